From an optimization exercise on the open Yosys and OpenROAD flow, aimed at small area, a short achievable clock period and few clock cycles per item; shortcuts taken in it are not production practice.
RTL that was checked went through simulation tests only; none was proved equivalent to the original.
Order is by start time. A run may have started before the one above it ended, and the first run may already hold edits.
Not every run is shown, and edits may drop behaviour that the tests do not exercise.
The RTL of runs 2 and 3 was laid out without a check of its function.

File: flow/config.mk
export PLATFORM = sky130hd
export DESIGN_NAME = msort_top
export DESIGN_NICKNAME = msort_top
export VERILOG_FILES = /design/flow/design.v
export SDC_FILE = /design/flow/constraint.sdc
export NUM_CORES = 4
export LEC_CHECK = 0
export CAP_MARGIN = 20
export CORE_MARGIN = 2
export CORE_UTILIZATION = 40
export SLEW_MARGIN = 20
File: flow/constraint.sdc
create_clock -name core_clock -period 10.0 [get_ports {clk}]
set_input_delay 2.0000 -clock core_clock [delete_from_list [all_inputs] [get_ports {clk}]]
set_output_delay 2.0000 -clock core_clock [all_outputs]
set_load 0.01 [all_outputs]
File: flow/design.v
`default_nettype none
package msort_pkg;
  localparam int KEY_W = 32;  
  localparam int PAY_W = 32;  
  typedef struct packed {
    logic [KEY_W-1:0] key;
    logic [PAY_W-1:0] payload;
  } rec_t;
  typedef enum logic {
    ST_IDLE = 1'b0,
    ST_FIRE = 1'b1
  } stage_state_e;
  function automatic logic key_less(logic [KEY_W+PAY_W-1:0] a, logic [KEY_W+PAY_W-1:0] b);
    key_less = (a[KEY_W+PAY_W-1:PAY_W] < b[KEY_W+PAY_W-1:PAY_W]);
  endfunction
endpackage
`default_nettype wire
`timescale 1ns/1ps
`default_nettype none
module record_fifo #(
  parameter int FIFO_LOG = 2
) (
  input  wire              CLK,
  input  wire              RST,
  input  wire              i_enq,
  input  wire              i_deq,
  input  logic [63:0]  i_rec,
  output logic [63:0]  o_rec,
  output logic             o_empty,
  output logic             o_full
);
  logic [63:0]              mem [2**FIFO_LOG];
  logic [FIFO_LOG:0] head;  
  logic [FIFO_LOG:0] tail;
  assign o_empty = (head == tail);
  assign o_full  = (head == {~tail[FIFO_LOG], tail[FIFO_LOG-1:0]});
  assign o_rec   = mem[head[FIFO_LOG-1:0]];
  always_ff @(posedge CLK) begin
    if (RST) begin
      head <= '0;
      tail <= '0;
    end else begin
      if (i_enq) tail <= tail + 1'b1;
      if (i_deq) head <= head + 1'b1;
    end
  end
  always_ff @(posedge CLK) begin
    if (i_enq) mem[tail[FIFO_LOG-1:0]] <= i_rec;
  end
endmodule
`default_nettype wire
`timescale 1ns/1ps
`default_nettype none
module channel_fifo #(
  parameter int CH_LOG   = 1,
  parameter int FIFO_LOG = 2
) (
  input  wire                     CLK,
  input  wire                     RST,
  input  wire                     i_enq,
  input  wire [CH_LOG-1:0]        i_enq_ch,
  input  wire                     i_deq,
  input  wire [CH_LOG-1:0]        i_deq_ch,
  input  logic [63:0]         i_rec,
  output logic [63:0]         o_rec,
  output logic [(2**CH_LOG)-1:0]  o_empty,
  output logic [(2**CH_LOG)-1:0]  o_full
);
  localparam int NCH = 2**CH_LOG;
  logic [63:0]              mem [2**(CH_LOG+FIFO_LOG)];
  logic [FIFO_LOG:0] head [NCH];  
  logic [FIFO_LOG:0] tail [NCH];
  logic [CH_LOG+FIFO_LOG-1:0] raddr;
  logic [CH_LOG+FIFO_LOG-1:0] waddr;
  for (genvar c = 0; c < NCH; c++) begin : g_flags
    assign o_empty[c] = (head[c] == tail[c]);
    assign o_full[c]  = (head[c] == {~tail[c][FIFO_LOG], tail[c][FIFO_LOG-1:0]});
  end
  assign raddr = {i_deq_ch, head[i_deq_ch][FIFO_LOG-1:0]};
  assign waddr = {i_enq_ch, tail[i_enq_ch][FIFO_LOG-1:0]};
  always_ff @(posedge CLK) begin
    if (RST) begin
      for (int c = 0; c < NCH; c++) begin
        head[c] <= '0;
        tail[c] <= '0;
      end
    end else begin
      if (i_enq) tail[i_enq_ch] <= tail[i_enq_ch] + 1'b1;
      if (i_deq) head[i_deq_ch] <= head[i_deq_ch] + 1'b1;
    end
  end
  always_ff @(posedge CLK) begin
    if (i_enq) mem[waddr] <= i_rec;
    o_rec <= mem[raddr];  
  end
endmodule
`default_nettype wire
`timescale 1ns/1ps
`default_nettype none
module request_queue #(
  parameter int IDX_W = 1
) (
  input  wire              CLK,
  input  wire              RST,
  input  wire              i_enq,
  input  wire              i_deq,
  input  wire [IDX_W-1:0]  i_idx,
  output logic [IDX_W-1:0] o_idx,
  output logic             o_empty,
  output logic             o_full
);
  logic [IDX_W-1:0] mem [2];
  logic             head;
  logic             tail;
  logic [1:0]       cnt;
  assign o_empty = (cnt == 2'd0);
  assign o_full  = (cnt == 2'd2);
  assign o_idx   = mem[head];
  always_ff @(posedge CLK) begin
    if (RST) begin
      head <= 1'b0;
      tail <= 1'b0;
      cnt  <= 2'd0;
    end else begin
      if (i_enq) tail <= ~tail;
      if (i_deq) head <= ~head;
      case ({i_enq, i_deq})
        2'b10:   cnt <= cnt + 2'd1;
        2'b01:   cnt <= cnt - 2'd1;
        default: cnt <= cnt;  
      endcase
    end
  end
  always_ff @(posedge CLK) begin
    if (i_enq) mem[tail] <= i_idx;
  end
endmodule
`default_nettype wire
`timescale 1ns/1ps
`default_nettype none
module merge_stage_body #(
  parameter int STAGE_LOG = 2,  
  parameter int FIFO_LOG  = 2
) (
  input  wire                    CLK,
  input  wire                    RST,
  input  wire                    i_q_full,
  input  wire [STAGE_LOG-2:0]    i_req_idx,
  input  wire                    i_req_valid,
  input  logic [63:0]        i_rec,
  input  wire                    i_rec_valid,
  input  wire [STAGE_LOG-1:0]    i_rec_idx,
  output logic                   o_q_full,
  output logic [STAGE_LOG-1:0]   o_req_idx,
  output logic                   o_req_valid,
  output logic [63:0]        o_rec,
  output logic                   o_valid,
  output logic [STAGE_LOG-2:0]   o_rec_idx
);
  localparam int CH_LOG = STAGE_LOG - 1;
  logic [CH_LOG-1:0]      q_idx;  
  logic                   q_empty;
  logic                   fire;
  logic                   take_even;
  logic [63:0]                   even_rec, odd_rec;
  logic [(2**CH_LOG)-1:0] even_empty, odd_empty;
  logic                   emp0, emp1;
  logic [STAGE_LOG-1:0]   req_for_empty;
  msort_pkg::stage_state_e           fire_st, req_st;
  request_queue #(.IDX_W(CH_LOG)) u_req_q (
    .CLK(CLK), .RST(RST),
    .i_enq(i_req_valid), .i_deq(fire), .i_idx(i_req_idx),
    .o_idx(q_idx), .o_empty(q_empty), .o_full(o_q_full)
  );
  channel_fifo #(.CH_LOG(CH_LOG), .FIFO_LOG(FIFO_LOG)) u_even (
    .CLK(CLK), .RST(RST),
    .i_enq(i_rec_valid & ~i_rec_idx[0]), .i_enq_ch(i_rec_idx[STAGE_LOG-1:1]),
    .i_deq(fire & take_even), .i_deq_ch(q_idx), .i_rec(i_rec),
    .o_rec(even_rec), .o_empty(even_empty), .o_full()
  );
  channel_fifo #(.CH_LOG(CH_LOG), .FIFO_LOG(FIFO_LOG)) u_odd (
    .CLK(CLK), .RST(RST),
    .i_enq(i_rec_valid & i_rec_idx[0]), .i_enq_ch(i_rec_idx[STAGE_LOG-1:1]),
    .i_deq(fire & ~take_even), .i_deq_ch(q_idx), .i_rec(i_rec),
    .o_rec(odd_rec), .o_empty(odd_empty), .o_full()
  );
  assign emp0      = even_empty[q_idx];
  assign emp1      = odd_empty[q_idx];
  assign fire      = (fire_st == msort_pkg::ST_FIRE);
  assign take_even = msort_pkg::key_less(even_rec, odd_rec);  
  always_ff @(posedge CLK) begin
    if (RST) req_for_empty <= '0;
    else if (emp0) req_for_empty <= {q_idx, 1'b0};
    else if (emp1) req_for_empty <= {q_idx, 1'b1};
  end
  always_ff @(posedge CLK) begin
    if (RST) fire_st <= msort_pkg::ST_IDLE;
    else begin
      case (fire_st)
        msort_pkg::ST_IDLE: if (!(i_q_full || q_empty || emp0 || emp1)) fire_st <= msort_pkg::ST_FIRE;
        default: fire_st <= msort_pkg::ST_IDLE;
      endcase
    end
  end
  always_ff @(posedge CLK) begin
    if (RST) req_st <= msort_pkg::ST_IDLE;
    else begin
      case (req_st)
        msort_pkg::ST_IDLE: if (!(i_q_full || q_empty)) req_st <= msort_pkg::ST_FIRE;
        default: req_st <= msort_pkg::ST_IDLE;
      endcase
    end
  end
  assign o_req_idx   = fire ? {q_idx, ~take_even} : req_for_empty;
  assign o_req_valid = (req_st == msort_pkg::ST_FIRE);
  assign o_rec       = take_even ? even_rec : odd_rec;
  assign o_valid     = fire;
  assign o_rec_idx   = q_idx;
endmodule
`default_nettype wire
`timescale 1ns/1ps
`default_nettype none
module merge_stage_root #(
  parameter int FIFO_LOG = 2
) (
  input  wire              CLK,
  input  wire              RST,
  input  logic [63:0]  i_rec,
  input  wire              i_rec_valid,
  input  wire              i_src,
  input  wire              i_q_full,
  input  wire              i_out_full,
  output logic             o_req,
  output logic             o_req_valid,
  output logic [63:0]  o_rec,
  output logic             o_valid
);
  logic [63:0] head0, head1;
  logic emp0, emp1;
  logic fire;
  logic take0;
  record_fifo #(.FIFO_LOG(FIFO_LOG)) u_side0 (
    .CLK(CLK), .RST(RST),
    .i_enq(i_rec_valid & ~i_src), .i_deq(fire & take0), .i_rec(i_rec),
    .o_rec(head0), .o_empty(emp0), .o_full()
  );
  record_fifo #(.FIFO_LOG(FIFO_LOG)) u_side1 (
    .CLK(CLK), .RST(RST),
    .i_enq(i_rec_valid & i_src), .i_deq(fire & ~take0), .i_rec(i_rec),
    .o_rec(head1), .o_empty(emp1), .o_full()
  );
  assign fire  = !(i_out_full || emp0 || emp1);
  assign take0 = msort_pkg::key_less(head0, head1);  
  assign o_rec       = take0 ? head0 : head1;
  assign o_valid     = fire;
  assign o_req       = fire ? ~take0 : ~emp0;  
  assign o_req_valid = !(i_q_full || i_out_full);
endmodule
`default_nettype wire
`timescale 1ns/1ps
`default_nettype none
module merge_tree #(
  parameter int W_LOG    = 2,
  parameter int FIFO_LOG = 2
) (
  input  wire              CLK,
  input  wire              RST,
  input  logic [63:0]  i_rec,
  input  wire              i_rec_valid,
  input  wire [W_LOG-1:0]  i_rec_idx,
  input  wire              i_req_full,
  input  wire              i_out_full,
  output logic [W_LOG-1:0] o_req_idx,
  output logic             o_req_valid,
  output logic [63:0]  o_rec,
  output logic             o_valid
);
  wire [63:0]                   lnk_rec   [W_LOG];
  wire [W_LOG-1:0]       lnk_valid;
  wire [W_LOG-1:0]       lnk_idx   [W_LOG];
  wire [W_LOG-1:0]       req_idx   [W_LOG];
  wire [W_LOG-1:0]       req_valid;
  wire [W_LOG-1:0]       q_full;    
  assign lnk_rec[W_LOG-1]   = i_rec;
  assign lnk_valid[W_LOG-1] = i_rec_valid;
  assign lnk_idx[W_LOG-1]   = i_rec_idx;
  assign q_full[W_LOG-1]    = i_req_full;
  assign o_req_idx          = req_idx[W_LOG-1];
  assign o_req_valid        = req_valid[W_LOG-1];
  for (genvar k = 0; k < W_LOG; k++) begin : g_stage
    if (k == 0) begin : g_root
      wire root_req;
      merge_stage_root #(.FIFO_LOG(FIFO_LOG)) u_root (
        .CLK(CLK), .RST(RST),
        .i_rec(lnk_rec[0]), .i_rec_valid(lnk_valid[0]), .i_src(lnk_idx[0][0]),
        .i_q_full(q_full[0]), .i_out_full(i_out_full),
        .o_req(root_req), .o_req_valid(req_valid[0]), .o_rec(o_rec), .o_valid(o_valid)
      );
      assign req_idx[0] = W_LOG'(root_req);
    end else begin : g_body
      wire [k:0]   req_k;
      wire [k-1:0] rec_idx_k;
      merge_stage_body #(.STAGE_LOG(k+1), .FIFO_LOG(FIFO_LOG)) u_body (
        .CLK(CLK), .RST(RST),
        .i_q_full(q_full[k]),
        .i_req_idx(req_idx[k-1][k-1:0]), .i_req_valid(req_valid[k-1]),
        .i_rec(lnk_rec[k]), .i_rec_valid(lnk_valid[k]), .i_rec_idx(lnk_idx[k][k:0]),
        .o_q_full(q_full[k-1]), .o_req_idx(req_k), .o_req_valid(req_valid[k]),
        .o_rec(lnk_rec[k-1]), .o_valid(lnk_valid[k-1]), .o_rec_idx(rec_idx_k)
      );
      assign req_idx[k]   = W_LOG'(req_k);
      assign lnk_idx[k-1] = W_LOG'(rec_idx_k);
    end
  end
endmodule
`default_nettype wire
`timescale 1ns/1ps
`default_nettype none
module msort_top (
  input  wire        clk,
  input  wire        rst,
  input  wire [63:0] i_rec,
  input  wire        i_rec_valid,
  input  wire [2:0]  i_rec_idx,
  input  wire        i_req_full,
  input  wire        i_out_full,
  output wire [2:0]  o_req_idx,
  output wire        o_req_valid,
  output wire [63:0] o_rec,
  output wire        o_valid
);
  merge_tree #(.W_LOG(3), .FIFO_LOG(2)) u_tree (
    .CLK(clk), .RST(rst),
    .i_rec(i_rec), .i_rec_valid(i_rec_valid), .i_rec_idx(i_rec_idx),
    .i_req_full(i_req_full), .i_out_full(i_out_full),
    .o_req_idx(o_req_idx), .o_req_valid(o_req_valid),
    .o_rec(o_rec), .o_valid(o_valid)
  );
endmodule
`default_nettype wire
File: flow/run.sh
#!/bin/bash
# synth_recipe.tcl (not shown) runs the flow's synth.tcl, then flattens the netlist and writes it again
# the make line also repeats each setting of config.mk as NAME=value (left out here)
make -C /OpenROAD-flow-scripts/flow DESIGN_CONFIG=/design/flow/config.mk WORK_HOME=/design/flow/orfs CLKGATE_MAP_FILE= SYNTH_SCRIPT=/design/flow/synth_recipe.tcl finish
==> impl_metrics.env, run 1 <==
export IMPL_status="timing/DRC/antenna clean"
export IMPL_reg2reg_setup_slack_ns=4.69
export IMPL_timing_rr_end="u_tree.g_stage[2].g_body.u_body.u_even.o_rec[63]"
export IMPL_synth_edf_count=3662
export IMPL_hold_path_class="register to register"
export IMPL_synth_fp_nets=10400
export IMPL_drcViolationCount=0
export IMPL_firstDrtPassIters=5
export IMPL_top_usage_layer="met2"
export IMPL_globalRouteMet1Util=0.296
export IMPL_groute_usage_overall=0.207
export IMPL_hold_viol=0
export IMPL_avgRoutedWirePerCell_um=26.2
export IMPL_clkTransAtPathRegs_ns=0.06
export IMPL_worstPathArrival_ns=5.76
export IMPL_met2_usage=0.330
export IMPL_path_buf_inv=4
export IMPL_clock_path_buffers=4
export IMPL_fin_crit_sh=0.776
export IMPL_cts_tree="built"
export IMPL_worstRegToRegCells=10
export IMPL_cp_top_family="buffers and inverters"
export IMPL_grt_pass1_wl_um=595000
export IMPL_critPathMostFrequentCell="buf_4"
export IMPL_holdBufCountCts=0
export IMPL_critPathCapture="o_rec[18]"
export IMPL_layout_commonest_cell="edfxtp_1"
export IMPL_cts_sinks=3953
export IMPL_finalMaxSlewViolations=0
export IMPL_cts_resized=0
export IMPL_setup_tns_ns=0
export IMPL_overflow=0
export IMPL_crit_slowest_cell="dfxtp_4"
export IMPL_synthArstFlopShare=0
export IMPL_gp_congestion=0.817
export IMPL_setup_violations=0
export IMPL_drv_cap=0
export IMPL_numCtsBuffers=392
export IMPL_finalCriticalPeriod_ns=7.76
export IMPL_die_w_um=623
export IMPL_netlist_instances=10200
export IMPL_drt_iter0_markers=10300
export IMPL_syn_avg_cell_area_um2=15.0
export IMPL_slowest_delay_ns=0.94
export IMPL_skew_ns=0.0524
export IMPL_io_pins=141
export IMPL_cts_htree_levels=5
export IMPL_tightest_slew_ns=1.15
export IMPL_clkLatencyLatePin_ns=0.91
export IMPL_yosysWarnings=9
export IMPL_dieArea_um2=388000
export IMPL_cts_setup_buffers=0
export IMPL_crit_path_max_fanout=58
export IMPL_start_util=0.401
export IMPL_vias=88100
export IMPL_critical_path_class="register to output pin"
export IMPL_start_kind="register"
export IMPL_die_h_um=623
export IMPL_synthToLayoutAreaGrowth_pct=13.1
export IMPL_coreArea_um2=382000
export IMPL_seq_area_frac_synth=0.756
export IMPL_synth_flop_cell="edfxtp_1"
export IMPL_io_buffers=140
export IMPL_grt_setup_unrepaired="false"
export IMPL_crit_path_cell_trace="buf_4, mux4_2, inv_1, ha_1, nand3_1, a21oi_1, a211o_1, o21ai_1, nor3b_2, buf_4, mux2_2, clkdlybuf4s50_1"
export IMPL_synthesis_area_um2=153000
export IMPL_worst_path_stages=12
export IMPL_synthDistinctLibCells=60
export IMPL_layout_drive_gt1_share=0.130
export IMPL_cp_required_ns=8.00
export IMPL_detailed_place_hpwl_um=229000
export IMPL_rows=227
export IMPL_grt_pass1_vias=85900
export IMPL_root_buffer="clkbuf_16"
export IMPL_grt_antenna_before_repair=27
export IMPL_grt_max_degree=146
export IMPL_end_kind="output pin"
export IMPL_fmax_ghz=0.129
export IMPL_max_slew_margin=0.227
export IMPL_mostFrequentLayoutCells="3662 x edfxtp_1, 2291 x nand2_1, 918 x nand3_1"
export IMPL_vias_per_cell=5.59
export IMPL_synth_seq_cells=3953
export IMPL_use_met3=0.0292
export IMPL_ant_nets=0
export IMPL_wirelength_um=412000
export IMPL_nNetsFinal=10600
-- cell usage after synthesis, drive strengths merged (3+ instances only) --
master   count  area (um2)
clkinv       4        15.0
o211ai       6        45.0
nor2       236         886
a21oi      368        1840
dfxtp      291        5830
mux4       199        4480
nand2     2296        8620
nor3b       12        90.1
nand2b      15        93.8
or2          5        31.3
buf        158         896
or3          4        25.0
and2        18         113
xnor2       33         289
ha         119        1490
nor3        25         125
edfxtp    3662      110000
o21bai      12        90.1
mux2i      330        3300
nand4       14        87.6
a311oi     130        1140
a221oi       3        26.3
and3        83         519
o21a         5        37.5
nand3      918        4590
a211o        4        35.0
xor2        32         280
nor2b       12        75.1
mux2       301        3400
a21o        25         188
a31oi        3        18.8
a211oi       6        45.0
clkbuf     436        1640
a2111oi      3        26.3
and4        10        87.6
nor4        71         444
inv        122         458
o21ai      117         586
o221ai     127        1110
-- worst min-delay path by stage --
stage          cells after the start  slack, ns                                endpoint                              startpoint
3_3_place_gp                       1       0.41  u_tree.g_stage[2].g_body.u_body.req_st  u_tree.g_stage[2].g_body.u_body.req_st
3_5_place_dp                       1       0.40  u_tree.g_stage[2].g_body.u_body.req_st  u_tree.g_stage[2].g_body.u_body.req_st
5_1_grt                            1       0.44  u_tree.g_stage[2].g_body.u_body.req_st  u_tree.g_stage[2].g_body.u_body.req_st
4_1_cts                            1       0.41  u_tree.g_stage[2].g_body.u_body.req_st  u_tree.g_stage[2].g_body.u_body.req_st
2_1_floorplan                      2       0.43                                register                                register
6_report                           1       0.41  u_tree.g_stage[2].g_body.u_body.req_st  u_tree.g_stage[2].g_body.u_body.req_st
-- sequential cells by signal, indices dropped and copies added (netlist names), 6 cells and up, named ones only --
| signal | count |
|---|---|
| u_tree.g_stage.g_body.u_body.u_even.mem | 1536 |
| u_tree.g_stage.g_root.u_root.u_side0.mem | 256 |
| u_tree.g_stage.g_body.u_body.u_even.tail | 18 |
| u_tree.g_stage.g_body.u_body.u_even.head | 18 |
| u_tree.g_stage.g_body.u_body.u_odd.tail | 18 |
| u_tree.g_stage.g_body.u_body.u_even.o_rec | 128 |
| u_tree.g_stage.g_body.u_body.u_odd.head | 18 |
| u_tree.g_stage.g_body.u_body.u_odd.o_rec | 128 |
| u_tree.g_stage.g_root.u_root.u_side1.mem | 256 |
| u_tree.g_stage.g_body.u_body.u_req_q.mem | 6 |
| u_tree.g_stage.g_body.u_body.u_odd.mem | 1536 |
-- area by class of cell --
| type | instances | area (um2) |
|---|---|---|
| Timing Repair Buffer | 356 | 2960 |
| Antenna cell | 11 | 27.5 |
| Clock inverter | 194 | 2040 |
| Sequential cell | 3953 | 116000 |
| Clock buffer | 522 | 10600 |
| Fill cell | 32900 | 209000 |
| Inverter | 126 | 508 |
| Tap cell | 5038 | 6300 |
| Multi-Input combinational cell | 5559 | 35000 |
-- stage by stage --
step           utilization  hold WS (ns)  cell area, um2  cells  setup slack, ns
5_1_grt              0.454         0.442          173000  15800             1.87
3_5_place_dp         0.421         0.402          161000  15000             3.04
2_1_floorplan            -         0.432          153000  10200             2.99
3_3_place_gp         0.421         0.411          161000  15000             3.07
6_report             0.454         0.412          173000  15800             2.24
4_1_cts              0.454         0.412          173000  15700             2.06
-- worst reg2reg max path: cells and delay by family, from the launching register on --
family	cells	cell delay [ns]
AO/OA/AOI/OAI	2	0.66
AND/OR/NAND/NOR	2	0.27
flip-flops	1	0.65
multiplexers	3	1.38
buffers and inverters	3	2.15
-- cells by family after synthesis --
group,after synthesis,synth area share
simple gates,3722,0.103
buf+inv,720,0.0196
mux,830,0.0730
compound gates,823,0.0348
xor+xnor,65,0.00372
fa+ha+maj,119,0.00972
flops,3953,0.756
-- per-layer routing --
metal / wire, um / vias up
met1: 178000 / 45300
met5: 97 / -
met2: 191000 / 3666
met4: 11000 / 18
li1: - / 38500
met3: 32500 / 637
Testbench counts, summed over its fixed seeds: cycles 27,588, records 12,966.
Power of run 1 is not shown: the default activity estimate is doubtful for this run.
==> run 2, diff against run 1 <==
==> flow/design.v (replaced) <==
`default_nettype none
package msort_pkg;
  localparam int KEY_W = 32;  
  localparam int PAY_W = 32;  
endpackage
`default_nettype wire
`timescale 1ns/1ps
`default_nettype none
module merge_tree #(
  parameter int W_LOG    = 3,
  parameter int FIFO_LOG = 2
) (
  input  wire              CLK,
  input  wire              RST,
  input  logic [63:0]      i_rec,
  input  wire              i_rec_valid,
  input  wire [W_LOG-1:0]  i_rec_idx,
  input  wire              i_req_full,
  input  wire              i_out_full,
  output logic [W_LOG-1:0] o_req_idx,
  output logic             o_req_valid,
  output logic [63:0]      o_rec,
  output logic             o_valid
);
  localparam int NL    = 2**W_LOG;
  localparam int DEPTH = 2**FIFO_LOG;
  logic [63:0]       mem  [NL][DEPTH];
  logic [FIFO_LOG-1:0] hp [NL];         
  logic [FIFO_LOG-1:0] tp [NL];         
  logic [FIFO_LOG:0]   cnt [NL];        
  logic [FIFO_LOG:0]   owed [NL];       
  logic                req_ok;          
  logic [63:0]       head [NL];
  logic [NL-1:0]     nonempty;
  logic [NL-1:0]     win;               
  logic [NL-1:0]     pop;
  logic              fire;
  logic [NL-1:0]     owe;               
  logic [NL-1:0]     req;               
  for (genvar l = 0; l < NL; l++) begin : g_head
    assign head[l]     = mem[l][hp[l]];
    assign nonempty[l] = (cnt[l] != '0);
    assign owe[l]      = (owed[l] != '0);
  end
  always_comb begin
    for (int i = 0; i < NL; i++) begin
      win[i] = 1'b1;
      for (int j = 0; j < NL; j++) begin
        if (j < i && (head[j][63:32] <  head[i][63:32])) win[i] = 1'b0;
        if (j > i && (head[j][63:32] <= head[i][63:32])) win[i] = 1'b0;
      end
    end
  end
  assign fire = &nonempty;
  assign pop  = fire ? win : '0;
  always_comb begin
    req = '0;
    o_req_idx = '0;
    for (int l = NL - 1; l >= 0; l--) begin
      if (owe[l]) begin
        req = '0;
        req[l] = 1'b1;
        o_req_idx = W_LOG'(l);
      end
    end
    if (!req_ok) req = '0;
  end
  assign o_req_valid = req_ok & (|owe);
  always_ff @(posedge CLK) begin
    if (RST) begin
      req_ok <= 1'b0;
      o_valid <= 1'b0;
      for (int l = 0; l < NL; l++) begin
        hp[l]   <= '0;
        tp[l]   <= '0;
        cnt[l]  <= '0;
        owed[l] <= '0;
      end
    end else begin
      req_ok  <= ~i_req_full;
      o_valid <= fire;
      for (int l = 0; l < NL; l++) begin
        logic enq;
        enq = i_rec_valid && (i_rec_idx == W_LOG'(l));
        if (enq)    tp[l] <= tp[l] + 1'b1;
        if (pop[l]) hp[l] <= hp[l] + 1'b1;
        cnt[l]  <= cnt[l] + (FIFO_LOG+1)'(enq) - (FIFO_LOG+1)'(pop[l]);
        owed[l] <= owed[l] + (FIFO_LOG+1)'(pop[l]) - (FIFO_LOG+1)'(req[l]);
      end
    end
  end
  always_ff @(posedge CLK) begin
    for (int l = 0; l < NL; l++) begin
      if (i_rec_valid && (i_rec_idx == W_LOG'(l))) mem[l][tp[l]] <= i_rec;
    end
  end
  always_ff @(posedge CLK) begin
    logic [63:0] sel;
    sel = '0;
    for (int l = 0; l < NL; l++) sel = sel | (win[l] ? head[l] : 64'd0);
    o_rec <= sel;
  end
endmodule
`default_nettype wire
`timescale 1ns/1ps
`default_nettype none
module msort_top (
  input  wire        clk,
  input  wire        rst,
  input  wire [63:0] i_rec,
  input  wire        i_rec_valid,
  input  wire [2:0]  i_rec_idx,
  input  wire        i_req_full,
  input  wire        i_out_full,
  output wire [2:0]  o_req_idx,
  output wire        o_req_valid,
  output wire [63:0] o_rec,
  output wire        o_valid
);
  merge_tree #(.W_LOG(3), .FIFO_LOG(2)) u_tree (
    .CLK(clk), .RST(rst),
    .i_rec(i_rec), .i_rec_valid(i_rec_valid), .i_rec_idx(i_rec_idx),
    .i_req_full(i_req_full), .i_out_full(i_out_full),
    .o_req_idx(o_req_idx), .o_req_valid(o_req_valid),
    .o_rec(o_rec), .o_valid(o_valid)
  );
endmodule
`default_nettype wire
==> impl_metrics.env, run 2 <==
export IMPL_status="timing/DRC/antenna clean"
export IMPL_timing_rr_end="u_tree.o_rec[63]"
export IMPL_vias=64800
export IMPL_cp_required_ns=10.73
export IMPL_finalMaxSlewViolations=0
export IMPL_io_buffers=139
export IMPL_num_fill_cells=22100
export IMPL_layout_commonest_cell="edfxtp_1"
export IMPL_critPathMostFrequentCell="nand4_1"
export IMPL_synth_comb_area_leader="adder cells"
export IMPL_holdCritStartpoint="u_tree.tp[6][1]"
export IMPL_io_pins=141
export IMPL_syn_avg_cell_area_um2=16.2
export IMPL_synthArstFlopShare=0
export IMPL_synthSimpleGateAreaFrac=0.0599
export IMPL_synth_compound_area_frac=0.0610
export IMPL_netlist_instances=6357
export IMPL_slowest_delay_ns=1.00
export IMPL_grt_setup_unrepaired="false"
export IMPL_fmax_ghz=0.120
export IMPL_dieArea_um2=261000
export IMPL_grt_antenna_before_repair=39
export IMPL_cts_sinks=2196
export IMPL_die_h_um=511
export IMPL_mostFrequentLayoutCells="2048 x edfxtp_1, 928 x ha_1, 489 x mux4_2"
export IMPL_drv_cap=0
export IMPL_grt_max_degree=80
export IMPL_synthesis_area_um2=103000
export IMPL_crit_path_max_fanout=33
export IMPL_setup_tns_ns=0
export IMPL_coreArea_um2=256000
export IMPL_synth_edf_count=2048
export IMPL_clkTransAtPathRegs_ns=0.06
export IMPL_nNetsFinal=7700
export IMPL_synthDistinctLibCells=94
export IMPL_cts_htree_levels=4
export IMPL_setup_violations=0
export IMPL_numCtsBuffers=221
export IMPL_synth_flop_cell="edfxtp_1"
export IMPL_synth_fa_ha_area_frac=0.116
export IMPL_grt_pass1_vias=62400
export IMPL_yosysMostFrequentCell="edfxtp_1"
export IMPL_gp_congestion=1.04
export IMPL_dpl_instance_area_um2=110000
export IMPL_cts_tree="built"
export IMPL_reg2reg_setup_slack_ns=1.65
export IMPL_fin_crit_sh=0.835
export IMPL_holdPathStages=2
export IMPL_cts_resized=0
export IMPL_max_slew_margin=0.132
export IMPL_finalCriticalPeriod_ns=8.35
export IMPL_start_kind="register"
export IMPL_hold_viol=0
export IMPL_clkLatencyLatePin_ns=0.95
export IMPL_drcViolationCount=0
export IMPL_synth_largest_area_cell="edfxtp_1"
export IMPL_ant_nets=0
export IMPL_crit_path_cell_trace="mux2_2, o21ai_0, inv_1, ha_1, nand4_1, nor4_1, nor4bb_1, a21oi_1, or4_1, nor3_4, buf_4, a22oi_1, nand4_1"
export IMPL_start_util=0.401
export IMPL_fin_area_um2=117000
export IMPL_worstPathArrival_ns=9.08
export IMPL_tightest_slew_ns=1.27
export IMPL_yosys_top_cells_count="2048 x edfxtp_1, 928 x ha_1, 489 x mux4_2, 342 x a21oi_1, 341 x inv_1"
export IMPL_rows=186
export IMPL_holdBufCountCts=0
export IMPL_grt_pass1_wl_um=513000
export IMPL_largest_register_ffs=2048
export IMPL_synth_top_area_frac=0.597
export IMPL_root_buffer="clkbuf_16"
export IMPL_drt_iter0_markers=8633
export IMPL_critical_path_class="register to register"
export IMPL_vias_per_cell=6.30
export IMPL_groute_usage_overall=0.284
export IMPL_skew_ns=0.120
export IMPL_wirelength_um=379000
export IMPL_seq_area_frac_synth=0.626
export IMPL_clock_path_buffers=3
export IMPL_synth_seq_cells=2196
export IMPL_reg2reg_from="u_tree.hp[7][0]"
export IMPL_synth_area_top_cells="edfxtp_1 60%, ha_1 11%, mux4_2 11%, dfxtp_1 2.9%, a21oi_1 1.7%"
export IMPL_end_kind="register"
export IMPL_layout_drive_gt1_share=0.163
export IMPL_overflow=0
export IMPL_yosysWarnings=6
export IMPL_whs_endpoint="u_tree.tp[6][1]"
export IMPL_worstRegToRegCells=13
export IMPL_avgRoutedWirePerCell_um=36.8
export IMPL_cts_setup_buffers=0
export IMPL_detailed_place_hpwl_um=251000
export IMPL_firstDrtPassIters=6
export IMPL_die_w_um=511
export IMPL_synthMuxAreaShare=0.112
export IMPL_synth_fp_nets=7373
export IMPL_hold_path_class="register to register"
export IMPL_synthToLayoutAreaGrowth_pct=13.7
export IMPL_synth_xor_area_share=0.00442
export IMPL_crit_slowest_cell="nor3_4"
-- run 2: kinds of logic after synthesis --
family,count (synthesis)
DFF,2196
and+or+nand+nor,1134
AOI/OAI and AO/OA,953
buffers and inverters,541
xor gates and xnor gates,52
muxes,537
adders and majority gates,944
-- run 2: per-stage QoR --
step,std cells,worst slack [ns],hold WS [ns],util
floorplan,6357,2.23,0.478,-
global placement,9844,2.12,0.494,0.427
detailed placement,9844,2.09,0.500,0.427
CTS,10300,2.08,0.512,0.457
global route,10300,1.82,0.533,0.456
finish,10300,1.65,0.510,0.456
-- run 2: final cells by class --
class	count	area, um2	share of cell area
multi-input combinational	3620	36700	0.313
clock inverter	128	1690	0.0145
timing repair buffer	302	2720	0.0232
sequential	2196	64500	0.551
antenna	11	27.5	0.000235
inverter	343	1290	0.0110
tap	3384	4230	0.0362
clock buffer	292	5920	0.0505
-- run 2: how the worst max path moves through the flow --
stage | cells after the start | startpoint | endpoint | slack [ns]
after floorplan | 3 | i_rec_idx[0] | u_tree.mem[30][0] | 2.23
after global placement | 20 | u_tree.hp[7][0] | u_tree.cnt[7][2] | 2.12
after detailed placement | 20 | u_tree.hp[7][0] | u_tree.cnt[7][2] | 2.09
after CTS | 20 | u_tree.hp[7][0] | u_tree.cnt[7][2] | 2.08
after global routing | 20 | u_tree.hp[7][0] | u_tree.cnt[7][2] | 1.82
final | 13 | u_tree.hp[7][0] | u_tree.o_rec[63] | 1.65
-- run 2: per-layer routing --
| metal | up-vias | global-route usage | share of wire |
|---|---|---|---|
| li1 | 26600 | - | - |
| met1 | 34200 | 0.396 | 0.42 |
| met2 | 3336 | 0.443 | 0.46 |
| met3 | 648 | 0.0582 | 0.087 |
| met4 | 32 | 0.0997 | 0.039 |
| met5 | - | 0 | 0.00054 |
-- run 2: critical path, delay by kind of cell (launching register included) --
family	cells	cell delay (ns)
AO/OA/AOI/OAI	3	1.09
adder cells (fa/ha/maj)	1	0.42
AND/OR/NAND/NOR	6	4.00
buffers and inverters	2	1.21
multiplexers	1	0.40
flip-flops	1	0.86
Power of run 2 is not shown: the default activity estimate is doubtful for this run.
==> run 3, diff against run 2 <==
==> flow/design.v (replaced) <==
`default_nettype none
package msort_pkg;
  localparam int KEY_W = 32;  
  localparam int PAY_W = 32;  
  function automatic logic key_lt(logic [31:0] a, logic [31:0] b);
    logic [31:0] l0, g0;
    logic [15:0] l1, g1;
    logic [7:0]  l2, g2;
    logic [3:0]  l3, g3;
    logic [1:0]  l4, g4;
    l0 = ~a & b;
    g0 = a & ~b;
    for (int i = 0; i < 16; i++) begin
      l1[i] = l0[2*i+1] | (~g0[2*i+1] & l0[2*i]);
      g1[i] = g0[2*i+1] | (~l0[2*i+1] & g0[2*i]);
    end
    for (int i = 0; i < 8; i++) begin
      l2[i] = l1[2*i+1] | (~g1[2*i+1] & l1[2*i]);
      g2[i] = g1[2*i+1] | (~l1[2*i+1] & g1[2*i]);
    end
    for (int i = 0; i < 4; i++) begin
      l3[i] = l2[2*i+1] | (~g2[2*i+1] & l2[2*i]);
      g3[i] = g2[2*i+1] | (~l2[2*i+1] & g2[2*i]);
    end
    for (int i = 0; i < 2; i++) begin
      l4[i] = l3[2*i+1] | (~g3[2*i+1] & l3[2*i]);
      g4[i] = g3[2*i+1] | (~l3[2*i+1] & g3[2*i]);
    end
    key_lt = l4[1] | (~g4[1] & l4[0]);
  endfunction
endpackage
`default_nettype wire
`timescale 1ns/1ps
`default_nettype none
module merge_tree #(
  parameter int W_LOG = 3
) (
  input  wire              CLK,
  input  wire              RST,
  input  logic [63:0]      i_rec,
  input  wire              i_rec_valid,
  input  wire [W_LOG-1:0]  i_rec_idx,
  input  wire              i_req_full,
  input  wire              i_out_full,
  output logic [W_LOG-1:0] o_req_idx,
  output logic             o_req_valid,
  output logic [63:0]      o_rec,
  output logic             o_valid
);
  localparam int NL = 2**W_LOG;
  localparam int NB = 3;                
  logic [63:0]       head [NL];
  logic [NL-1:0]     hv;                
  logic [63:0]       buff [NL][NB];
  logic [NB-1:0]     rp   [NL];         
  logic [NB-1:0]     wp   [NL];         
  logic [NB-1:0]     bcnt [NL];         
  logic [NB:0]       owed [NL];         
  logic              req_ok;            
  logic [63:0]       bhead [NL];        
  logic [NL-1:0]     win;               
  logic [NL-1:0]     pop;
  logic [NL-1:0]     enq;
  logic [NL-1:0]     hload;             
  logic [NL-1:0]     bnz;               
  logic              fire;
  logic [NL-1:0]     owe;               
  logic [NL-1:0]     req;               
  logic              lt [NL][NL];       
  for (genvar l = 0; l < NL; l++) begin : g_leaf
    always_comb begin
      bhead[l] = '0;
      for (int s = 0; s < NB; s++) bhead[l] = bhead[l] | (rp[l][s] ? buff[l][s] : 64'd0);
    end
    assign bnz[l]   = bcnt[l][0];
    assign owe[l]   = owed[l][0];
    assign enq[l]   = i_rec_valid && (i_rec_idx == W_LOG'(l));
    assign hload[l] = pop[l] | ~hv[l];
  end
  for (genvar i = 0; i < NL; i++) begin : g_row
    for (genvar j = 0; j < NL; j++) begin : g_col
      if (i < j) begin : g_cmp
        assign lt[i][j] = msort_pkg::key_lt(head[i][63:32], head[j][63:32]);
      end else begin : g_none
        assign lt[i][j] = 1'b0;
      end
    end
  end
  always_comb begin
    for (int i = 0; i < NL; i++) begin
      win[i] = 1'b1;
      for (int j = 0; j < NL; j++) begin
        if (j < i && lt[j][i])  win[i] = 1'b0;
        if (j > i && !lt[i][j]) win[i] = 1'b0;
      end
    end
  end
  assign fire = &hv;
  assign pop  = fire ? win : '0;
  always_comb begin
    req = '0;
    o_req_idx = '0;
    for (int l = NL - 1; l >= 0; l--) begin
      if (owe[l]) begin
        req = '0;
        req[l] = 1'b1;
        o_req_idx = W_LOG'(l);
      end
    end
    if (!req_ok) req = '0;
  end
  assign o_req_valid = req_ok & (|owe);
  always_ff @(posedge CLK) begin
    if (RST) begin
      req_ok  <= 1'b0;
      o_valid <= 1'b0;
      hv      <= '0;
      for (int l = 0; l < NL; l++) begin
        rp[l]   <= NB'(1);
        wp[l]   <= NB'(1);
        bcnt[l] <= '0;
        owed[l] <= '0;
      end
    end else begin
      req_ok  <= ~i_req_full;
      o_valid <= fire;
      for (int l = 0; l < NL; l++) begin
        logic bdeq, benq;
        benq = enq[l] & hv[l];
        bdeq = hload[l] & (bnz[l] | enq[l]) & hv[l];
        if (hload[l]) hv[l] <= bnz[l] | enq[l];
        if (bdeq) rp[l] <= {rp[l][NB-2:0], rp[l][NB-1]};
        if (benq) wp[l] <= {wp[l][NB-2:0], wp[l][NB-1]};
        case ({benq, bdeq})
          2'b10:   bcnt[l] <= {bcnt[l][NB-2:0], 1'b1};
          2'b01:   bcnt[l] <= {1'b0, bcnt[l][NB-1:1]};
          default: ;
        endcase
        case ({pop[l], req[l]})
          2'b10:   owed[l] <= {owed[l][NB-1:0], 1'b1};
          2'b01:   owed[l] <= {1'b0, owed[l][NB:1]};
          default: ;
        endcase
      end
    end
  end
  always_ff @(posedge CLK) begin
    for (int l = 0; l < NL; l++) begin
      if (hload[l]) head[l] <= bnz[l] ? bhead[l] : i_rec;
      for (int s = 0; s < NB; s++) begin
        if (enq[l] && hv[l] && wp[l][s]) buff[l][s] <= i_rec;
      end
    end
  end
  always_ff @(posedge CLK) begin
    logic [63:0] sel;
    sel = '0;
    for (int l = 0; l < NL; l++) sel = sel | (win[l] ? head[l] : 64'd0);
    o_rec <= sel;
  end
endmodule
`default_nettype wire
`timescale 1ns/1ps
`default_nettype none
module msort_top (
  input  wire        clk,
  input  wire        rst,
  input  wire [63:0] i_rec,
  input  wire        i_rec_valid,
  input  wire [2:0]  i_rec_idx,
  input  wire        i_req_full,
  input  wire        i_out_full,
  output wire [2:0]  o_req_idx,
  output wire        o_req_valid,
  output wire [63:0] o_rec,
  output wire        o_valid
);
  merge_tree #(.W_LOG(3)) u_tree (
    .CLK(clk), .RST(rst),
    .i_rec(i_rec), .i_rec_valid(i_rec_valid), .i_rec_idx(i_rec_idx),
    .i_req_full(i_req_full), .i_out_full(i_out_full),
    .o_req_idx(o_req_idx), .o_req_valid(o_req_valid),
    .o_rec(o_rec), .o_valid(o_valid)
  );
endmodule
`default_nettype wire
==> impl_metrics.env, run 3 <==
export IMPL_status="timing/DRC/antenna clean"
export IMPL_grt_antenna_before_repair=30
export IMPL_largest_register_ffs=1536
export IMPL_synthArstFlopShare=0
export IMPL_overflow=0
export IMPL_clkLatencyLatePin_ns=0.92
export IMPL_drt_iter0_markers=13700
export IMPL_synth_fp_nets=8361
export IMPL_root_buffer="clkbuf_16"
export IMPL_multi_input_area_um2=31800
export IMPL_hold_viol=0
export IMPL_synth_comb_area_leader="compound AO/OA/AOI/OAI gates"
export IMPL_ant_nets=0
export IMPL_synthToLayoutAreaGrowth_pct=11.3
export IMPL_layout_commonest_cell="edfxtp_1"
export IMPL_ff_latch_area_um2=65200
export IMPL_synth_top_area_frac=0.611
export IMPL_holdWs_ns=0.476
export IMPL_setup_violations=0
export IMPL_coreArea_um2=251000
export IMPL_cts_htree_levels=4
export IMPL_mostFrequentLayoutCells="2048 x edfxtp_1, 898 x a21oi_1, 893 x nor2_1"
export IMPL_cts_resized=0
export IMPL_yosys_top_cells_count="2048 x edfxtp_1, 898 x a21oi_1, 893 x nor2_1, 598 x a222oi_1, 563 x clkbuf_1"
export IMPL_num_fill_cells=22600
export IMPL_gp_congestion=0.966
export IMPL_finalMaxSlewViolations=0
export IMPL_cts_sinks=2226
export IMPL_firstDrtPassIters=13
export IMPL_finalCriticalPeriod_ns=7.03
export IMPL_grt_setup_unrepaired="false"
export IMPL_max_slew_margin=0.203
export IMPL_cts_setup_buffers=0
export IMPL_io_pins=141
export IMPL_synth_largest_area_cell="edfxtp_1"
export IMPL_netlist_instances=8273
export IMPL_drv_cap=0
export IMPL_tightest_slew_ns=1.19
export IMPL_critical_path_class="register to register"
export IMPL_stdcell_count=11600
export IMPL_cp_required_ns=10.51
export IMPL_synth_fa_ha_area_frac=0.0333
export IMPL_numCtsBuffers=223
export IMPL_fmax_ghz=0.142
export IMPL_synthSimpleGateAreaFrac=0.0866
export IMPL_synthDistinctLibCells=89
export IMPL_clock_path_buffers=3
export IMPL_detailed_place_hpwl_um=248000
export IMPL_crit_path_max_fanout=46
export IMPL_syn_avg_cell_area_um2=12.2
export IMPL_holdBufCountCts=0
export IMPL_drcViolationCount=0
export IMPL_wirelength_um=394000
export IMPL_synth_compound_area_frac=0.191
export IMPL_synth_area_top_cells="edfxtp_1 61%, a222oi_1 5.9%, a21oi_1 4.5%, dfxtp_1 3.5%, nor2_1 3.3%"
export IMPL_vias=75900
export IMPL_start_kind="register"
export IMPL_synthesis_area_um2=101000
export IMPL_reg2reg_setup_slack_ns=2.97
export IMPL_synth_edf_count=2048
export IMPL_dieArea_um2=256000
export IMPL_yosysMostFrequentCell="edfxtp_1"
export IMPL_setup_tns_ns=0
export IMPL_start_util=0.401
export IMPL_seq_area_frac_synth=0.646
export IMPL_die_h_um=506
export IMPL_synth_flop_cell="edfxtp_1"
export IMPL_synth_xor_area_share=0
export IMPL_grt_pass1_wl_um=547000
export IMPL_synth_seq_cells=2226
export IMPL_nNetsFinal=8136
export IMPL_grt_max_degree=83
export IMPL_end_kind="register"
export IMPL_grt_pass1_vias=71200
export IMPL_placed_cells=11200
export IMPL_vias_per_cell=6.54
export IMPL_synthMuxAreaShare=0.00248
export IMPL_die_w_um=506
export IMPL_rows=184
export IMPL_hold_path_class="register to register"
export IMPL_cts_tree="built"
export IMPL_skew_ns=0.0544
export IMPL_clkTransAtPathRegs_ns=0.06
export IMPL_fin_crit_sh=0.703
export IMPL_io_buffers=139
export IMPL_avgRoutedWirePerCell_um=34.0
export IMPL_worstPathArrival_ns=7.54
export IMPL_groute_usage_overall=0.298
export IMPL_layout_drive_gt1_share=0.0833
export IMPL_yosysWarnings=9
-- run 3: logic make-up (layout without fill, tap and decap cells) --
logic type / after synthesis / in the layout
muxes: 25 / 25
buffers and inverters: 1035 / 1006
other: 0 / 10
and+or+nand+nor: 1926 / 1926
adders and majority gates: 329 / 329
AOI/OAI and AO/OA: 2732 / 2732
DFF: 2226 / 2226
-- run 3: worst paths after layout --
kind	endpoint	depth (start not counted)	start
setup / recovery	u_tree.head[0][33]	12	u_tree.head[7][37]
hold / removal	u_tree.wp[3][0]	1	u_tree.wp[3][0]
setup reg to reg	u_tree.head[0][33]	12	u_tree.head[7][37]
hold reg to reg	u_tree.wp[3][0]	1	u_tree.wp[3][0]
-- run 3: stage by stage --
stage          utilization  setup slack [ns]  instance area, um2
2_1_floorplan            -              5.21              101000
3_3_place_gp         0.418              3.17              105000
3_5_place_dp         0.418              3.10              105000
4_1_cts              0.447              3.07              112000
5_1_grt              0.447              2.88              112000
6_report             0.447              2.97              112000
-- run 3: metal layers --
metal  vias to the layer above  wire, um  GRT usage
met5                         -        23          0
li1                      32300         -          -
met4                         4     19800      0.141
met1                     38100    160000      0.416
met2                      4819    175000      0.450
met3                       770     39700     0.0536
-- run 3: cell type report --
| cell class | instances | area share |
|---|---|---|
| sequential | 2226 | 0.582 |
| multi-input combinational | 5012 | 0.284 |
| clock buffer | 284 | 0.0530 |
| tap | 3348 | 0.0374 |
| timing repair buffer | 326 | 0.0238 |
| clock inverter | 137 | 0.0116 |
| inverter | 259 | 0.00868 |
| antenna | 10 | 0.000223 |
-- run 3: critical path: stages, from the launching register on --
cell	delay, ns
edfxtp_1	0.74
inv_1	0.32
maj3_1	0.42
a311oi_1	0.25
o21ai_0	0.23
a2111oi_1	1.10
o2111ai_1	0.44
a41o_1	0.34
nor4_1	0.39
nand2_1	0.30
or4_1	0.65
nand2_4	0.78
buf_4	0.57
Power of run 3 is not shown: the default activity estimate is doubtful for this run.
==> run 4, diff against run 3 <==
--- a/flow/design.v
+++ b/flow/design.v
@@ -32,6 +32,33 @@
 `default_nettype wire
 `timescale 1ns/1ps
 `default_nettype none
+module edge_fifo (
+  input  wire         CLK,
+  input  wire         RST,
+  input  wire         i_push,
+  input  logic [63:0] i_rec,
+  input  wire         i_pop,
+  output logic [63:0] o_head,
+  output logic        o_valid,
+  output logic        o_full
+);
+  logic [63:0] extra;
+  logic        xv;
+  assign o_full = xv;
+  always_ff @(posedge CLK) begin
+    if (RST) begin
+      o_valid <= 1'b0;
+      xv      <= 1'b0;
+    end else begin
+      if (i_pop | ~o_valid) o_valid <= xv | i_push;
+      xv <= xv ? ~i_pop : (i_push & o_valid & ~i_pop);
+    end
+  end
+  always_ff @(posedge CLK) begin
+    if (!xv) extra <= i_rec;
+    if (i_pop | ~o_valid) o_head <= xv ? extra : i_rec;
+  end
+endmodule
 module merge_tree #(
   parameter int W_LOG = 3
 ) (
@@ -58,7 +85,6 @@
   logic [NB:0]       owed [NL];         
   logic              req_ok;            
   logic [63:0]       bhead [NL];        
-  logic [NL-1:0]     win;               
   logic [NL-1:0]     pop;
   logic [NL-1:0]     enq;
   logic [NL-1:0]     hload;             
@@ -66,7 +92,6 @@
   logic              fire;
   logic [NL-1:0]     owe;               
   logic [NL-1:0]     req;               
-  logic              lt [NL][NL];       
   for (genvar l = 0; l < NL; l++) begin : g_leaf
     always_comb begin
       bhead[l] = '0;
@@ -77,26 +102,37 @@
     assign enq[l]   = i_rec_valid && (i_rec_idx == W_LOG'(l));
     assign hload[l] = pop[l] | ~hv[l];
   end
-  for (genvar i = 0; i < NL; i++) begin : g_row
-    for (genvar j = 0; j < NL; j++) begin : g_col
-      if (i < j) begin : g_cmp
-        assign lt[i][j] = msort_pkg::key_lt(head[i][63:32], head[j][63:32]);
-      end else begin : g_none
-        assign lt[i][j] = 1'b0;
-      end
-    end
-  end
-  always_comb begin
-    for (int i = 0; i < NL; i++) begin
-      win[i] = 1'b1;
-      for (int j = 0; j < NL; j++) begin
-        if (j < i && lt[j][i])  win[i] = 1'b0;
-        if (j > i && !lt[i][j]) win[i] = 1'b0;
-      end
-    end
-  end
-  assign fire = &hv;
-  assign pop  = fire ? win : '0;
+  logic [63:0] e1_head [4];
+  logic [3:0]  e1_v, e1_full, e1_pop;
+  logic [63:0] e2_head [2];
+  logic [1:0]  e2_v, e2_full, e2_pop;
+  for (genvar k = 0; k < 4; k++) begin : g_n1
+    logic lt, f;
+    assign lt = msort_pkg::key_lt(head[2*k][63:32], head[2*k+1][63:32]);
+    assign f  = hv[2*k] & hv[2*k+1] & ~e1_full[k];
+    assign pop[2*k]   = f & lt;
+    assign pop[2*k+1] = f & ~lt;
+    edge_fifo u_e1 (
+      .CLK(CLK), .RST(RST), .i_push(f), .i_rec(lt ? head[2*k] : head[2*k+1]),
+      .i_pop(e1_pop[k]), .o_head(e1_head[k]), .o_valid(e1_v[k]), .o_full(e1_full[k])
+    );
+  end
+  for (genvar m = 0; m < 2; m++) begin : g_n2
+    logic lt, f;
+    assign lt = msort_pkg::key_lt(e1_head[2*m][63:32], e1_head[2*m+1][63:32]);
+    assign f  = e1_v[2*m] & e1_v[2*m+1] & ~e2_full[m];
+    assign e1_pop[2*m]   = f & lt;
+    assign e1_pop[2*m+1] = f & ~lt;
+    edge_fifo u_e2 (
+      .CLK(CLK), .RST(RST), .i_push(f), .i_rec(lt ? e1_head[2*m] : e1_head[2*m+1]),
+      .i_pop(e2_pop[m]), .o_head(e2_head[m]), .o_valid(e2_v[m]), .o_full(e2_full[m])
+    );
+  end
+  logic root_lt;
+  assign root_lt = msort_pkg::key_lt(e2_head[0][63:32], e2_head[1][63:32]);
+  assign fire      = e2_v[0] & e2_v[1];
+  assign e2_pop[0] = fire & root_lt;
+  assign e2_pop[1] = fire & ~root_lt;
   always_comb begin
     req = '0;
     o_req_idx = '0;
@@ -153,10 +189,7 @@
     end
   end
   always_ff @(posedge CLK) begin
-    logic [63:0] sel;
-    sel = '0;
-    for (int l = 0; l < NL; l++) sel = sel | (win[l] ? head[l] : 64'd0);
-    o_rec <= sel;
+    o_rec <= root_lt ? e2_head[0] : e2_head[1];
   end
 endmodule
 `default_nettype wire
==> impl_metrics.env, run 4 <==
export IMPL_synth_top_area_frac=0.643
export IMPL_critPathMostFrequentCell="buf_4"
export IMPL_vias=69900
export IMPL_synth_edf_count=2432
export IMPL_vias_per_cell=5.83
export IMPL_drv_cap=0
export IMPL_crit_path_max_fanout=38
export IMPL_grt_setup_unrepaired="false"
export IMPL_rows=195
export IMPL_grt_max_degree=97
export IMPL_grt_pass1_wl_um=456000
export IMPL_crit_slowest_cell="a21oi_4"
export IMPL_end_kind="register"
export IMPL_start_util=0.402
export IMPL_finalMaxSlewViolations=0
export IMPL_overflow=0
export IMPL_dieArea_um2=288000
export IMPL_layout_drive_gt1_share=0.103
export IMPL_synthArstFlopShare=0
export IMPL_avgRoutedWirePerCell_um=26.5
export IMPL_largest_register_ffs=1536
export IMPL_use_met3=0.0368
export IMPL_cts_setup_buffers=0
export IMPL_synth_flop_cell="edfxtp_1"
export IMPL_clkLatencyLatePin_ns=0.88
export IMPL_synthDistinctLibCells=78
export IMPL_yosysMostFrequentCell="edfxtp_1"
export IMPL_worstPathArrival_ns=6.09
export IMPL_synth_fp_nets=8069
export IMPL_max_slew_margin=0.188
export IMPL_cts_sinks=3006
export IMPL_firstDrtPassIters=9
export IMPL_io_pins=141
export IMPL_drcViolationCount=0
export IMPL_synth_area_top_cells="edfxtp_1 64%, dfxtp_1 10%, a222oi_1 4.5%, nor2_1 3.1%, a21oi_1 2.8%"
export IMPL_syn_avg_cell_area_um2=14.2
export IMPL_cp_top_family="compound AO/OA/AOI/OAI gates"
export IMPL_setup_tns_ns=0
export IMPL_grt_pass1_vias=67800
export IMPL_skew_ns=0.0444
export IMPL_status="timing/DRC/antenna clean"
export IMPL_synthesis_area_um2=113000
export IMPL_fmax_ghz=0.179
export IMPL_coreArea_um2=282000
export IMPL_drt_iter0_markers=9820
export IMPL_cts_tree="built"
export IMPL_numCtsBuffers=304
export IMPL_setup_violations=0
export IMPL_die_h_um=537
export IMPL_critical_path_class="register to register"
export IMPL_globalRouteMet1Util=0.288
export IMPL_slowest_delay_ns=0.94
export IMPL_cts_resized=0
export IMPL_netlist_instances=7981
export IMPL_grt_antenna_before_repair=29
export IMPL_met2_usage=0.344
export IMPL_mostFrequentLayoutCells="2432 x edfxtp_1, 951 x nor2_1, 638 x a21oi_1"
export IMPL_cp_required_ns=10.49
export IMPL_layout_commonest_cell="edfxtp_1"
export IMPL_synth_largest_area_cell="edfxtp_1"
export IMPL_crit_path_cell_trace="nor2b_1, a21boi_0, o31ai_1, a211oi_1, o221ai_1, a21oi_4, buf_4, o21ai_0, nand2_4, buf_4"
export IMPL_fin_crit_sh=0.560
export IMPL_holdBufCountCts=0
export IMPL_hold_path_class="register to register"
export IMPL_synthToLayoutAreaGrowth_pct=13.5
export IMPL_detailed_place_hpwl_um=188000
export IMPL_wirelength_um=317000
export IMPL_top_usage_layer="met2"
export IMPL_path_buf_inv=2
export IMPL_root_buffer="clkbuf_16"
export IMPL_reg2reg_setup_slack_ns=4.40
export IMPL_nNetsFinal=8057
export IMPL_synth_seq_cells=3006
export IMPL_hold_viol=0
export IMPL_cts_htree_levels=5
export IMPL_io_buffers=139
export IMPL_start_kind="register"
export IMPL_tightest_slew_ns=1.22
export IMPL_seq_area_frac_synth=0.745
export IMPL_clock_path_buffers=4
export IMPL_ant_nets=0
export IMPL_clkTransAtPathRegs_ns=0.06
export IMPL_gp_congestion=0.847
export IMPL_groute_usage_overall=0.214
export IMPL_finalCriticalPeriod_ns=5.60
export IMPL_yosysWarnings=18
export IMPL_yosys_top_cells_count="2432 x edfxtp_1, 952 x nor2_1, 640 x a21oi_1, 574 x dfxtp_1, 512 x a222oi_1"
export IMPL_die_w_um=537
run 4: kinds of logic (layout without fill, tap and decap cells):
family                   after synthesis  count (layout)  synth area share
flip-flops                          3006            3006             0.745
multiplexers                         160             160            0.0147
adder cells (fa/ha/maj)              199             199            0.0181
other                                  0              17                 0
AND/OR/NAND/NOR                     1733            1733            0.0713
buffers and inverters                880            1118            0.0300
AO/OA/AOI/OAI                       2003            2003             0.121
run 4: routing by layer:
metal | routed length [um] | up-vias
li1 | - | 31100
met1 | 128000 | 34800
met2 | 147000 | 3338
met3 | 29500 | 579
met4 | 12700 | 32
met5 | 151 | -
run 4: path summary, 6_finish.rpt:
check,from,to,depth (start not counted)
setup / recovery,u_tree.head[3][36],u_tree.head[3][21],10
hold / removal,u_tree.wp[5][0],u_tree.wp[5][0],1
setup reg to reg,u_tree.head[3][36],u_tree.head[3][21],10
hold reg to reg,u_tree.wp[5][0],u_tree.wp[5][0],1
run 4: cell type report:
type / count / area, um2
Inverter: 247 / 937
Multi-Input combinational cell: 4095 / 25900
Timing Repair Buffer: 315 / 2650
Tap cell: 3743 / 4680
Clock inverter: 120 / 1450
Sequential cell: 3006 / 84600
Antenna cell: 17 / 42.5
Fill cell: 24300 / 153000
Clock buffer: 436 / 8600
run 4: worst reg2reg max path, cell delays in order, from the launching register on:
cell      delay, ns
edfxtp_1       0.39
nor2b_1        0.17
a21boi_0       0.29
o31ai_1        0.12
a211oi_1       0.49
o221ai_1       0.47
a21oi_4        0.94
buf_4          0.62
o21ai_0        0.48
nand2_4        0.57
buf_4          0.58
run 4: through the flow:
stage | util | worst slack [ns] | area [um2] | cells | hold WS (ns)
after detailed placement | 0.421 | 4.43 | 119000 | 11400 | 0.454
after CTS | 0.456 | 4.42 | 129000 | 12000 | 0.463
final | 0.457 | 4.40 | 129000 | 12000 | 0.467
after global routing | 0.456 | 4.21 | 129000 | 12000 | 0.484
after global placement | 0.421 | 4.32 | 119000 | 11400 | 0.444
after floorplan | - | 0.706 | 113000 | 7981 | 0.428
Testbench counts for the RTL of run 4, summed over its fixed seeds: cycles 15,286, records 12,966.
Power of run 4 is not shown: the default activity estimate is doubtful for this run.
==> run 5, diff against run 4 <==
--- a/flow/config.mk
+++ b/flow/config.mk
@@ -7,5 +7,6 @@
 export LEC_CHECK = 0
 export CAP_MARGIN = 20
 export CORE_MARGIN = 2
-export CORE_UTILIZATION = 40
+export CORE_UTILIZATION = 55
+export SETUP_SLACK_MARGIN = 5
 export SLEW_MARGIN = 20
==> impl_metrics.env, run 5 <==
export IMPL_stdcell_count=10900
export IMPL_timing_rr_end="u_tree.head[7][32]"
export IMPL_synth_area_top_cells="edfxtp_1 64%, dfxtp_1 10%, a222oi_1 4.5%, nor2_1 3.1%, a21oi_1 2.8%"
export IMPL_clkTransAtPathRegs_ns=0.06
export IMPL_fmax_ghz=0.203
export IMPL_fin_crit_sh=0.493
export IMPL_root_buffer="clkbuf_16"
export IMPL_synthMuxAreaShare=0.0147
export IMPL_worstPathArrival_ns=5.50
export IMPL_start_util=0.554
export IMPL_start_kind="register"
export IMPL_synth_xor_area_share=0
export IMPL_yosysMostFrequentCell="edfxtp_1"
export IMPL_firstDrtPassIters=10
export IMPL_cts_sinks=3006
export IMPL_clock_path_buffers=4
export IMPL_cts_htree_levels=5
export IMPL_grt_setup_unrepaired="true"
export IMPL_reg2reg_from="u_tree.head[7][40]"
export IMPL_holdPathStages=1
export IMPL_placed_cells=10400
export IMPL_rows=166
export IMPL_synth_fp_nets=8069
export IMPL_netlist_instances=7981
export IMPL_wl_met3_um=34000
export IMPL_io_pins=141
export IMPL_wirelength_um=330000
export IMPL_detailed_place_hpwl_um=190000
export IMPL_synthesis_area_um2=113000
export IMPL_skew_ns=0.0471
export IMPL_holdBufCountCts=0
export IMPL_overflow=0
export IMPL_cp_required_ns=10.57
export IMPL_finalMaxSlewViolations=0
export IMPL_dr_max_layer_used="met4"
export IMPL_whs_endpoint="u_tree.wp[7][0]"
export IMPL_syn_avg_cell_area_um2=14.2
export IMPL_drt_iter0_markers=10600
export IMPL_status="timing/DRC/antenna clean"
export IMPL_coreArea_um2=205000
export IMPL_gp_congestion=0.854
export IMPL_clkLatencyLatePin_ns=0.96
export IMPL_synth_flop_cell="edfxtp_1"
export IMPL_worstRegToRegCells=10
export IMPL_grt_max_degree=95
export IMPL_grt_pass1_vias=68100
export IMPL_wl_met1_um=134000
export IMPL_die_w_um=458
export IMPL_drv_cap=0
export IMPL_nNetsFinal=8075
export IMPL_synth_fa_ha_area_frac=0.0181
export IMPL_synthSimpleGateAreaFrac=0.0713
export IMPL_synthArstFlopShare=0
export IMPL_crit_path_max_fanout=34
export IMPL_layout_drive_gt1_share=0.101
export IMPL_tightest_slew_ns=1.25
export IMPL_seq_area_frac_synth=0.745
export IMPL_synthDistinctLibCells=78
export IMPL_setup_violations=0
export IMPL_holdCritStartpoint="u_tree.wp[7][0]"
export IMPL_mostFrequentLayoutCells="2432 x edfxtp_1, 951 x nor2_1, 638 x a21oi_1"
export IMPL_numCtsBuffers=319
export IMPL_reg2reg_setup_slack_ns=5.07
export IMPL_cts_tree="built"
export IMPL_avgRoutedWirePerCell_um=30.2
export IMPL_hold_path_class="register to register"
export IMPL_vias=71100
export IMPL_hold_viol=0
export IMPL_synth_seq_cells=3006
export IMPL_groute_usage_overall=0.310
export IMPL_dieArea_um2=210000
export IMPL_synth_top_area_frac=0.643
export IMPL_layout_commonest_cell="edfxtp_1"
export IMPL_wl_met2_um=150000
export IMPL_die_h_um=458
export IMPL_io_buffers=139
export IMPL_drcViolationCount=0
export IMPL_synth_edf_count=2432
export IMPL_end_kind="register"
export IMPL_max_slew_margin=0.168
export IMPL_setup_tns_ns=0
export IMPL_yosys_top_cells_count="2432 x edfxtp_1, 952 x nor2_1, 640 x a21oi_1, 574 x dfxtp_1, 512 x a222oi_1"
export IMPL_critical_path_class="register to register"
export IMPL_ant_nets=0
export IMPL_largest_register_ffs=1536
export IMPL_synthToLayoutAreaGrowth_pct=12.4
export IMPL_vias_per_cell=6.51
export IMPL_synth_compound_area_frac=0.121
export IMPL_synth_comb_area_leader="compound AO/OA/AOI/OAI gates"
export IMPL_synth_largest_area_cell="edfxtp_1"
export IMPL_finalCriticalPeriod_ns=4.93
export IMPL_grt_pass1_wl_um=470000
export IMPL_grt_antenna_before_repair=10
export IMPL_yosysWarnings=18
==> run 5: cell counts after synthesis <==
No cell type changed its count.
==> run 5: what timing repair did <==
action,in CTS,in global routing
cloned,1,0
setup endpoints to repair,67,135
setup buffers,1,0
pin swaps,1,0
gates resized for setup,3,5
==> run 5: critical path, stage by stage, from the launching register on <==
cell and delay (ns):
edfxtp_1 0.42, nor2b_1 0.16, maj3_1 0.35, maj3_1 0.36
maj3_1 0.37, nor4b_2 0.85, o21a_2 0.44, o21ai_0 0.14
buf_4 0.19, nand2_4 0.50, buf_4 0.62
==> run 5: worst max-delay path by stage <==
stage | startpoint | to | slack (ns) | cells past startpoint
floorplan | u_tree.g_n1[1].u_e1.o_head[36] | u_tree.g_n1[1].u_e1.o_head[0] | 5.33 | 9
global placement | u_tree.g_n1[3].u_e1.o_head[44] | u_tree.g_n1[3].u_e1.o_head[31] | 4.47 | 11
detailed placement | u_tree.g_n1[3].u_e1.o_head[44] | u_tree.g_n1[3].u_e1.o_head[31] | 4.41 | 11
CTS | u_tree.head[5][60] | u_tree.owed[4][2] | 5.01 | 15
global route | u_tree.head[7][40] | u_tree.head[7][32] | 4.98 | 10
finish | u_tree.head[7][40] | u_tree.head[7][32] | 5.07 | 10
==> run 5: area by class of cell <==
cell class,instances,area [um2]
flip-flops and latches,3006,84600
fillers,15200,77300
multi-input cells,4096,26000
clock buffers,471,9140
well taps,2688,3360
repair buffers,317,2680
inverters,247,937
clock inverters,91,828
diodes,6,15.0
==> run 5: cell families after synthesis <==
| logic type | Yosys count |
|---|---|
| adders and majority gates | 199 |
| muxes | 160 |
| and+or+nand+nor | 1733 |
| AOI/OAI and AO/OA | 2003 |
| DFF | 3006 |
| buffers and inverters | 880 |
==> run 5: per-layer routing <==
layer	up-vias	track usage
li1	31100	-
met1	35600	0.437
met2	3782	0.481
met3	567	0.0603
met4	0	0.113
met5	-	0
==> run 5: per-stage QoR <==
step	instance area [um2]	setup WS, ns	utilization	hold slack (ns)
after floorplan	114000	5.33	-	0.428
after global placement	118000	4.47	0.574	0.445
after detailed placement	118000	4.41	0.574	0.450
after CTS	128000	5.01	0.623	0.464
after global routing	128000	4.98	0.623	0.478
final	128000	5.07	0.623	0.465
Power of run 5 is not shown: the default activity estimate is doubtful for this run.
==> run 6, diff against run 5 <==
--- a/flow/design.v
+++ b/flow/design.v
@@ -32,33 +32,6 @@
 `default_nettype wire
 `timescale 1ns/1ps
 `default_nettype none
-module edge_fifo (
-  input  wire         CLK,
-  input  wire         RST,
-  input  wire         i_push,
-  input  logic [63:0] i_rec,
-  input  wire         i_pop,
-  output logic [63:0] o_head,
-  output logic        o_valid,
-  output logic        o_full
-);
-  logic [63:0] extra;
-  logic        xv;
-  assign o_full = xv;
-  always_ff @(posedge CLK) begin
-    if (RST) begin
-      o_valid <= 1'b0;
-      xv      <= 1'b0;
-    end else begin
-      if (i_pop | ~o_valid) o_valid <= xv | i_push;
-      xv <= xv ? ~i_pop : (i_push & o_valid & ~i_pop);
-    end
-  end
-  always_ff @(posedge CLK) begin
-    if (!xv) extra <= i_rec;
-    if (i_pop | ~o_valid) o_head <= xv ? extra : i_rec;
-  end
-endmodule
 module merge_tree #(
   parameter int W_LOG = 3
 ) (
@@ -83,14 +56,12 @@
   logic [NB-1:0]     wp   [NL];         
   logic [NB-1:0]     bcnt [NL];         
   logic [NB:0]       owed [NL];         
-  logic              req_ok;            
   logic [63:0]       bhead [NL];        
   logic [NL-1:0]     pop;
   logic [NL-1:0]     enq;
   logic [NL-1:0]     hload;             
   logic [NL-1:0]     bnz;               
   logic              fire;
-  logic [NL-1:0]     owe;               
   logic [NL-1:0]     req;               
   for (genvar l = 0; l < NL; l++) begin : g_leaf
     always_comb begin
@@ -98,57 +69,80 @@
       for (int s = 0; s < NB; s++) bhead[l] = bhead[l] | (rp[l][s] ? buff[l][s] : 64'd0);
     end
     assign bnz[l]   = bcnt[l][0];
-    assign owe[l]   = owed[l][0];
     assign enq[l]   = i_rec_valid && (i_rec_idx == W_LOG'(l));
     assign hload[l] = pop[l] | ~hv[l];
   end
-  logic [63:0] e1_head [4];
-  logic [3:0]  e1_v, e1_full, e1_pop;
-  logic [63:0] e2_head [2];
-  logic [1:0]  e2_v, e2_full, e2_pop;
-  for (genvar k = 0; k < 4; k++) begin : g_n1
-    logic lt, f;
-    assign lt = msort_pkg::key_lt(head[2*k][63:32], head[2*k+1][63:32]);
-    assign f  = hv[2*k] & hv[2*k+1] & ~e1_full[k];
-    assign pop[2*k]   = f & lt;
-    assign pop[2*k+1] = f & ~lt;
-    edge_fifo u_e1 (
-      .CLK(CLK), .RST(RST), .i_push(f), .i_rec(lt ? head[2*k] : head[2*k+1]),
-      .i_pop(e1_pop[k]), .o_head(e1_head[k]), .o_valid(e1_v[k]), .o_full(e1_full[k])
-    );
-  end
-  for (genvar m = 0; m < 2; m++) begin : g_n2
-    logic lt, f;
-    assign lt = msort_pkg::key_lt(e1_head[2*m][63:32], e1_head[2*m+1][63:32]);
-    assign f  = e1_v[2*m] & e1_v[2*m+1] & ~e2_full[m];
-    assign e1_pop[2*m]   = f & lt;
-    assign e1_pop[2*m+1] = f & ~lt;
-    edge_fifo u_e2 (
-      .CLK(CLK), .RST(RST), .i_push(f), .i_rec(lt ? e1_head[2*m] : e1_head[2*m+1]),
-      .i_pop(e2_pop[m]), .o_head(e2_head[m]), .o_valid(e2_v[m]), .o_full(e2_full[m])
-    );
+  logic [63:0] e2_head [2];           
+  logic [1:0]  e2_v, e2_pop;
+  for (genvar m = 0; m < 2; m++) begin : g_n1
+    logic       lt [4][4];
+    logic [3:0] w;
+    logic [63:0] sel;
+    logic       f;
+    for (genvar i = 0; i < 4; i++) begin : g_row
+      for (genvar j = 0; j < 4; j++) begin : g_col
+        if (i < j) begin : g_cmp
+          assign lt[i][j] = msort_pkg::key_lt(head[4*m+i][63:32], head[4*m+j][63:32]);
+        end else begin : g_none
+          assign lt[i][j] = 1'b0;
+        end
+      end
+    end
+    always_comb begin
+      for (int i = 0; i < 4; i++) begin
+        w[i] = 1'b1;
+        for (int j = 0; j < 4; j++) begin
+          if (j < i && lt[j][i])  w[i] = 1'b0;
+          if (j > i && !lt[i][j]) w[i] = 1'b0;
+        end
+      end
+      sel = '0;
+      for (int i = 0; i < 4; i++) sel = sel | (w[i] ? head[4*m+i] : 64'd0);
+    end
+    assign f = (&hv[4*m+3:4*m]) & (~e2_v[m] | e2_pop[m]);
+    assign pop[4*m+3:4*m] = f ? w : 4'b0;
+    always_ff @(posedge CLK) begin
+      if (RST) e2_v[m] <= 1'b0;
+      else if (f | e2_pop[m]) e2_v[m] <= f;
+    end
+    always_ff @(posedge CLK) begin
+      if (f) e2_head[m] <= sel;
+    end
   end
   logic root_lt;
   assign root_lt = msort_pkg::key_lt(e2_head[0][63:32], e2_head[1][63:32]);
   assign fire      = e2_v[0] & e2_v[1];
   assign e2_pop[0] = fire & root_lt;
   assign e2_pop[1] = fire & ~root_lt;
+  logic [NB:0]   owed_nx [NL];
+  logic [NL-1:0] owe_nx;
+  logic [NL-1:0] req_nx;
+  logic [W_LOG-1:0] req_idx_nx;
+  for (genvar l = 0; l < NL; l++) begin : g_owed
+    always_comb begin
+      case ({pop[l], req[l]})
+        2'b10:   owed_nx[l] = {owed[l][NB-1:0], 1'b1};
+        2'b01:   owed_nx[l] = {1'b0, owed[l][NB:1]};
+        default: owed_nx[l] = owed[l];
+      endcase
+    end
+    assign owe_nx[l] = owed_nx[l][0];
+  end
   always_comb begin
-    req = '0;
-    o_req_idx = '0;
+    req_nx = '0;
+    req_idx_nx = '0;
     for (int l = NL - 1; l >= 0; l--) begin
-      if (owe[l]) begin
-        req = '0;
-        req[l] = 1'b1;
-        o_req_idx = W_LOG'(l);
-      end
-    end
-    if (!req_ok) req = '0;
-  end
-  assign o_req_valid = req_ok & (|owe);
+      if (owe_nx[l]) begin
+        req_nx = '0;
+        req_nx[l] = 1'b1;
+        req_idx_nx = W_LOG'(l);
+      end
+    end
+  end
   always_ff @(posedge CLK) begin
     if (RST) begin
-      req_ok  <= 1'b0;
+      o_req_valid <= 1'b0;
+      req         <= '0;
       o_valid <= 1'b0;
       hv      <= '0;
       for (int l = 0; l < NL; l++) begin
@@ -158,7 +152,8 @@
         owed[l] <= '0;
       end
     end else begin
-      req_ok  <= ~i_req_full;
+      o_req_valid <= ~i_req_full & (|owe_nx);
+      req         <= i_req_full ? '0 : req_nx;
       o_valid <= fire;
       for (int l = 0; l < NL; l++) begin
         logic bdeq, benq;
@@ -172,13 +167,12 @@
           2'b01:   bcnt[l] <= {1'b0, bcnt[l][NB-1:1]};
           default: ;
         endcase
-        case ({pop[l], req[l]})
-          2'b10:   owed[l] <= {owed[l][NB-1:0], 1'b1};
-          2'b01:   owed[l] <= {1'b0, owed[l][NB:1]};
-          default: ;
-        endcase
-      end
-    end
+        owed[l] <= owed_nx[l];
+      end
+    end
+  end
+  always_ff @(posedge CLK) begin
+    o_req_idx <= req_idx_nx;
   end
   always_ff @(posedge CLK) begin
     for (int l = 0; l < NL; l++) begin
==> flow/flow/run.sh (new file) <==
#!/bin/bash
set -euo pipefail
MARGIN=6
sed -e "s/SETUP_SLACK_MARGIN=[0-9.]*/SETUP_SLACK_MARGIN=${MARGIN}/" standard.sh > standard_margin.sh
grep -q "SETUP_SLACK_MARGIN=${MARGIN}" standard_margin.sh
bash standard_margin.sh > flow.log 2>&1
==> flow/standard.sh (new file) <==
#!/bin/bash
# synth_recipe.tcl (not shown) runs the flow's synth.tcl, then flattens the netlist and writes it again
# the make line also repeats each setting of config.mk as NAME=value (left out here)
make -C /OpenROAD-flow-scripts/flow DESIGN_CONFIG=/design/flow/config.mk WORK_HOME=/design/flow/orfs CLKGATE_MAP_FILE= SYNTH_SCRIPT=/design/flow/synth_recipe.tcl "${@:-finish}"
--- a/flow/config.mk
+++ b/flow/config.mk
@@ -7,6 +7,6 @@
 export LEC_CHECK = 0
 export CAP_MARGIN = 20
 export CORE_MARGIN = 2
-export CORE_UTILIZATION = 55
+export CORE_UTILIZATION = 45
 export SETUP_SLACK_MARGIN = 5
 export SLEW_MARGIN = 20
removed: flow/run.sh
==> impl_metrics.env, run 6 <==
export IMPL_cp_startpoint="u_tree.head[2][32]"
export IMPL_die_h_um=463
export IMPL_holdCritStartpoint="u_tree.wp[7][0]"
export IMPL_clkTransAtPathRegs_ns=0.06
export IMPL_clkLatencyLatePin_ns=0.95
export IMPL_gp_congestion=0.903
export IMPL_status="failed layout checks"
export IMPL_fmax_ghz=0.244
export IMPL_synthDistinctLibCells=80
export IMPL_vias=63400
export IMPL_layout_drive_gt1_share=0.160
export IMPL_drcViolationCount=0
export IMPL_firstDrtPassIters=10
export IMPL_dpl_instance_area_um2=99600
export IMPL_synth_fp_nets=6682
export IMPL_fin_ws_ns=5.89
export IMPL_cts_sinks=2367
export IMPL_avgRoutedWirePerCell_um=31.7
export IMPL_cts_htree_levels=4
export IMPL_mostFrequentLayoutCells="2176 x edfxtp_1, 717 x nor2_1, 661 x a21oi_1"
export IMPL_setup_tns_ns=0
export IMPL_seq_area_frac_synth=0.728
export IMPL_start_util=0.453
export IMPL_tightest_slew_ns=1.51
export IMPL_detailed_place_hpwl_um=165000
export IMPL_synth_flop_cell="edfxtp_1"
export IMPL_drt_iter0_markers=11100
export IMPL_drv_cap=1
export IMPL_num_fill_cells=17200
export IMPL_cp_top_family="compound AO/OA/AOI/OAI gates"
export IMPL_end_kind="register"
export IMPL_io_pins=141
export IMPL_synthesis_area_um2=95000
export IMPL_cp_required_ns=10.63
export IMPL_synth_top_area_frac=0.688
export IMPL_slowest_delay_ns=0.45
export IMPL_critical_path_class="register to register"
export IMPL_dp_slack_ns=3.64
export IMPL_grt_pass1_vias=59400
export IMPL_start_kind="register"
export IMPL_clock_path_buffers=3
export IMPL_violations="max-capacitance violations, max-slew violations"
export IMPL_groute_usage_overall=0.274
export IMPL_synth_edf_count=2176
export IMPL_syn_avg_cell_area_um2=14.4
export IMPL_critPathMostFrequentCell="maj3_2"
export IMPL_nNetsFinal=6951
export IMPL_io_buffers=139
export IMPL_worstPathArrival_ns=4.73
export IMPL_crit_path_cell_trace="nor2b_4, maj3_2, maj3_2, maj3_2, a21oi_4, o211ai_1, a31oi_2, buf_4, nor4b_4, buf_6, buf_12, buf_16, a222oi_1, nand2_1"
export IMPL_skew_ns=0.119
export IMPL_yosys_top_cells_count="2176 x edfxtp_1, 738 x nor2_1, 694 x a21oi_1, 584 x a222oi_1, 367 x clkbuf_1"
export IMPL_wirelength_um=313000
export IMPL_hold_path_class="register to register"
export IMPL_rows=168
export IMPL_root_buffer="clkbuf_16"
export IMPL_netlist_instances=6586
export IMPL_grt_setup_unrepaired="true"
export IMPL_dieArea_um2=215000
export IMPL_holdBufCountCts=0
export IMPL_numCtsBuffers=236
export IMPL_path_buf_inv=4
export IMPL_die_w_um=463
export IMPL_fin_area_um2=112000
export IMPL_largest_register_ffs=1536
export IMPL_crit_path_max_fanout=5
export IMPL_setup_violations=0
export IMPL_vias_per_cell=6.42
export IMPL_reg2reg_from="u_tree.head[2][32]"
export IMPL_synth_area_top_cells="edfxtp_1 69%, a222oi_1 6.2%, dfxtp_1 4.0%, a21oi_1 3.7%, nor2_1 2.9%"
export IMPL_cts_tree="built"
export IMPL_crit_slowest_cell="edfxtp_1"
export IMPL_yosysMostFrequentCell="edfxtp_1"
export IMPL_synth_seq_cells=2367
export IMPL_ant_nets=0
export IMPL_overflow=0
export IMPL_max_slew_margin=-0.00729
export IMPL_coreArea_um2=210000
export IMPL_synthToLayoutAreaGrowth_pct=17.4
export IMPL_finalCriticalPeriod_ns=4.11
export IMPL_yosysWarnings=12
export IMPL_grt_antenna_before_repair=27
export IMPL_synth_largest_area_cell="edfxtp_1"
export IMPL_grt_max_degree=93
export IMPL_synthArstFlopShare=0
export IMPL_finalMaxSlewViolations=9
export IMPL_layout_commonest_cell="edfxtp_1"
export IMPL_grt_pass1_wl_um=427000
export IMPL_hold_viol=0
export IMPL_fin_crit_sh=0.411
-- run 6: cell count changes after synthesis, sizes merged, moves of 75 or more --
| cell | change |
|---|---|
| clkbuf | -90 |
| nand2 | +105 |
| nor2 | -214 |
| mux2i | -75 |
| edfxtp | -256 |
| dfxtp | -383 |
| nand3 | -284 |
| a31oi | -270 |
| o21ai | -219 |
-- run 6: final timing paths --
kind	endpoint	slack [ns]	depth (start not counted)
min	u_tree.wp[7][0]	0.47	1
min reg2reg	u_tree.wp[7][0]	0.47	1
max reg2reg	u_tree.e2_head[0][58]	5.89	14
max	u_tree.e2_head[0][58]	5.89	14
-- run 6: area by class of cell --
cell class / count / area, um2 / share of cell area
inverters: 234 / 893 / 0.00801
multi-input cells: 3522 / 25000 / 0.224
repair buffers: 492 / 4950 / 0.0443
well taps: 2805 / 3510 / 0.0315
flip-flops and latches: 2367 / 69300 / 0.621
clock buffers: 334 / 6550 / 0.0588
repair inverters: 2 / 12.5 / 0.000112
diodes: 9 / 22.5 / 0.000202
clock inverters: 114 / 1360 / 0.0122
-- run 6: per-stage QoR --
stage / std cells / hold slack (ns) / utilization
after floorplan: 6586 / 0.427 / -
after global placement: 9158 / 0.443 / 0.475
after detailed placement: 9159 / 0.451 / 0.475
after CTS: 9746 / 0.465 / 0.524
final: 9879 / 0.466 / 0.532
after global routing: 9871 / 0.487 / 0.532
-- run 6: what timing repair did --
action | CTS | global route
setup buffers | 113 | 106
pin swaps | 60 | 113
endpoints found under the setup margin | 1375 | 973
cloned | 26 | 18
hold endpoints to repair | 0 | 0
resized for setup | 231 | 166
-- run 6: logic make-up (layout without fill, tap and decap cells) --
| kind of cell | after synthesis | in the layout | share of synthesized area |
|---|---|---|---|
| muxes | 80 | 80 | 0.00910 |
| DFF | 2367 | 2367 | 0.728 |
| AOI/OAI and AO/OA | 1847 | 1849 | 0.143 |
| buffers and inverters | 719 | 1176 | 0.0291 |
| and+or+nand+nor | 1295 | 1315 | 0.0607 |
| other | 0 | 9 | 0 |
| adders and majority gates | 278 | 278 | 0.0300 |
-- run 6: worst reg2reg max path, cell delays in order, from the launching register on --
cell and delay [ns]:
edfxtp_1 0.45, nor2b_4 0.16, maj3_2 0.31, maj3_2 0.31, maj3_2 0.35, a21oi_4 0.24
o211ai_1 0.31, a31oi_2 0.37, buf_4 0.17, nor4b_4 0.06, buf_6 0.18, buf_12 0.17
buf_16 0.18, a222oi_1 0.38, nand2_1 0.19
-- run 6: per-layer routing --
layer	track usage	up-vias	part of all wire
met2	0.421	3943	0.45
met1	0.389	31900	0.40
met3	0.0548	553	0.12
met5	0	-	0.00026
met4	0.0957	12	0.036
li1	-	27000	-
Testbench counts for the RTL of run 6, summed over its fixed seeds: cycles 15,389, records 12,966.
Power of run 6 is not shown: the default activity estimate is doubtful for this run.
==> run 7, diff against run 6 <==
==> flow/run.sh (new file) <==
#!/bin/bash
# synth_recipe.tcl (not shown) runs the flow's synth.tcl, then flattens the netlist and writes it again
# the make line also repeats each setting of config.mk as NAME=value (left out here)
make -C /OpenROAD-flow-scripts/flow DESIGN_CONFIG=/design/flow/config.mk WORK_HOME=/design/flow/orfs CLKGATE_MAP_FILE= SYNTH_SCRIPT=/design/flow/synth_recipe.tcl finish
removed: flow/flow/run.sh
removed: flow/standard.sh
==> impl_metrics.env, run 7 <==
export IMPL_fmax_ghz=0.202
export IMPL_finalMaxSlewViolations=0
export IMPL_synthArstFlopShare=0
export IMPL_synth_flop_cell="edfxtp_1"
export IMPL_firstDrtPassIters=10
export IMPL_crit_path_max_fanout=16
export IMPL_max_slew_margin=0.216
export IMPL_cp_required_ns=10.73
export IMPL_layout_commonest_cell="edfxtp_1"
export IMPL_synth_fp_nets=6682
export IMPL_io_pins=141
export IMPL_status="timing/DRC/antenna clean"
export IMPL_die_w_um=463
export IMPL_root_buffer="clkbuf_16"
export IMPL_tightest_slew_ns=1.18
export IMPL_gp_congestion=0.924
export IMPL_vias=60500
export IMPL_synth_largest_area_cell="edfxtp_1"
export IMPL_skew_ns=0.0874
export IMPL_overflow=0
export IMPL_dieArea_um2=215000
export IMPL_grt_antenna_before_repair=13
export IMPL_grt_pass1_wl_um=410000
export IMPL_seq_area_frac_synth=0.728
export IMPL_wirelength_um=292000
export IMPL_grt_max_degree=101
export IMPL_largest_register_ffs=1536
export IMPL_critical_path_class="register to register"
export IMPL_clkTransAtPathRegs_ns=0.06
export IMPL_setup_tns_ns=0
export IMPL_worstPathArrival_ns=5.69
export IMPL_syn_avg_cell_area_um2=14.4
export IMPL_drv_cap=0
export IMPL_yosysWarnings=12
export IMPL_synthDistinctLibCells=80
export IMPL_detailed_place_hpwl_um=172000
export IMPL_synthesis_area_um2=95000
export IMPL_grt_pass1_vias=57900
export IMPL_synth_area_top_cells="edfxtp_1 69%, a222oi_1 6.2%, dfxtp_1 4.0%, a21oi_1 3.7%, nor2_1 2.9%"
export IMPL_synth_top_area_frac=0.688
export IMPL_die_h_um=463
export IMPL_hold_viol=0
export IMPL_end_kind="register"
export IMPL_drt_iter0_markers=10100
export IMPL_ant_nets=0
export IMPL_cts_htree_levels=4
export IMPL_grt_setup_unrepaired="true"
export IMPL_hold_path_class="register to register"
export IMPL_numCtsBuffers=235
export IMPL_vias_per_cell=6.28
export IMPL_synth_edf_count=2176
export IMPL_coreArea_um2=210000
export IMPL_start_kind="register"
export IMPL_synthToLayoutAreaGrowth_pct=13.1
export IMPL_layout_drive_gt1_share=0.102
export IMPL_start_util=0.453
export IMPL_io_buffers=139
export IMPL_mostFrequentLayoutCells="2176 x edfxtp_1, 737 x nor2_1, 687 x a21oi_1"
export IMPL_netlist_instances=6586
export IMPL_yosysMostFrequentCell="edfxtp_1"
export IMPL_fin_crit_sh=0.496
export IMPL_drcViolationCount=0
export IMPL_cts_sinks=2367
export IMPL_cts_tree="built"
export IMPL_nNetsFinal=6721
export IMPL_groute_usage_overall=0.262
export IMPL_synth_seq_cells=2367
export IMPL_clock_path_buffers=3
export IMPL_yosys_top_cells_count="2176 x edfxtp_1, 738 x nor2_1, 694 x a21oi_1, 584 x a222oi_1, 367 x clkbuf_1"
export IMPL_clkLatencyLatePin_ns=0.93
export IMPL_avgRoutedWirePerCell_um=30.3
export IMPL_rows=168
export IMPL_setup_violations=0
export IMPL_finalCriticalPeriod_ns=4.96
-- run 7: cell count changes in the layout (fill, tap and decap cells not counted), moves of 14 or more --
cell,change
a21oi_1,+26
a21oi_2,-18
buf_12,-17
buf_16,-15
buf_4,-127
buf_6,-34
clkinv_1,+14
ha_1,+17
maj3_1,+32
maj3_2,-32
nor2_1,+20
o21ai_0,+31
o21ai_1,-24
-- run 7: timing repair --
action,CTS,global route
cloned,3,4
gates resized for setup,38,33
setup buffers,9,8
setup endpoints to repair,503,118
hold buffers,0,0
pin swaps,5,9
endpoints found under the hold margin,0,0
-- run 7: path summary, 6_finish.rpt --
check             depth (start not counted)                from                end  slack (ns)
setup / recovery                         15  u_tree.head[4][48]  u_tree.bcnt[4][1]        5.04
hold / removal                            1     u_tree.wp[1][0]    u_tree.wp[1][0]        0.46
setup reg to reg                         15  u_tree.head[4][48]  u_tree.bcnt[4][1]        5.04
hold reg to reg                           1     u_tree.wp[1][0]    u_tree.wp[1][0]        0.46
-- run 7: kinds of logic after synthesis --
family	synth area share
mux	0.00910
fa+ha+maj	0.0300
compound gates	0.143
simple gates	0.0607
flops	0.728
buf+inv	0.0291
-- run 7: through the flow --
stage | utilization | std cells | setup WS [ns] | hold WS (ns) | instance area, um2
5_1_grt | 0.512 | 9643 | 4.92 | 0.480 | 107000
2_1_floorplan | - | 6586 | 5.02 | 0.428 | 95000
4_1_cts | 0.511 | 9627 | 4.80 | 0.466 | 107000
3_3_place_gp | 0.473 | 9167 | 3.57 | 0.444 | 99300
6_report | 0.512 | 9645 | 5.04 | 0.464 | 107000
3_5_place_dp | 0.473 | 9167 | 3.47 | 0.451 | 99300
-- run 7: layer usage --
layer,vias to the layer above,track usage,share of wire
met1,30500,0.366,0.41
met4,12,0.0833,0.034
met2,3095,0.421,0.46
li1,26500,-,-
met5,-,0,0.00027
met3,473,0.0444,0.093
-- run 7: critical path, cell delays in order, from the launching register on --
cell	delay [ns]
edfxtp_1	0.53
nor2b_1	0.20
maj3_1	0.38
maj3_1	0.37
maj3_1	0.36
nor4_1	0.39
o31a_1	0.33
a211oi_4	0.13
or3_1	0.60
buf_4	0.37
nor3_4	0.36
ha_1	0.28
mux2i_1	0.20
nor2_1	0.06
a21oi_1	0.14
nor2_1	0.05
-- run 7: layout make-up --
type                            instances  area, um2
Inverter                              234        886
Multi-Input combinational cell       3502      23600
Timing Repair inverter                  1       5.00
Fill cell                           17500     102000
Clock buffer                          321       6460
Timing Repair Buffer                  284       2530
Clock inverter                        127       1210
Sequential cell                      2367      69300
Antenna cell                            4       10.0
Tap cell                             2805       3510
Power of run 7 is not shown: the default activity estimate is doubtful for this run.
==> run 8, diff against run 7 <==
==> flow/flow/run.sh (new file) <==
#!/bin/bash
set -euo pipefail
MARGIN=6
sed -e "s/SETUP_SLACK_MARGIN=[0-9.]*/SETUP_SLACK_MARGIN=${MARGIN}/" standard.sh > standard_margin.sh
grep -q "SETUP_SLACK_MARGIN=${MARGIN}" standard_margin.sh
bash standard_margin.sh > flow.log 2>&1
==> flow/standard.sh (new file) <==
#!/bin/bash
# synth_recipe.tcl (not shown) runs the flow's synth.tcl, then flattens the netlist and writes it again
# the make line also repeats each setting of config.mk as NAME=value (left out here)
make -C /OpenROAD-flow-scripts/flow DESIGN_CONFIG=/design/flow/config.mk WORK_HOME=/design/flow/orfs CLKGATE_MAP_FILE= SYNTH_SCRIPT=/design/flow/synth_recipe.tcl "${@:-finish}"
--- a/flow/config.mk
+++ b/flow/config.mk
@@ -8,5 +8,8 @@
 export CAP_MARGIN = 20
 export CORE_MARGIN = 2
 export CORE_UTILIZATION = 45
+export CTS_BUF_LIST = sky130_fd_sc_hd__clkbuf_16
+export CTS_CLUSTER_DIAMETER = 50
+export CTS_CLUSTER_SIZE = 20
 export SETUP_SLACK_MARGIN = 5
 export SLEW_MARGIN = 20
removed: flow/run.sh
==> impl_metrics.env, run 8 <==
export IMPL_clkTransAtPathRegs_ns=0.07
export IMPL_slowest_delay_ns=0.69
export IMPL_worstRegToRegCells=21
export IMPL_fmax_ghz=0.241
export IMPL_synthesis_area_um2=95000
export IMPL_start_kind="register"
export IMPL_largest_register_ffs=1536
export IMPL_layout_drive_gt1_share=0.169
export IMPL_max_slew_margin=-0.00946
export IMPL_globalRouteMet1Util=0.391
export IMPL_overflow=0
export IMPL_avgRoutedWirePerCell_um=31.7
export IMPL_tightest_slew_ns=1.51
export IMPL_timing_rr_end="u_tree.req[6]"
export IMPL_crit_path_cell_trace="buf_4, nand2b_4, maj3_2, maj3_2, o21ai_2, a21oi_4, o211ai_1, a31oi_4, buf_6, nor4b_4, buf_12, buf_12, nand2_8, ha_4, a21oi_4, nor2_4, a21oi_4, nand2_2, nor2_4, nand2_4, nor3b_2"
export IMPL_synth_flop_cell="edfxtp_1"
export IMPL_wirelength_um=313000
export IMPL_coreArea_um2=210000
export IMPL_io_pins=141
export IMPL_firstDrtPassIters=9
export IMPL_synthArstFlopShare=0
export IMPL_seq_area_frac_synth=0.728
export IMPL_yosysMostFrequentCell="edfxtp_1"
export IMPL_synthDistinctLibCells=80
export IMPL_layout_commonest_cell="edfxtp_1"
export IMPL_path_buf_inv=4
export IMPL_end_kind="register"
export IMPL_ant_nets=0
export IMPL_hold_viol=0
export IMPL_cts_tree="built"
export IMPL_fin_crit_sh=0.416
export IMPL_setup_violations=0
export IMPL_synth_largest_area_cell="edfxtp_1"
export IMPL_top_usage_layer="met2"
export IMPL_cts_htree_levels=4
export IMPL_reg2reg_from="u_tree.head[2][36]"
export IMPL_root_buffer="clkbuf_16"
export IMPL_cts_sinks=2367
export IMPL_synth_area_top_cells="edfxtp_1 69%, a222oi_1 6.2%, dfxtp_1 4.0%, a21oi_1 3.7%, nor2_1 2.9%"
export IMPL_vias_per_cell=6.43
export IMPL_clock_path_buffers=3
export IMPL_cp_top_family="compound AO/OA/AOI/OAI gates"
export IMPL_die_w_um=463
export IMPL_grt_antenna_before_repair=25
export IMPL_dieArea_um2=215000
export IMPL_yosys_top_cells_count="2176 x edfxtp_1, 738 x nor2_1, 694 x a21oi_1, 584 x a222oi_1, 367 x clkbuf_1"
export IMPL_nNetsFinal=6961
export IMPL_drcViolationCount=0
export IMPL_vias=63500
export IMPL_synth_fp_nets=6682
export IMPL_drt_iter0_markers=11200
export IMPL_critical_path_class="register to register"
export IMPL_met2_usage=0.422
export IMPL_mostFrequentLayoutCells="2176 x edfxtp_1, 721 x nor2_1, 660 x a21oi_1"
export IMPL_cp_required_ns=10.82
export IMPL_reg2reg_setup_slack_ns=5.84
export IMPL_netlist_instances=6586
export IMPL_holdPathStages=1
export IMPL_clkLatencyLatePin_ns=0.91
export IMPL_grt_pass1_vias=59300
export IMPL_start_util=0.453
export IMPL_detailed_place_hpwl_um=165000
export IMPL_finalCriticalPeriod_ns=4.16
export IMPL_skew_ns=0.0685
export IMPL_violations="max-capacitance violations, max-slew violations"
export IMPL_gp_congestion=0.903
export IMPL_whs_endpoint="u_tree.wp[6][0]"
export IMPL_grt_setup_unrepaired="true"
export IMPL_rows=168
export IMPL_numCtsBuffers=220
export IMPL_drv_cap=1
export IMPL_grt_max_degree=93
export IMPL_yosysWarnings=12
export IMPL_critPathMostFrequentCell="a21oi_4"
export IMPL_grt_pass1_wl_um=428000
export IMPL_finalMaxSlewViolations=14
export IMPL_crit_path_max_fanout=4
export IMPL_syn_avg_cell_area_um2=14.4
export IMPL_die_h_um=463
export IMPL_crit_slowest_cell="o211ai_1"
export IMPL_groute_usage_overall=0.275
export IMPL_status="failed layout checks"
export IMPL_hold_path_class="register to register"
export IMPL_worst_path_stages=21
export IMPL_worstPathArrival_ns=4.97
export IMPL_io_buffers=139
export IMPL_synthToLayoutAreaGrowth_pct=17.7
export IMPL_holdCritStartpoint="u_tree.wp[6][0]"
export IMPL_synth_seq_cells=2367
export IMPL_setup_tns_ns=0
export IMPL_synth_top_area_frac=0.688
export IMPL_use_met3=0.0571
export IMPL_synth_edf_count=2176
run 8: worst max path at each step:
stage	from	endpoint
2_1_floorplan	u_tree.e2_head[1][44]	u_tree.head[5][0]
3_3_place_gp	u_tree.e2_head[1][52]	u_tree.o_req_idx[0]
3_5_place_dp	u_tree.e2_head[1][52]	u_tree.o_req_idx[0]
4_1_cts	u_tree.head[7][52]	u_tree.o_req_idx[0]
5_1_grt	u_tree.head[2][32]	u_tree.req[6]
6_report	u_tree.head[2][36]	u_tree.req[6]
run 8: per-layer routing:
metal / up-vias / wire (um) / share of wire
met1: 32000 / 125000 / 0.40
met5: - / 54 / 0.00017
li1: 27000 / - / -
met4: 8 / 10400 / 0.033
met2: 3961 / 140000 / 0.45
met3: 528 / 37800 / 0.12
run 8: cell families after synthesis:
| logic type | Yosys count | share of synthesized area |
|---|---|---|
| fa+ha+maj | 278 | 0.0300 |
| compound gates | 1847 | 0.143 |
| mux | 80 | 0.00910 |
| flops | 2367 | 0.728 |
| buf+inv | 719 | 0.0291 |
| simple gates | 1295 | 0.0607 |
run 8: layout make-up:
class / count / area (um2)
Fill cell: 17100 / 98000
Sequential cell: 2367 / 69300
Multi-Input combinational cell: 3524 / 25000
Clock buffer: 225 / 5630
Timing Repair Buffer: 516 / 5170
Tap cell: 2805 / 3510
Clock inverter: 194 / 2290
Inverter: 234 / 891
Antenna cell: 8 / 20.0
Timing Repair inverter: 2 / 12.5
run 8: worst reg2reg max path, delay by kind of cell, from the launching register on:
family	cells	cell delay (ns)
flip-flops	1	0.40
AO/OA/AOI/OAI	6	1.30
AND/OR/NAND/NOR	8	0.99
adder cells (fa/ha/maj)	3	0.78
buffers and inverters	4	0.62
run 8: what timing repair did:
| item | in CTS | in global routing |
|---|---|---|
| hold buffers | 0 | 0 |
| setup endpoints to repair | 1405 | 993 |
| gates resized for setup | 255 | 129 |
| setup buffers | 154 | 90 |
| gates cloned | 26 | 18 |
| pin swaps | 94 | 93 |
run 8: per-stage QoR:
stage,utilization,hold WS [ns],area [um2],instances,setup WS [ns]
2_1_floorplan,-,0.427,95600,6586,5.23
5_1_grt,0.533,0.492,112000,9868,5.78
3_3_place_gp,0.475,0.443,99600,9158,3.62
4_1_cts,0.526,0.465,110000,9758,5.84
3_5_place_dp,0.475,0.451,99600,9159,3.64
6_report,0.533,0.469,112000,9875,5.84
Power of run 8 is not shown: the default activity estimate is doubtful for this run.
==> run 9, diff against run 8 <==
==> flow/flow/run.sh (replaced) <==
#!/bin/bash
set -euo pipefail
MARGIN=6
sed -e "s/SETUP_SLACK_MARGIN=[0-9.]*/SETUP_SLACK_MARGIN=${MARGIN} SKIP_GATE_CLONING=1/" standard.sh > standard_margin.sh
grep -q "SETUP_SLACK_MARGIN=${MARGIN} SKIP_GATE_CLONING=1" standard_margin.sh
bash standard_margin.sh > flow.log 2>&1
--- a/flow/config.mk
+++ b/flow/config.mk
@@ -8,8 +8,5 @@
 export CAP_MARGIN = 20
 export CORE_MARGIN = 2
 export CORE_UTILIZATION = 45
-export CTS_BUF_LIST = sky130_fd_sc_hd__clkbuf_16
-export CTS_CLUSTER_DIAMETER = 50
-export CTS_CLUSTER_SIZE = 20
 export SETUP_SLACK_MARGIN = 5
 export SLEW_MARGIN = 20
==> impl_metrics.env, run 9 <==
export IMPL_status="timing/DRC/antenna clean"
export IMPL_dieArea_um2=215000
export IMPL_grt_antenna_before_repair=19
export IMPL_critical_path_class="register to register"
export IMPL_yosys_top_cells_count="2176 x edfxtp_1, 738 x nor2_1, 694 x a21oi_1, 584 x a222oi_1, 367 x clkbuf_1"
export IMPL_rows=168
export IMPL_vias_per_cell=6.36
export IMPL_finalCriticalPeriod_ns=4.12
export IMPL_root_buffer="clkbuf_16"
export IMPL_yosysMostFrequentCell="edfxtp_1"
export IMPL_hold_path_class="register to register"
export IMPL_crit_slowest_cell="edfxtp_1"
export IMPL_fmax_ghz=0.243
export IMPL_timing_rr_end="u_tree.o_req_valid"
export IMPL_holdWs_ns=0.464
export IMPL_synth_seq_cells=2367
export IMPL_io_buffers=139
export IMPL_grt_setup_unrepaired="true"
export IMPL_grt_pass1_wl_um=424000
export IMPL_crit_path_cell_trace="nor2b_2, a21oi_1, o32a_1, maj3_2, a2111oi_4, buf_4, nor3b_2, o31a_1, buf_4, nor3_4, buf_12, nand2_8, ha_4, a21oi_2, o21a_1, and2_4, nand2_2, nor2_2, a21boi_1"
export IMPL_synth_top_area_frac=0.688
export IMPL_clock_path_buffers=3
export IMPL_reg2reg_from="u_tree.head[7][37]"
export IMPL_cp_required_ns=10.82
export IMPL_firstDrtPassIters=9
export IMPL_hold_viol=0
export IMPL_synth_area_top_cells="edfxtp_1 69%, a222oi_1 6.2%, dfxtp_1 4.0%, a21oi_1 3.7%, nor2_1 2.9%"
export IMPL_groute_usage_overall=0.272
export IMPL_finalMaxSlewViolations=0
export IMPL_largest_register_ffs=1536
export IMPL_synth_largest_area_cell="edfxtp_1"
export IMPL_clkTransAtPathRegs_ns=0.06
export IMPL_nNetsFinal=6906
export IMPL_holdPathStages=1
export IMPL_synthArstFlopShare=0
export IMPL_synthToLayoutAreaGrowth_pct=17.1
export IMPL_seq_area_frac_synth=0.728
export IMPL_synth_edf_count=2176
export IMPL_holdBufCountCts=0
export IMPL_yosysWarnings=12
export IMPL_slowest_delay_ns=0.43
export IMPL_synthDistinctLibCells=80
export IMPL_reg2reg_setup_slack_ns=5.88
export IMPL_vias=62500
export IMPL_drv_cap=0
export IMPL_holdCritStartpoint="u_tree.e2_head[1][21]"
export IMPL_num_fill_cells=17300
export IMPL_fin_area_um2=111000
export IMPL_synth_fp_nets=6682
export IMPL_gp_congestion=0.903
export IMPL_fin_crit_sh=0.412
export IMPL_mostFrequentLayoutCells="2176 x edfxtp_1, 719 x nor2_1, 665 x a21oi_1"
export IMPL_tightest_slew_ns=1.09
export IMPL_worstRegToRegCells=19
export IMPL_synthesis_area_um2=95000
export IMPL_skew_ns=0.118
export IMPL_drt_iter0_markers=10500
export IMPL_critPathMostFrequentCell="buf_4"
export IMPL_crit_path_max_fanout=3
export IMPL_detailed_place_hpwl_um=165000
export IMPL_avgRoutedWirePerCell_um=31.0
export IMPL_grt_max_degree=93
export IMPL_netlist_instances=6586
export IMPL_overflow=0
export IMPL_start_util=0.453
export IMPL_drcViolationCount=0
export IMPL_end_kind="register"
export IMPL_die_h_um=463
export IMPL_layout_drive_gt1_share=0.151
export IMPL_numCtsBuffers=236
export IMPL_dpl_instance_area_um2=99600
export IMPL_whs_endpoint="u_tree.o_rec[21]"
export IMPL_max_slew_margin=0.268
export IMPL_grt_pass1_vias=59300
export IMPL_wirelength_um=305000
export IMPL_cts_htree_levels=4
export IMPL_cts_tree="built"
export IMPL_syn_avg_cell_area_um2=14.4
export IMPL_ant_nets=0
export IMPL_coreArea_um2=210000
export IMPL_synth_flop_cell="edfxtp_1"
export IMPL_setup_tns_ns=0
export IMPL_die_w_um=463
export IMPL_cts_sinks=2367
export IMPL_setup_violations=0
export IMPL_final_util=0.530
export IMPL_io_pins=141
export IMPL_worstPathArrival_ns=4.94
export IMPL_clkLatencyLatePin_ns=0.94
export IMPL_layout_commonest_cell="edfxtp_1"
export IMPL_start_kind="register"
-- run 9: cell counts after synthesis --
Identical to the previous run, type by type.
-- run 9: worst max path at each step --
stage,from,end,slack [ns],cells past startpoint
3_3_place_gp,u_tree.e2_head[1][52],u_tree.o_req_idx[0],3.62,16
5_1_grt,u_tree.head[5][52],u_tree.o_req_valid,5.79,19
6_report,u_tree.head[7][37],u_tree.o_req_valid,5.88,19
2_1_floorplan,u_tree.e2_head[1][44],u_tree.head[5][0],5.23,8
4_1_cts,u_tree.head[7][56],u_tree.o_req_idx[0],5.85,18
3_5_place_dp,u_tree.e2_head[1][52],u_tree.o_req_idx[0],3.64,16
-- run 9: cell type report --
type	instances	area, um2	share of cell area
well taps	2805	3510	0.0316
multi-input cells	3500	24600	0.221
diodes	4	10.0	0.0000900
inverters	234	896	0.00805
clock buffers	334	6550	0.0589
repair buffers	471	5030	0.0452
clock inverters	114	1360	0.0123
flip-flops and latches	2367	69300	0.623
-- run 9: worst max-delay path: cells and delay by family (launching register included) --
family | cells | cell delay (ns)
flip-flops | 1 | 0.43
AND/OR/NAND/NOR | 7 | 0.95
buffers and inverters | 3 | 0.52
AO/OA/AOI/OAI | 7 | 1.58
adder cells (fa/ha/maj) | 2 | 0.56
-- run 9: kinds of logic after synthesis --
family	synth area share
compound gates	0.143
fa+ha+maj	0.0300
simple gates	0.0607
buf+inv	0.0291
flops	0.728
mux	0.00910
-- run 9: repair_timing --
item                                     CTS  global route
gates cloned                               0             0
setup buffers                            134            83
endpoints found under the setup margin  1375           972
gates resized for setup                  195           120
pin swaps                                 55            89
-- run 9: through the flow --
step | std cells | worst slack [ns]
after floorplan | 6586 | 5.23
final | 9829 | 5.88
after CTS | 9741 | 5.85
after global placement | 9158 | 3.62
after global routing | 9827 | 5.79
after detailed placement | 9159 | 3.64
-- run 9: per-layer routing --
metal / track usage / routed length [um]
met3: 0.0555 / 35100
met2: 0.415 / 137000
met4: 0.0935 / 10500
met1: 0.388 / 123000
met5: 0 / 26
Power of run 9 is not shown: the default activity estimate is doubtful for this run.

==> static timing again, ports no longer ideal <==
In the flow no input, the clock included, has a driving cell. The finished layouts below were timed again as built, in two steps. Step 1 sets driving cells, clkbuf_16 on the clock port and buf_2 on the other inputs (assumed; they add their load-dependent delay and slew). Step 2 times the ports against the registers' clock, not the clock port: input delays grow and output delays shrink by t, the midpoint of the rising clock arrivals with the driver on. a / b / c = ideal / step 1 / step 2; a / b = the first two.
run | t, ns | slack for setup (ns) | worst hold slack (ns) | worst setup path at the end | worst slew at a driven data input, ns
run 1 | 0.988 | 2.239 / 2.135 / 3.124 | 0.412 / 0.412 / 0.412 | register to output | 0.23
run 2 | 0.982 | 1.647 / 1.647 / 1.647 | 0.510 / 0.510 / 0.510 | register to register | 0.28
run 3 | 0.978 | 2.970 / 2.970 / 2.970 | 0.476 / 0.476 / 0.476 | register to register | 0.21
run 4 | 0.948 | 4.399 / 4.399 / 4.399 | 0.467 / 0.467 / 0.467 | register to register | 0.11
run 5 | 1.020 | 5.065 / 5.065 / 4.588 | 0.465 / 0.465 / 0.465 | input to register | 0.17
run 6 | 0.974 | 5.894 / 5.894 / 5.066 | 0.466 / 0.466 / 0.466 | input to register | 0.13
run 7 | 0.967 | 5.037 / 5.037 / 4.667 | 0.464 / 0.464 / 0.464 | input to register | 0.19
run 8 | 0.961 | 5.844 / 5.844 / 4.995 | 0.469 / 0.469 / 0.469 | input to register | 0.12
run 9 | 0.970 | 5.880 / 5.880 / 5.087 | 0.464 / 0.464 / 0.464 | input to register | 0.13
For run 8, which loses most, drivers alone change the setup slack by 0.000 ns; drivers and shift together by -0.849 ns.
